Context: an optimization exercise on an open-source flow, tuned for small area, a short achievable clock period and few clock cycles. The choices shown serve that exercise and are no tape-out recipe.
Only simulation tests tie the RTL to the original design; equivalence was not proved.
Order is by start time. A run may have started before the one above it ended, and the first run may already hold edits.
Not every run is shown, and edits may drop behaviour that the tests do not exercise.

### flow/design.v
module conv1d_pe
#(
  parameter int DW     = 32,
  parameter int FRAC   = 0,
  parameter int IN_CH  = 1,
  parameter int SIZE_K = 3,
  parameter int KW     = 2
) (
  input  logic                          clk,
  input  logic                          RSTn,
  input  logic                          bias_we,
  input  logic [DW-1:0]                 bias_i,
  input  logic                          w_we,
  input  logic [KW-1:0]                 w_k,
  input  logic [IN_CH*DW-1:0]           w_i,
  input  logic [SIZE_K*IN_CH*DW-1:0]    win_i,
  input  logic                          conv_en,
  input  logic                          pool_first,
  output logic [DW-1:0]                 res_o
);
  localparam int PW = 2 * DW;   
  logic signed [DW-1:0] bias_q, bias_d, pool_q, pool_d, conv, best, sum;
  logic [SIZE_K*IN_CH*DW-1:0] w_q, w_d;
  logic [SIZE_K*IN_CH*DW-1:0] terms;
  for (genvar j = 0; j < SIZE_K * IN_CH; j++) begin : g_mul
    logic signed [PW-1:0] a_x, b_x, p;
    assign a_x = {{(PW-DW){win_i[j*DW+DW-1]}}, win_i[j*DW +: DW]};
    assign b_x = {{(PW-DW){w_q[j*DW+DW-1]}}, w_q[j*DW +: DW]};
    assign p   = (a_x * b_x) >>> FRAC;
    assign terms[j*DW +: DW] = p[DW-1:0];
  end
  always_comb begin
    conv = '0;
    for (int j = 0; j < SIZE_K * IN_CH; j++)
      conv = conv + signed'(terms[j*DW +: DW]);
  end
  always_comb begin
    best = (pool_first || !(pool_q > conv)) ? conv : pool_q;   
    sum  = best + bias_q;
    res_o = sum;
  end
  always_comb begin
    bias_d = bias_we ? bias_i : bias_q;
    pool_d = conv_en ? best : pool_q;
    w_d    = w_q;
    if (w_we)
      for (int k = 0; k < SIZE_K; k++)
        if (w_k == KW'(k))
          for (int c = 0; c < IN_CH; c++)
            w_d[(k*IN_CH+c)*DW +: DW] = w_i[c*DW +: DW];
  end
  always_ff @(posedge clk) begin
    if (!RSTn) begin
      bias_q <= '0;
      pool_q <= '0;
      w_q    <= '0;
    end else begin
      bias_q <= bias_d;
      pool_q <= pool_d;
      w_q    <= w_d;
    end
  end
endmodule
module conv1d_pool_layer
#(
  parameter int DW     = 32,
  parameter int FRAC   = 0,
  parameter int IN_CH  = 1,
  parameter int OUT_CH = 2,
  parameter int SIZE_K = 3,
  parameter int POOL   = 2,
  parameter int LEN    = 8
) (
  input  logic                 clk,
  input  logic                 RSTn,
  input  logic                 i_EN_w,
  input  logic                 i_EN_c,
  output logic                 o_busy,
  input  logic [DW*IN_CH-1:0]  i_data,
  input  logic                 i_stb_in,
  output logic                 o_ack_in,
  output logic [DW*OUT_CH-1:0] o_data,
  output logic                 o_stb_out,
  input  logic                 i_ack_out
);
  localparam int MW  = (OUT_CH > 1) ? $clog2(OUT_CH) : 1;
  localparam int KW  = (SIZE_K > 1) ? $clog2(SIZE_K) : 1;
  localparam int PCW = (POOL > 1) ? $clog2(POOL) : 1;
  localparam int SW  = $clog2(LEN + 1);
  localparam int BW  = IN_CH * DW;
  localparam int WW  = SIZE_K * BW;
  typedef enum logic [1:0] {IDLE, LOAD_B, LOAD_W, RUN} state_e;
  state_e               state_q, state_d;
  logic [MW-1:0]        ld_m_q, ld_m_d;
  logic [KW-1:0]        ld_k_q, ld_k_d;
  logic [SW-1:0]        samp_q, samp_d;
  logic [PCW-1:0]       pool_cnt_q, pool_cnt_d;
  logic [WW-1:0]        win_q, win_d, win_nxt;
  logic                 stb_q, stb_d;
  logic [DW*OUT_CH-1:0] data_q, data_d;
  logic                 ack_in, bias_we, w_we, conv_en, pool_first;
  logic [DW*OUT_CH-1:0] pe_res;
  always_comb begin
    win_nxt = win_q;
    for (int k = 0; k < SIZE_K - 1; k++)
      win_nxt[k*BW +: BW] = win_q[(k+1)*BW +: BW];
    win_nxt[(SIZE_K-1)*BW +: BW] = i_data;
  end
  assign pool_first = (pool_cnt_q == '0);
  always_comb begin
    state_d    = state_q;
    ld_m_d     = ld_m_q;
    ld_k_d     = ld_k_q;
    samp_d     = samp_q;
    pool_cnt_d = pool_cnt_q;
    win_d      = win_q;
    stb_d      = stb_q;
    data_d     = data_q;
    ack_in     = 1'b0;
    bias_we    = 1'b0;
    w_we       = 1'b0;
    conv_en    = 1'b0;
    if (stb_q && i_ack_out) stb_d = 1'b0;
    unique case (state_q)
      IDLE: begin
        if (i_EN_w) begin
          state_d = LOAD_B;
          ld_m_d  = '0;
          ld_k_d  = '0;
        end else if (i_EN_c) begin
          state_d    = RUN;
          samp_d     = '0;
          pool_cnt_d = '0;
          win_d      = '0;
        end
      end
      LOAD_B: begin
        ack_in = 1'b1;
        if (i_stb_in) begin
          bias_we = 1'b1;
          if (ld_m_q == MW'(OUT_CH - 1)) begin
            ld_m_d  = '0;
            state_d = LOAD_W;
          end else ld_m_d = ld_m_q + MW'(1);
        end
      end
      LOAD_W: begin
        ack_in = 1'b1;
        if (i_stb_in) begin
          w_we = 1'b1;
          if (ld_k_q == KW'(SIZE_K - 1)) begin
            ld_k_d = '0;
            if (ld_m_q == MW'(OUT_CH - 1)) state_d = IDLE;
            else ld_m_d = ld_m_q + MW'(1);
          end else ld_k_d = ld_k_q + KW'(1);
        end
      end
      RUN: begin
        ack_in = !stb_q && (samp_q != SW'(LEN));
        if (ack_in && i_stb_in) begin
          win_d  = win_nxt;
          samp_d = samp_q + SW'(1);
          if (samp_q >= SW'(SIZE_K - 1)) begin
            conv_en = 1'b1;
            if (pool_cnt_q == PCW'(POOL - 1)) begin
              pool_cnt_d = '0;
              stb_d      = 1'b1;
              for (int m = 0; m < OUT_CH; m++) data_d[m*DW +: DW] = pe_res[m*DW +: DW];
            end else pool_cnt_d = pool_cnt_q + PCW'(1);
          end
        end
        if (samp_q == SW'(LEN) && !stb_d) state_d = IDLE;
      end
      default: state_d = IDLE;
    endcase
  end
  always_ff @(posedge clk) begin
    if (!RSTn) begin
      state_q    <= IDLE;
      ld_m_q     <= '0;
      ld_k_q     <= '0;
      samp_q     <= '0;
      pool_cnt_q <= '0;
      win_q      <= '0;
      stb_q      <= 1'b0;
      data_q     <= '0;
    end else begin
      state_q    <= state_d;
      ld_m_q     <= ld_m_d;
      ld_k_q     <= ld_k_d;
      samp_q     <= samp_d;
      pool_cnt_q <= pool_cnt_d;
      win_q      <= win_d;
      stb_q      <= stb_d;
      data_q     <= data_d;
    end
  end
  for (genvar m = 0; m < OUT_CH; m++) begin : g_pe
    conv1d_pe #(.DW(DW), .FRAC(FRAC), .IN_CH(IN_CH), .SIZE_K(SIZE_K), .KW(KW)) u_pe (
      .clk        (clk),
      .RSTn       (RSTn),
      .bias_we    (bias_we && (ld_m_q == MW'(m))),
      .bias_i     (i_data[DW-1:0]),
      .w_we       (w_we && (ld_m_q == MW'(m))),
      .w_k        (ld_k_q),
      .w_i        (i_data),
      .win_i      (win_nxt),
      .conv_en    (conv_en),
      .pool_first (pool_first),
      .res_o      (pe_res[m*DW +: DW])
    );
  end
  assign o_ack_in  = ack_in;
  assign o_stb_out = stb_q;
  assign o_data    = data_q;
  assign o_busy       = (state_q != IDLE) || stb_q;
endmodule
### flow/run.sh
#!/bin/bash
# synth_recipe.tcl (not shown) runs the flow's synth.tcl, then flattens the netlist and writes it again
# the make line also repeats each setting of config.mk as NAME=value (left out here)
make -C /OpenROAD-flow-scripts/flow DESIGN_CONFIG=/design/flow/config.mk WORK_HOME=/design/flow/orfs CLKGATE_MAP_FILE= SYNTH_SCRIPT=/design/flow/synth_recipe.tcl finish
### flow/config.mk
export PLATFORM = sky130hd
export DESIGN_NAME = conv1d_pool_layer
export DESIGN_NICKNAME = conv1d_pool_layer
export VERILOG_FILES = /design/flow/design.v
export SDC_FILE = /design/flow/constraint.sdc
export NUM_CORES = 4
export LEC_CHECK = 0
export CAP_MARGIN = 20
export CORE_MARGIN = 2
export CORE_UTILIZATION = 40
export SLEW_MARGIN = 20
### flow/constraint.sdc
create_clock -name core_clock -period 17.0 [get_ports {clk}]
set_input_delay 3.4000 -clock core_clock [delete_from_list [all_inputs] [get_ports {clk}]]
set_output_delay 3.4000 -clock core_clock [all_outputs]
set_load 0.01 [all_outputs]
==> flow_summary.json, run 1 <==
{
  "run_status": "no timing/DRC/antenna violations",
  "end_kind": "flip-flop",
  "post-route-min-period_ps": 16370,
  "synthSimpleGateAreaFrac_pct": 17.1,
  "critPathArrivalTime_ps": 17030,
  "setup_tns_ps": 0,
  "required_ps": 17660,
  "seq_area_frac_synth_pct": 7.73,
  "min_to": "data_q[45]",
  "cap_violations": 0,
  "synthTopCellsByArea": "fa_1, ha_1, inv_1",
  "drc": 0,
  "final_util_pct": 43.5,
  "start_util_pct": 40.1,
  "synth_comb_area_leader": "adder cells",
  "post_cts_buffers": 0,
  "tightest_slew_ps": 1200,
  "clock_sinks": 459,
  "layout-drive-gt1-share_pct": 6.08,
  "first_global_vias": 94500,
  "fp-row-count": 200,
  "drt_iter0_markers": 8186,
  "area_growth_pct": 8.40,
  "cts.reportedPaths.clkPinSlew_ps": 60,
  "r2r_start": "win_q[80]",
  "synth_edf_count": 0,
  "setup_viol": 0,
  "timing.fmax_ghz": 0.0611,
  "cts_tree": "done",
  "r2r_end": "data_q[56]",
  "insertion_delay_ps": 740,
  "cp_slowest_cell": "fa_1",
  "post-route-period-util_pct": 96.3,
  "track_usage_pct": 27.2,
  "cts_buffer_depth": 3,
  "cp.buffers_inverters": 11,
  "syn_inst": 13700,
  "hold_class": "reg2reg",
  "synth_top_area_share_pct": 45.0,
  "synthMuxAreaShare_pct": 0.173,
  "holdBufCountCts": 0,
  "rsz0062_at_grt": "no",
  "instances_no_fill": 17600,
  "crit_path_max_incr_delay_ps": 680,
  "start_kind": "primary input",
  "die-width_um": 549,
  "grt_start_max_net_pins": 168,
  "antenna_found_initial": 19,
  "synth_flop_cell": "dfxtp_1",
  "wl_per_cell_um": 22.8,
  "worst-r2r-cell-count": 52,
  "ctsRootBufferMaster": "clkbuf_16",
  "avgSynthCellArea_um2": 8.68,
  "n_fill_cell": 29500,
  "cpMostUsedCell": "fa_1",
  "dp.cells": 17500,
  "hold_viol_final": 0,
  "hold_depth": 2,
  "grt_first_pass_wirelength_mm": 614,
  "synth.distinct_cells": 75,
  "die_h_um": 549,
  "critPathMaxFanout": 11,
  "syn_area_mm2": 0.119,
  "synth_nets": 17400,
  "ys_warn_count": 2,
  "ys_ff_latch": 459,
  "num_io_pins": 105,
  "die_area_mm2": 0.302,
  "r2r_setup_slack_ps": 2280,
  "relSlewSlack_pct": 19.7,
  "core-area_mm2": 0.296,
  "wl_mm": 403,
  "hp-start": "data_q[45]",
  "grt.overflow.total": 0,
  "io_buffers": 104,
  "synth_adder_area_share_pct": 55.1,
  "cp_top_family": "adder cells",
  "antenna_left": 0,
  "final_nets": 17300,
  "cts_buffers": 59,
  "synth-compound-area-share_pct": 4.03,
  "synthXorXnorAreaFrac_pct": 3.67,
  "firstDrtPassIters": 7,
  "dp_hpwl_mm": 329,
  "gp_congestion": 0.984,
  "yosys.area.top_type": "fa_1",
  "async_flop_share_pct": 0,
  "maxSlewViolCount": 0,
  "crit_type": "in2reg",
  "cts_max_level": 2,
  "finClkSkew_ps": 54.3,
  "viasPerCell": 5.17,
  "num_vias": 91200
}
[worst min-delay path, stage by stage (launching register included)]
cell and delay [ps]:
dfxtp_1 310, nand2_1 50, a21oi_1 50
[placed cells by master, fill, tap and decap left out, drive strengths merged, types with 16 or more instances in the layout]
master	netlist	routed
mux2i	16	16
fa	2672	2672
a211oi	24	24
buf	61	632
nand3	24	24
xor2	92	92
nand2b	21	21
ha	959	959
a21o	59	59
nand4	22	22
o21ai	123	123
o21bai	23	23
nor2	176	176
dfxtp	459	459
clkinv	1	19
xnor2	375	375
inv	3042	3049
clkbuf	768	72
o21a	19	19
nand2	2697	2697
nor2b	20	20
and2	1337	1337
a21oi	496	496
nor3	56	56
clkdlybuf4s50	0	73
[registers in the layout, summed over array words and instances (netlist names)]
name	flops
win_q	64
g_pe.u_pe.bias_q	64
stb_q	1
g_pe.u_pe.w_q	192
data_q	64
ld_m_q	1
g_pe.u_pe.pool_q	64
samp_q	4
ld_k_q	2
pool_cnt_q	1
state_q	2
[worst max path at each step]
stage / from / end / slack (ps) / depth (start not counted)
after floorplan: i_data[6] / data_q[31] / 180 / 56
after global placement: i_data[15] / data_q[56] / -290 / 53
after detailed placement: i_data[15] / data_q[56] / -280 / 53
after CTS: i_data[15] / data_q[56] / 400 / 53
after global routing: i_data[15] / data_q[56] / 10 / 55
final: i_data[10] / data_q[56] / 630 / 53
[through the flow]
step / hold WS (ps) / setup slack [ps] / instance area, um2
global route: 468 / 12.5 / 129000
CTS: 451 / 398 / 129000
floorplan: 441 / 178 / 119000
detailed placement: 444 / -285 / 127000
global placement: 442 / -290 / 127000
finish: 451 / 625 / 129000
[layer usage]
metal / global-route usage, % / up-vias / part of all wire, %
li1: - / 39500 / -
met1: 39.8 / 46900 / 44
met2: 39.5 / 4341 / 41
met3: 8.19 / 508 / 13
met4: 5.78 / 22 / 2.5
met5: 0 / - / 0.027
[Yosys cell counts, drive strengths merged (59+ instances only)]
cell type and instances:
and2 1337, a21oi 496, nand2 2697, o21ai 123
a21o 59, nor2 176, inv 3042, buf 61
xnor2 375, clkbuf 768, xor2 92, ha 959
dfxtp 459, fa 2672
[timing repair]
item	CTS	global route
setup endpoints to repair	0	27
resized for setup	0	17
hold endpoints to repair	0	0
[layout make-up]
cell class              count  area [um2]  share of cell area [%]
inverters                3043       11400                    8.86
well taps                3939        4930                    3.82
repair buffers            706        5850                    4.53
multi-input cells        9373       95300                    73.9
clock inverters            40         561                   0.435
clock buffers              71        1570                    1.22
diodes                      6        15.0                  0.0116
flip-flops and latches    459        9260                    7.18
[kinds of logic after synthesis]
kind of cell             Yosys count
AND/OR/NAND/NOR                 4406
buffers and inverters           3872
adder cells (fa/ha/maj)         3631
AO/OA/AOI/OAI                    837
XOR/XNOR                         479
flip-flops                       459
multiplexers                      20
Testbench counts, summed over its fixed seeds: cycles 3,368.
Power of run 1 is not shown: the default activity estimate is doubtful for this run.
## Run 2: large edit since run 1, in outline
flow/design.v: 217 -> 2137 lines; modules unchanged: 0
  conv1d_tap0: new, 899 lines, not shown
  conv1d_tap1: new, 1041 lines, shown in part
  conv1d_pe: edited, 63 -> 43 lines
  conv1d_pool_layer: edited, 154 -> 154 lines
==> module conv1d_tap1 as of run 2, first 34 of 1041 lines <==
module conv1d_tap1 (
  input  logic [31:0] x,
  input  logic [31:0] xn,               
  input  logic [31:0] wd,               
  input  logic [31:0] acc_s, acc_c,
  input  logic [3:0]  acc_e,             
  output logic [31:0] s_o, c_o,
  output logic [3:0]  e_o
);
  logic [15:0] p1, p2, n1;
  for (genvar i = 0; i < 16; i++) begin : g_dig
    assign p1[i] = ~wd[2*i+1] &  wd[2*i];
    assign p2[i] =  wd[2*i+1] & ~wd[2*i];
    assign n1[i] =  wd[2*i+1] &  wd[2*i];
  end
  logic [31:0] q0;
  assign q0[0] = ~((p1[0] & x[0]) | (n1[0] & xn[0]));
  assign q0[1] = ~((p1[0] & x[1]) | (p2[0] & x[0]) | (n1[0] & xn[1]));
  assign q0[2] = ~((p1[0] & x[2]) | (p2[0] & x[1]) | (n1[0] & xn[2]));
  assign q0[3] = ~((p1[0] & x[3]) | (p2[0] & x[2]) | (n1[0] & xn[3]));
  assign q0[4] = ~((p1[0] & x[4]) | (p2[0] & x[3]) | (n1[0] & xn[4]));
  assign q0[5] = ~((p1[0] & x[5]) | (p2[0] & x[4]) | (n1[0] & xn[5]));
  assign q0[6] = ~((p1[0] & x[6]) | (p2[0] & x[5]) | (n1[0] & xn[6]));
  assign q0[7] = ~((p1[0] & x[7]) | (p2[0] & x[6]) | (n1[0] & xn[7]));
  assign q0[8] = ~((p1[0] & x[8]) | (p2[0] & x[7]) | (n1[0] & xn[8]));
  assign q0[9] = ~((p1[0] & x[9]) | (p2[0] & x[8]) | (n1[0] & xn[9]));
  assign q0[10] = ~((p1[0] & x[10]) | (p2[0] & x[9]) | (n1[0] & xn[10]));
  assign q0[11] = ~((p1[0] & x[11]) | (p2[0] & x[10]) | (n1[0] & xn[11]));
  assign q0[12] = ~((p1[0] & x[12]) | (p2[0] & x[11]) | (n1[0] & xn[12]));
  assign q0[13] = ~((p1[0] & x[13]) | (p2[0] & x[12]) | (n1[0] & xn[13]));
  assign q0[14] = ~((p1[0] & x[14]) | (p2[0] & x[13]) | (n1[0] & xn[14]));
  assign q0[15] = ~((p1[0] & x[15]) | (p2[0] & x[14]) | (n1[0] & xn[15]));
  assign q0[16] = ~((p1[0] & x[16]) | (p2[0] & x[15]) | (n1[0] & xn[16]));
  assign q0[17] = ~((p1[0] & x[17]) | (p2[0] & x[16]) | (n1[0] & xn[17]));
==> module conv1d_pe as of run 2 <==
module conv1d_pe (
  input  logic        clk,
  input  logic [31:0] x,                
  input  logic [31:0] xn,               
  input  logic [31:0] wd0, wd1, wd2,    
  input  logic [31:0] bias,
  input  logic        en,               
  input  logic        pool_we,          
  output logic [31:0] res_o             
);
  logic [31:0] u0s_d, u0c_d, u1s_d, u1c_d, uys_d, uyc_d;
  logic [31:0] u0s_q, u0c_q, u1s_q, u1c_q, uys_q, uyc_q, pool_q;
  logic [3:0]  u0e_d, u1e_d, uye_d, u0e_q, u1e_q, uye_q;   
  logic [31:0] us;                      
  logic [31:0] y, yb, pb, e;
  logic        gt;
  conv1d_tap0 u_t0 (.x(x), .xn(xn), .wd(wd0), .s_o(u0s_d), .c_o(u0c_d), .e_o(u0e_d));
  conv1d_tap1 u_t1 (.x(x), .xn(xn), .wd(wd1), .acc_s(u0s_q), .acc_c(u0c_q), .acc_e(u0e_q),
                    .s_o(u1s_d), .c_o(u1c_d), .e_o(u1e_d));
  conv1d_tap1 u_t2 (.x(x), .xn(xn), .wd(wd2), .acc_s(u1s_q), .acc_c(u1c_q), .acc_e(u1e_q),
                    .s_o(uys_d), .c_o(uyc_d), .e_o(uye_d));
  always_ff @(posedge clk) begin
    if (en) begin
      u0s_q <= u0s_d;
      u0c_q <= u0c_d;
      u1s_q <= u1s_d;
      u1c_q <= u1c_d;
      uys_q <= uys_d;
      uyc_q <= uyc_d;
      u0e_q <= u0e_d;
      u1e_q <= u1e_d;
      uye_q <= uye_d;
    end
    if (pool_we) pool_q <= y;
  end
  assign us    = {uys_q[31] ^ (^uye_q), uys_q[30:0]};
  assign y     = ~us + ~uyc_q + 32'd2;
  assign e     = pool_q + us + uyc_q;
  assign gt    = (y[31] ^ pool_q[31]) ? pool_q[31] : e[31];
  assign yb    = ~us + ~uyc_q + bias + 32'd2;
  assign pb    = pool_q + bias;
  assign res_o = gt ? yb : pb;
endmodule
==> module conv1d_pool_layer as of run 2 <==
module conv1d_pool_layer
#(
  parameter int DW     = 32,
  parameter int FRAC   = 0,
  parameter int IN_CH  = 1,
  parameter int OUT_CH = 2,
  parameter int SIZE_K = 3,
  parameter int POOL   = 2,
  parameter int LEN    = 8
) (
  input  logic                 clk,
  input  logic                 RSTn,
  input  logic                 i_EN_w,
  input  logic                 i_EN_c,
  output logic                 o_busy,
  input  logic [DW*IN_CH-1:0]  i_data,
  input  logic                 i_stb_in,
  output logic                 o_ack_in,
  output logic [DW*OUT_CH-1:0] o_data,
  output logic                 o_stb_out,
  input  logic                 i_ack_out
);
  logic       busy_q, busy_d;
  logic       frame_q, frame_d;      
  logic [3:0] cnt_q, cnt_d;          
  logic       ack_q, ack_d;
  logic       stb_q, stb_d;
  logic       last_q, last_d;        
  logic       wv_q, wv_d;            
  logic [2:0] wn_q, wn_d;            
  logic       csv_q, csv_d;          
  logic       cso_q, cso_d;          
  logic [1:0] g_q, g_d;              
  logic       wl_q, wl_d;            
  logic       tx, blocked, cs_en, res_we;
  logic [31:0] b_q [2];              
  logic [31:0] wd_q [6];             
  logic [31:0] wd_in;                
  logic [3:0]  ln_q, ln_d;           
  logic [31:0] x_q;                  
  logic [31:0] xn_q;                 
  logic [63:0] out_q;
  logic [31:0] res0, res1;
  assign tx      = i_stb_in && ack_q;
  assign blocked = csv_q && cso_q && stb_q;
  assign cs_en   = !blocked;         
  assign res_we  = csv_q && cso_q && !blocked;
  always_comb begin
    busy_d  = busy_q;
    frame_d = frame_q;
    cnt_d   = cnt_q;
    stb_d   = stb_q && !i_ack_out;
    last_d  = last_q;
    wv_d    = wv_q;
    wn_d    = wn_q;
    csv_d   = csv_q;
    cso_d   = cso_q;
    g_d     = g_q;
    wl_d    = tx && !frame_q;
    ln_d    = cnt_q;
    if (cs_en) begin
      csv_d = wv_q && (wn_q >= 3'd2);
      cso_d = wn_q[0];
      wv_d  = 1'b0;
    end
    if (tx) begin
      cnt_d = cnt_q + 4'd1;
      if (frame_q) begin
        wv_d = 1'b1;
        wn_d = cnt_q[2:0];
      end else if (cnt_q == 4'd7) busy_d = 1'b0;
    end
    if (res_we) begin
      stb_d  = 1'b1;
      last_d = (g_q == 2'd2);
      g_d    = g_q + 2'd1;
    end
    if (stb_q && i_ack_out && last_q) begin
      busy_d = 1'b0;
      last_d = 1'b0;
    end
    if (!busy_q && (i_EN_w || i_EN_c)) begin
      busy_d  = 1'b1;
      frame_d = !i_EN_w;
      cnt_d   = '0;
      g_d     = '0;
    end
    ack_d = busy_d && (cnt_d != 4'd8) && !(csv_d && cso_d && stb_d);
    if (!RSTn) begin
      busy_d = 1'b0;
      ack_d  = 1'b0;
      stb_d  = 1'b0;
      last_d = 1'b0;
      wv_d   = 1'b0;
      csv_d  = 1'b0;
      wl_d   = 1'b0;
    end
  end
  always_ff @(posedge clk) begin
    busy_q  <= busy_d;
    frame_q <= frame_d;
    cnt_q   <= cnt_d;
    ack_q   <= ack_d;
    stb_q   <= stb_d;
    last_q  <= last_d;
    wv_q    <= wv_d;
    wn_q    <= wn_d;
    csv_q   <= csv_d;
    cso_q   <= cso_d;
    g_q     <= g_d;
    wl_q    <= wl_d;
    ln_q    <= ln_d;
  end
  logic [15:0] rc_hi, rc_lo, rc_sum, rc_c;
  always_comb begin
    for (int i = 0; i < 16; i++) begin
      rc_hi[i] = x_q[2*i+1];
      rc_lo[i] = x_q[2*i];
    end
    rc_sum = rc_hi + (rc_hi & rc_lo);
    rc_c   = rc_sum ^ rc_hi ^ (rc_hi & rc_lo);
    for (int i = 0; i < 16; i++)
      wd_in[2*i +: 2] = x_q[2*i +: 2] + {1'b0, rc_c[i]};
  end
  always_ff @(posedge clk) begin
    if (wl_q && ln_q < 4'd2) begin
      b_q[0] <= b_q[1];
      b_q[1] <= x_q;
    end
    if (wl_q && ln_q >= 4'd2) begin
      for (int k = 0; k < 5; k++) wd_q[k] <= wd_q[k+1];
      wd_q[5] <= wd_in;
    end
  end
  always_ff @(posedge clk) begin
    if (tx) begin
      x_q  <= i_data;
      xn_q <= ~i_data;
    end
  end
  conv1d_pe u_pe0 (
    .clk(clk), .x(x_q), .xn(~x_q), .wd0(wd_q[0]), .wd1(wd_q[1]), .wd2(wd_q[2]), .bias(b_q[0]),
    .en(wv_q && cs_en), .pool_we(csv_q && !cso_q), .res_o(res0));
  conv1d_pe u_pe1 (
    .clk(clk), .x(~xn_q), .xn(xn_q), .wd0(wd_q[3]), .wd1(wd_q[4]), .wd2(wd_q[5]), .bias(b_q[1]),
    .en(wv_q && cs_en), .pool_we(csv_q && !cso_q), .res_o(res1));
  always_ff @(posedge clk) begin
    if (res_we) out_q <= {res1, res0};
  end
  assign o_busy    = busy_q;
  assign o_ack_in  = ack_q;
  assign o_stb_out = stb_q;
  assign o_data    = out_q;
endmodule
removed: flow/run.sh
==> flow/flow/run.sh (new file) <==
#!/bin/bash
# Standard synthesis, then the standard layout with repair_timing aiming at a
# setup slack margin (the SDC, clock period and all other settings unchanged).
set -euo pipefail
bash standard.sh synth > synth.log 2>&1
bash standard.sh SETUP_SLACK_MARGIN=12.0 finish > layout.log 2>&1
==> flow/standard.sh (new file) <==
#!/bin/bash
# synth_recipe.tcl (not shown) runs the flow's synth.tcl, then flattens the netlist and writes it again
# the make line also repeats each setting of config.mk as NAME=value (left out here)
make -C /OpenROAD-flow-scripts/flow DESIGN_CONFIG=/design/flow/config.mk WORK_HOME=/design/flow/orfs CLKGATE_MAP_FILE= SYNTH_SCRIPT=/design/flow/synth_recipe.tcl "${@:-finish}"
--- a/flow/config.mk
+++ b/flow/config.mk
@@ -5,7 +5,8 @@
 export SDC_FILE = /design/flow/constraint.sdc
 export NUM_CORES = 4
 export LEC_CHECK = 0
+export ABC_AREA = 1
 export CAP_MARGIN = 20
 export CORE_MARGIN = 2
-export CORE_UTILIZATION = 40
+export CORE_UTILIZATION = 55
 export SLEW_MARGIN = 20
==> run 2 against run 1 <==
Effect of this change: register-to-register slack better by 9700 ps; global-route usage up 17 points; clock skew is 4.0 ps higher; critical path depth down 42; setup slack improved by 11000 ps; via count rose by 5.1%; die area decreased by 34%; first-iteration DRC count is 78% higher.
==> flow_summary.json, run 2 <==
{
  "synth_comb_area_leader": "adder cells",
  "synthTopCellsByCount": "inv_1, nand2_1, fa_1",
  "cap_violations": 0,
  "layout-drive-gt1-share_pct": 5.49,
  "dp_slack_ps": 11280,
  "largest_register_ffs": 192,
  "drt_iter0_markers": 14600,
  "crit_type": "reg2reg",
  "syn_inst": 12100,
  "synth.most_common_cell": "inv_1",
  "avgSynthCellArea_um2": 8.81,
  "final_common_cell": "inv_1",
  "cts_max_level": 3,
  "dp_hpwl_mm": 316,
  "grt_first_pass_wirelength_mm": 636,
  "relSlewSlack_pct": 9.76,
  "post-route-min-period_ps": 5000,
  "area_growth_pct": 7.01,
  "cp-endpoint": "u_pe1.uyc_q[23]",
  "synth_adder_area_share_pct": 33.5,
  "post-route-period-util_pct": 29.4,
  "synthMuxAreaShare_pct": 0.0187,
  "grt.overflow.total": 0,
  "ys_ff_latch": 875,
  "critPathArrivalTime_ps": 5550,
  "gp_congestion": 1.01,
  "start_kind": "flip-flop",
  "synth_edf_count": 858,
  "io_buffers": 104,
  "drc": 0,
  "core-area_mm2": 0.193,
  "dp.cells": 14200,
  "async_flop_share_pct": 0,
  "final_cell_mix": "inv_1, nand2_1, fa_1",
  "antenna_left": 0,
  "synthXorXnorAreaFrac_pct": 3.36,
  "synth-compound-area-share_pct": 17.4,
  "track_usage_pct": 44.0,
  "n_fill_cell": 17000,
  "worst-r2r-cell-count": 11,
  "ys_warn_count": 6,
  "synthTopCellsByArea": "fa_1, edfxtp_1, inv_1",
  "cts_tree": "done",
  "highest_layer": "met5",
  "regMostFlops": "wd_q",
  "cts_buffers": 110,
  "tightest_slew_ps": 1350,
  "die_area_mm2": 0.198,
  "timing.fmax_ghz": 0.200,
  "r2r_setup_slack_ps": 12000,
  "finalWorstSetupSlack_ps": 12000,
  "instances_no_fill": 14400,
  "rsz0062_at_grt": "yes",
  "setup_tns_ps": 0,
  "final_nets": 13800,
  "setup_viol": 0,
  "ctsRootBufferMaster": "clkbuf_16",
  "num_vias": 95800,
  "clock_sinks": 875,
  "hold_class": "reg2reg",
  "yosys.area.top_type": "fa_1",
  "num_io_pins": 105,
  "required_ps": 17550,
  "critPathMaxFanout": 55,
  "maxSlewViolCount": 0,
  "biggestRegsByFlops": "wd_q: 192 flops, b_q: 64 flops, out_q: 64 flops",
  "antenna_found_initial": 28,
  "crit_start": "xn_q[5]",
  "r2r_end": "u_pe1.uyc_q[23]",
  "wl_met2_mm": 182,
  "hold_viol_final": 0,
  "cts_buffer_depth": 3,
  "end_kind": "flip-flop",
  "grt_start_max_net_pins": 121,
  "wl_met1_mm": 160,
  "postPlaceCellArea_mm2": 0.110,
  "die-width_um": 445,
  "insertion_delay_ps": 810,
  "die_h_um": 445,
  "fin_area_mm2": 0.114,
  "fp-row-count": 161,
  "seq_area_frac_synth_pct": 24.4,
  "run_status": "no timing/DRC/antenna violations",
  "wl_mm": 442,
  "synth_nets": 14200,
  "finClkSkew_ps": 58.2,
  "syn_area_mm2": 0.107,
  "wl_per_cell_um": 30.6,
  "viasPerCell": 6.65,
  "r2r_start": "xn_q[5]",
  "synth.distinct_cells": 54,
  "first_global_vias": 94600,
  "synth_top_area_share_pct": 27.6,
  "firstDrtPassIters": 10,
  "start_util_pct": 55.5,
  "cts.reportedPaths.clkPinSlew_ps": 60,
  "wl_met3_mm": 67.4,
  "synth_flop_cell": "edfxtp_1",
  "synthSimpleGateAreaFrac_pct": 9.98
}
run 2: cell types whose count changed in the layout (fill, tap and decap cells not counted), sizes merged, moves of 336 or more:
cell	delta
and2	-1327
fa	-1196
o22ai	+960
edfxtp	+858
nand2	-844
inv	-729
a21oi	+728
o221ai	+493
ha	-461
dfxtp	-442
buf	-336
run 2: layout make-up:
| type | instances | area [um2] | share of cell area [%] |
|---|---|---|---|
| multi-input combinational | 8048 | 69000 | 60.3 |
| sequential | 875 | 26100 | 22.8 |
| inverter | 2354 | 8960 | 7.83 |
| timing repair buffer | 398 | 3470 | 3.03 |
| tap | 2526 | 3160 | 2.76 |
| clock buffer | 121 | 2820 | 2.46 |
| clock inverter | 83 | 907 | 0.793 |
| timing repair inverter | 4 | 22.5 | 0.0197 |
| antenna | 9 | 22.5 | 0.0197 |
run 2: timing repair:
action	CTS	global route
pin swaps	0	3
gates resized for setup	110	117
setup endpoints to repair	117	74
setup buffers	5	35
gates cloned	1	5
endpoints found under the hold margin	0	0
hold buffers	0	0
run 2: cell families after synthesis:
logic type,Yosys count
buffers and inverters,3224
AO/OA/AOI/OAI,3036
AND/OR/NAND/NOR,2630
adder cells (fa/ha/maj),1974
flip-flops,875
XOR/XNOR,403
multiplexers,2
other,1
run 2: through the flow:
step,hold WS (ps),utilization (%)
floorplan,361,-
global placement,391,57.0
detailed placement,381,57.0
CTS,392,59.0
global route,404,59.4
finish,391,59.4
run 2: how the worst min path moves through the flow:
stage | start | to | slack [ps] | cells after the start
after floorplan | cnt_q[2] | ln_q[2] | 360 | 0
after global routing | cnt_q[3] | ln_q[3] | 400 | 0
after CTS | cnt_q[3] | ln_q[3] | 390 | 0
final | cnt_q[3] | ln_q[3] | 390 | 0
after detailed placement | cnt_q[3] | ln_q[3] | 380 | 0
after global placement | cnt_q[3] | ln_q[3] | 390 | 0
run 2: critical path, stage by stage (launching register included):
cell      delay [ps]
edfxtp_1         520
buf_6            490
buf_4            670
o221ai_1         270
fa_1             530
fa_1             440
fa_1             540
inv_1             70
fa_1             510
inv_1             50
fa_1             500
inv_1             60
run 2: per-layer routing:
metal	global-route usage (%)	vias to the layer above
met2	63.5	8182
met1	57.7	45900
met4	24.0	12
li1	-	39800
met5	0.464	-
met3	15.9	1905
Testbench counts for the RTL of run 2, summed over its fixed seeds: cycles 3,368.
Power of run 2 is not shown: the default activity estimate is doubtful for this run.
==> run 3, diff against run 2 <==
--- a/flow/design.v
+++ b/flow/design.v
@@ -332,570 +332,632 @@
   logic nn15;
   assign nn15 = ~n1[15];
   logic hs0, hc0;
-  assign {hc0, hs0} = nn12 + q0[24];
+  assign {hc0, hs0} = 1'b1 + nn11;
   logic hs1, hc1;
-  assign {hc1, hs1} = q0[25] + q1[23];
+  assign {hc1, hs1} = 1'b1 + q0[23];
   logic fs0, fc0;
-  assign {fc0, fs0} = nn13 + q0[26] + q1[24];
+  assign {fc0, fs0} = 1'b1 + nn12 + q0[24];
   logic hs2, hc2;
-  assign {hc2, hs2} = q2[22] + q3[20];
+  assign {hc2, hs2} = q1[22] + q2[20];
   logic fs1, fc1;
-  assign {fc1, fs1} = q0[27] + q1[25] + q2[23];
+  assign {fc1, fs1} = 1'b1 + q0[25] + q1[23];
   logic hs3, hc3;
-  assign {hc3, hs3} = q3[21] + q4[19];
+  assign {hc3, hs3} = q2[21] + q3[19];
   logic fs2, fc2;
-  assign {fc2, fs2} = nn14 + q0[28] + q1[26];
+  assign {fc2, fs2} = 1'b1 + nn13 + q0[26];
   logic fs3, fc3;
-  assign {fc3, fs3} = q2[24] + q3[22] + q4[20];
+  assign {fc3, fs3} = q1[24] + q2[22] + q3[20];
   logic hs4, hc4;
-  assign {hc4, hs4} = q5[18] + q6[16];
+  assign {hc4, hs4} = q4[18] + q5[16];
   logic fs4, fc4;
-  assign {fc4, fs4} = q0[29] + q1[27] + q2[25];
+  assign {fc4, fs4} = 1'b1 + q0[27] + q1[25];
   logic fs5, fc5;
-  assign {fc5, fs5} = q3[23] + q4[21] + q5[19];
+  assign {fc5, fs5} = q2[23] + q3[21] + q4[19];
   logic hs5, hc5;
-  assign {hc5, hs5} = q6[17] + q7[15];
+  assign {hc5, hs5} = q5[17] + q6[15];
   logic fs6, fc6;
-  assign {fc6, fs6} = nn15 + q0[30] + q1[28];
+  assign {fc6, fs6} = 1'b1 + nn14 + q0[28];
   logic fs7, fc7;
-  assign {fc7, fs7} = q2[26] + q3[24] + q4[22];
+  assign {fc7, fs7} = q1[26] + q2[24] + q3[22];
   logic fs8, fc8;
-  assign {fc8, fs8} = q5[20] + q6[18] + q7[16];
+  assign {fc8, fs8} = q4[20] + q5[18] + q6[16];
   logic hs6, hc6;
-  assign {hc6, hs6} = q8[14] + q9[12];
-  logic hs7, hc7;
-  assign {hc7, hs7} = nn8 + q0[16];
-  logic hs8, hc8;
-  assign {hc8, hs8} = q0[17] + q1[15];
+  assign {hc6, hs6} = q7[14] + q8[12];
   logic fs9, fc9;
-  assign {fc9, fs9} = nn9 + q0[18] + q1[16];
-  logic hs9, hc9;
-  assign {hc9, hs9} = q2[14] + q3[12];
+  assign {fc9, fs9} = 1'b1 + q0[29] + q1[27];
   logic fs10, fc10;
-  assign {fc10, fs10} = q0[19] + q1[17] + q2[15];
-  logic hs10, hc10;
-  assign {hc10, hs10} = q3[13] + q4[11];
+  assign {fc10, fs10} = q2[25] + q3[23] + q4[21];
   logic fs11, fc11;
-  assign {fc11, fs11} = nn10 + q0[20] + q1[18];
+  assign {fc11, fs11} = q5[19] + q6[17] + q7[15];
+  logic hs7, hc7;
+  assign {hc7, hs7} = q8[13] + q9[11];
   logic fs12, fc12;
-  assign {fc12, fs12} = q2[16] + q3[14] + q4[12];
-  logic hs11, hc11;
-  assign {hc11, hs11} = q5[10] + q6[8];
+  assign {fc12, fs12} = 1'b1 + nn15 + q0[30];
   logic fs13, fc13;
-  assign {fc13, fs13} = q0[21] + q1[19] + q2[17];
+  assign {fc13, fs13} = q1[28] + q2[26] + q3[24];
   logic fs14, fc14;
-  assign {fc14, fs14} = q3[15] + q4[13] + q5[11];
-  logic hs12, hc12;
-  assign {hc12, hs12} = q6[9] + q7[7];
+  assign {fc14, fs14} = q4[22] + q5[20] + q6[18];
   logic fs15, fc15;
-  assign {fc15, fs15} = nn11 + q0[22] + q1[20];
+  assign {fc15, fs15} = q7[16] + q8[14] + q9[12];
+  logic hs8, hc8;
+  assign {hc8, hs8} = q10[10] + q11[8];
+  logic hs9, hc9;
+  assign {hc9, hs9} = 1'b1 + nn7;
+  logic hs10, hc10;
+  assign {hc10, hs10} = 1'b1 + q0[15];
   logic fs16, fc16;
-  assign {fc16, fs16} = q2[18] + q3[16] + q4[14];
+  assign {fc16, fs16} = 1'b1 + nn8 + q0[16];
+  logic hs11, hc11;
+  assign {hc11, hs11} = q1[14] + q2[12];
   logic fs17, fc17;
-  assign {fc17, fs17} = q5[12] + q6[10] + q7[8];
-  logic hs13, hc13;
-  assign {hc13, hs13} = q8[6] + q9[4];
+  assign {fc17, fs17} = 1'b1 + q0[17] + q1[15];
+  logic hs12, hc12;
+  assign {hc12, hs12} = q2[13] + q3[11];
   logic fs18, fc18;
-  assign {fc18, fs18} = q0[23] + q1[21] + q2[19];
+  assign {fc18, fs18} = 1'b1 + nn9 + q0[18];
   logic fs19, fc19;
-  assign {fc19, fs19} = q3[17] + q4[15] + q5[13];
+  assign {fc19, fs19} = q1[16] + q2[14] + q3[12];
+  logic hs13, hc13;
+  assign {hc13, hs13} = q4[10] + q5[8];
   logic fs20, fc20;
-  assign {fc20, fs20} = q6[11] + q7[9] + q8[7];
-  logic hs14, hc14;
-  assign {hc14, hs14} = q9[5] + q10[3];
+  assign {fc20, fs20} = 1'b1 + q0[19] + q1[17];
   logic fs21, fc21;
-  assign {fc21, fs21} = q1[22] + q2[20] + q3[18];
+  assign {fc21, fs21} = q2[15] + q3[13] + q4[11];
+  logic hs14, hc14;
+  assign {hc14, hs14} = q5[9] + q6[7];
   logic fs22, fc22;
-  assign {fc22, fs22} = q4[16] + q5[14] + q6[12];
+  assign {fc22, fs22} = 1'b1 + nn10 + q0[20];
   logic fs23, fc23;
-  assign {fc23, fs23} = q7[10] + q8[8] + q9[6];
+  assign {fc23, fs23} = q1[18] + q2[16] + q3[14];
   logic fs24, fc24;
-  assign {fc24, fs24} = q10[4] + q11[2] + q12[0];
+  assign {fc24, fs24} = q4[12] + q5[10] + q6[8];
+  logic hs15, hc15;
+  assign {hc15, hs15} = q7[6] + q8[4];
   logic fs25, fc25;
-  assign {fc25, fs25} = q2[21] + q3[19] + q4[17];
+  assign {fc25, fs25} = 1'b1 + q0[21] + q1[19];
   logic fs26, fc26;
-  assign {fc26, fs26} = q5[15] + q6[13] + q7[11];
+  assign {fc26, fs26} = q2[17] + q3[15] + q4[13];
   logic fs27, fc27;
-  assign {fc27, fs27} = q8[9] + q9[7] + q10[5];
+  assign {fc27, fs27} = q5[11] + q6[9] + q7[7];
+  logic hs16, hc16;
+  assign {hc16, hs16} = q8[5] + q9[3];
   logic fs28, fc28;
-  assign {fc28, fs28} = q11[3] + q12[1] + hc0;
+  assign {fc28, fs28} = hs0 + q0[22] + q1[20];
   logic fs29, fc29;
-  assign {fc29, fs29} = q4[18] + q5[16] + q6[14];
+  assign {fc29, fs29} = q2[18] + q3[16] + q4[14];
   logic fs30, fc30;
-  assign {fc30, fs30} = q7[12] + q8[10] + q9[8];
+  assign {fc30, fs30} = q5[12] + q6[10] + q7[8];
   logic fs31, fc31;
-  assign {fc31, fs31} = q10[6] + q11[4] + q12[2];
+  assign {fc31, fs31} = q8[6] + q9[4] + q10[2];
   logic fs32, fc32;
-  assign {fc32, fs32} = q13[0] + hc1 + fs0;
+  assign {fc32, fs32} = hc0 + q1[21] + q2[19];
   logic fs33, fc33;
-  assign {fc33, fs33} = q5[17] + q6[15] + q7[13];
+  assign {fc33, fs33} = q3[17] + q4[15] + q5[13];
   logic fs34, fc34;
-  assign {fc34, fs34} = q8[11] + q9[9] + q10[7];
+  assign {fc34, fs34} = q6[11] + q7[9] + q8[7];
   logic fs35, fc35;
-  assign {fc35, fs35} = q11[5] + q12[3] + q13[1];
+  assign {fc35, fs35} = q9[5] + q10[3] + q11[1];
   logic fs36, fc36;
-  assign {fc36, fs36} = fc0 + hc2 + fs1;
+  assign {fc36, fs36} = q3[18] + q4[16] + q5[14];
   logic fs37, fc37;
-  assign {fc37, fs37} = q7[14] + q8[12] + q9[10];
+  assign {fc37, fs37} = q6[12] + q7[10] + q8[8];
   logic fs38, fc38;
-  assign {fc38, fs38} = q10[8] + q11[6] + q12[4];
+  assign {fc38, fs38} = q9[6] + q10[4] + q11[2];
   logic fs39, fc39;
-  assign {fc39, fs39} = q13[2] + q14[0] + fc1;
+  assign {fc39, fs39} = q12[0] + hc1 + fs0;
   logic fs40, fc40;
-  assign {fc40, fs40} = hc3 + fs2 + fs3;
+  assign {fc40, fs40} = q4[17] + q5[15] + q6[13];
   logic fs41, fc41;
-  assign {fc41, fs41} = q8[13] + q9[11] + q10[9];
+  assign {fc41, fs41} = q7[11] + q8[9] + q9[7];
   logic fs42, fc42;
-  assign {fc42, fs42} = q11[7] + q12[5] + q13[3];
+  assign {fc42, fs42} = q10[5] + q11[3] + q12[1];
   logic fs43, fc43;
-  assign {fc43, fs43} = q14[1] + fc2 + fc3;
+  assign {fc43, fs43} = fc0 + hc2 + fs1;
   logic fs44, fc44;
-  assign {fc44, fs44} = hc4 + fs4 + fs5;
+  assign {fc44, fs44} = q6[14] + q7[12] + q8[10];
   logic fs45, fc45;
-  assign {fc45, fs45} = q10[10] + q11[8] + q12[6];
+  assign {fc45, fs45} = q9[8] + q10[6] + q11[4];
   logic fs46, fc46;
-  assign {fc46, fs46} = q13[4] + q14[2] + q15[0];
+  assign {fc46, fs46} = q12[2] + q13[0] + fc1;
   logic fs47, fc47;
-  assign {fc47, fs47} = fc4 + fc5 + hc5;
+  assign {fc47, fs47} = hc3 + fs2 + fs3;
   logic fs48, fc48;
-  assign {fc48, fs48} = fs6 + fs7 + fs8;
-  logic hs15, hc15;
-  assign {hc15, hs15} = nn5 + q0[10];
-  logic hs16, hc16;
-  assign {hc16, hs16} = q0[11] + q1[9];
+  assign {fc48, fs48} = q7[13] + q8[11] + q9[9];
   logic fs49, fc49;
-  assign {fc49, fs49} = nn6 + q0[12] + q1[10];
-  logic hs17, hc17;
-  assign {hc17, hs17} = q2[8] + q3[6];
+  assign {fc49, fs49} = q10[7] + q11[5] + q12[3];
   logic fs50, fc50;
-  assign {fc50, fs50} = q0[13] + q1[11] + q2[9];
-  logic hs18, hc18;
-  assign {hc18, hs18} = q3[7] + q4[5];
+  assign {fc50, fs50} = q13[1] + fc2 + fc3;
   logic fs51, fc51;
-  assign {fc51, fs51} = nn7 + q0[14] + q1[12];
+  assign {fc51, fs51} = hc4 + fs4 + fs5;
   logic fs52, fc52;
-  assign {fc52, fs52} = q2[10] + q3[8] + q4[6];
-  logic hs19, hc19;
-  assign {hc19, hs19} = q5[4] + q6[2];
+  assign {fc52, fs52} = q9[10] + q10[8] + q11[6];
   logic fs53, fc53;
-  assign {fc53, fs53} = q0[15] + q1[13] + q2[11];
+  assign {fc53, fs53} = q12[4] + q13[2] + q14[0];
   logic fs54, fc54;
-  assign {fc54, fs54} = q3[9] + q4[7] + q5[5];
-  logic hs20, hc20;
-  assign {hc20, hs20} = q6[3] + q7[1];
+  assign {fc54, fs54} = fc4 + fc5 + hc5;
   logic fs55, fc55;
-  assign {fc55, fs55} = q1[14] + q2[12] + q3[10];
+  assign {fc55, fs55} = fs6 + fs7 + fs8;
   logic fs56, fc56;
-  assign {fc56, fs56} = q4[8] + q5[6] + q6[4];
+  assign {fc56, fs56} = q10[9] + q11[7] + q12[5];
   logic fs57, fc57;
-  assign {fc57, fs57} = q7[2] + q8[0] + hs7;
+  assign {fc57, fs57} = q13[3] + q14[1] + fc6;
   logic fs58, fc58;
-  assign {fc58, fs58} = q2[13] + q3[11] + q4[9];
+  assign {fc58, fs58} = fc7 + fc8 + hc6;
   logic fs59, fc59;
-  assign {fc59, fs59} = q5[7] + q6[5] + q7[3];
+  assign {fc59, fs59} = fs9 + fs10 + fs11;
   logic fs60, fc60;
-  assign {fc60, fs60} = q8[1] + hc7 + hs8;
+  assign {fc60, fs60} = q12[6] + q13[4] + q14[2];
   logic fs61, fc61;
-  assign {fc61, fs61} = q4[10] + q5[8] + q6[6];
+  assign {fc61, fs61} = q15[0] + fc9 + fc10;
   logic fs62, fc62;
-  assign {fc62, fs62} = q7[4] + q8[2] + q9[0];
+  assign {fc62, fs62} = fc11 + hc7 + fs12;
   logic fs63, fc63;
-  assign {fc63, fs63} = hc8 + fs9 + hs9;
+  assign {fc63, fs63} = fs13 + fs14 + fs15;
+  logic hs17, hc17;
+  assign {hc17, hs17} = 1'b1 + nn4;
+  logic hs18, hc18;
+  assign {hc18, hs18} = 1'b1 + q0[9];
   logic fs64, fc64;
-  assign {fc64, fs64} = q5[9] + q6[7] + q7[5];
+  assign {fc64, fs64} = 1'b1 + nn5 + q0[10];
+  logic hs19, hc19;
+  assign {hc19, hs19} = q1[8] + q2[6];
   logic fs65, fc65;
-  assign {fc65, fs65} = q8[3] + q9[1] + fc9;
+  assign {fc65, fs65} = 1'b1 + q0[11] + q1[9];
+  logic hs20, hc20;
+  assign {hc20, hs20} = q2[7] + q3[5];
   logic fs66, fc66;
-  assign {fc66, fs66} = hc9 + fs10 + hs10;
+  assign {fc66, fs66} = 1'b1 + nn6 + q0[12];
   logic fs67, fc67;
-  assign {fc67, fs67} = q7[6] + q8[4] + q9[2];
+  assign {fc67, fs67} = q1[10] + q2[8] + q3[6];
+  logic hs21, hc21;
+  assign {hc21, hs21} = q4[4] + q5[2];
   logic fs68, fc68;
-  assign {fc68, fs68} = q10[0] + fc10 + hc10;
+  assign {fc68, fs68} = 1'b1 + q0[13] + q1[11];
   logic fs69, fc69;
-  assign {fc69, fs69} = fs11 + fs12 + hs11;
+  assign {fc69, fs69} = q2[9] + q3[7] + q4[5];
+  logic hs22, hc22;
+  assign {hc22, hs22} = q5[3] + q6[1];
   logic fs70, fc70;
-  assign {fc70, fs70} = q8[5] + q9[3] + q10[1];
+  assign {fc70, fs70} = hs9 + q0[14] + q1[12];
   logic fs71, fc71;
-  assign {fc71, fs71} = fc11 + fc12 + hc11;
+  assign {fc71, fs71} = q2[10] + q3[8] + q4[6];
   logic fs72, fc72;
-  assign {fc72, fs72} = fs13 + fs14 + hs12;
+  assign {fc72, fs72} = q5[4] + q6[2] + q7[0];
   logic fs73, fc73;
-  assign {fc73, fs73} = q10[2] + q11[0] + fc13;
+  assign {fc73, fs73} = hc9 + q1[13] + q2[11];
   logic fs74, fc74;
-  assign {fc74, fs74} = fc14 + hc12 + fs15;
+  assign {fc74, fs74} = q3[9] + q4[7] + q5[5];
   logic fs75, fc75;
-  assign {fc75, fs75} = fs16 + fs17 + hs13;
+  assign {fc75, fs75} = q6[3] + q7[1] + hs10;
   logic fs76, fc76;
-  assign {fc76, fs76} = q11[1] + fc15 + fc16;
+  assign {fc76, fs76} = q3[10] + q4[8] + q5[6];
   logic fs77, fc77;
-  assign {fc77, fs77} = fc17 + hc13 + fs18;
+  assign {fc77, fs77} = q6[4] + q7[2] + q8[0];
   logic fs78, fc78;
-  assign {fc78, fs78} = fs19 + fs20 + hs14;
+  assign {fc78, fs78} = hc10 + fs16 + hs11;
   logic fs79, fc79;
-  assign {fc79, fs79} = fc18 + fc19 + fc20;
+  assign {fc79, fs79} = q4[9] + q5[7] + q6[5];
   logic fs80, fc80;
-  assign {fc80, fs80} = hc14 + fs21 + fs22;
+  assign {fc80, fs80} = q7[3] + q8[1] + fc16;
   logic fs81, fc81;
-  assign {fc81, fs81} = fs23 + fs24 + hs0;
+  assign {fc81, fs81} = hc11 + fs17 + hs12;
   logic fs82, fc82;
-  assign {fc82, fs82} = fc21 + fc22 + fc23;
+  assign {fc82, fs82} = q6[6] + q7[4] + q8[2];
   logic fs83, fc83;
-  assign {fc83, fs83} = fc24 + fs25 + fs26;
+  assign {fc83, fs83} = q9[0] + fc17 + hc12;
   logic fs84, fc84;
-  assign {fc84, fs84} = fs27 + hs1 + fs28;
+  assign {fc84, fs84} = fs18 + fs19 + hs13;
   logic fs85, fc85;
-  assign {fc85, fs85} = fc25 + fc26 + fc27;
+  assign {fc85, fs85} = q7[5] + q8[3] + q9[1];
   logic fs86, fc86;
-  assign {fc86, fs86} = fs29 + fs30 + fs31;
+  assign {fc86, fs86} = fc18 + fc19 + hc13;
   logic fs87, fc87;
-  assign {fc87, fs87} = hs2 + fc28 + fs32;
+  assign {fc87, fs87} = fs20 + fs21 + hs14;
   logic fs88, fc88;
-  assign {fc88, fs88} = fc29 + fc30 + fc31;
+  assign {fc88, fs88} = q9[2] + q10[0] + fc20;
   logic fs89, fc89;
-  assign {fc89, fs89} = fs33 + fs34 + fs35;
+  assign {fc89, fs89} = fc21 + hc14 + fs22;
   logic fs90, fc90;
-  assign {fc90, fs90} = hs3 + fc32 + fs36;
+  assign {fc90, fs90} = fs23 + fs24 + hs15;
   logic fs91, fc91;
-  assign {fc91, fs91} = fc33 + fc34 + fc35;
+  assign {fc91, fs91} = q10[1] + fc22 + fc23;
   logic fs92, fc92;
-  assign {fc92, fs92} = fs37 + fs38 + hs4;
+  assign {fc92, fs92} = fc24 + hc15 + fs25;
   logic fs93, fc93;
-  assign {fc93, fs93} = fc36 + fs39 + fs40;
+  assign {fc93, fs93} = fs26 + fs27 + hs16;
   logic fs94, fc94;
-  assign {fc94, fs94} = fc37 + fc38 + fs41;
+  assign {fc94, fs94} = q11[0] + fc25 + fc26;
   logic fs95, fc95;
-  assign {fc95, fs95} = fs42 + hs5 + fc39;
+  assign {fc95, fs95} = fc27 + hc16 + fs28;
   logic fs96, fc96;
-  assign {fc96, fs96} = fc40 + fs43 + fs44;
+  assign {fc96, fs96} = fs29 + fs30 + fs31;
   logic fs97, fc97;
-  assign {fc97, fs97} = fc41 + fc42 + fs45;
+  assign {fc97, fs97} = fc28 + fc29 + fc30;
   logic fs98, fc98;
-  assign {fc98, fs98} = fs46 + hs6 + fc43;
+  assign {fc98, fs98} = fc31 + fs32 + fs33;
   logic fs99, fc99;
-  assign {fc99, fs99} = fc44 + fs47 + fs48;
-  logic hs21, hc21;
-  assign {hc21, hs21} = nn3 + q0[6];
-  logic hs22, hc22;
-  assign {hc22, hs22} = q0[7] + q1[5];
+  assign {fc99, fs99} = fs34 + fs35 + hs1;
   logic fs100, fc100;
-  assign {fc100, fs100} = nn4 + q0[8] + q1[6];
-  logic hs23, hc23;
-  assign {hc23, hs23} = q2[4] + q3[2];
+  assign {fc100, fs100} = fc32 + fc33 + fc34;
   logic fs101, fc101;
-  assign {fc101, fs101} = q0[9] + q1[7] + q2[5];
-  logic hs24, hc24;
-  assign {hc24, hs24} = q3[3] + q4[1];
+  assign {fc101, fs101} = fc35 + fs36 + fs37;
   logic fs102, fc102;
-  assign {fc102, fs102} = q1[8] + q2[6] + q3[4];
+  assign {fc102, fs102} = fs38 + hs2 + fs39;
   logic fs103, fc103;
-  assign {fc103, fs103} = q4[2] + q5[0] + hs15;
+  assign {fc103, fs103} = fc36 + fc37 + fc38;
   logic fs104, fc104;
-  assign {fc104, fs104} = q2[7] + q3[5] + q4[3];
+  assign {fc104, fs104} = fs40 + fs41 + fs42;
   logic fs105, fc105;
-  assign {fc105, fs105} = q5[1] + hc15 + hs16;
+  assign {fc105, fs105} = hs3 + fc39 + fs43;
   logic fs106, fc106;
-  assign {fc106, fs106} = q4[4] + q5[2] + q6[0];
+  assign {fc106, fs106} = fc40 + fc41 + fc42;
   logic fs107, fc107;
-  assign {fc107, fs107} = hc16 + fs49 + hs17;
+  assign {fc107, fs107} = fs44 + fs45 + hs4;
   logic fs108, fc108;
-  assign {fc108, fs108} = q5[3] + q6[1] + fc49;
+  assign {fc108, fs108} = fc43 + fs46 + fs47;
   logic fs109, fc109;
-  assign {fc109, fs109} = hc17 + fs50 + hs18;
+  assign {fc109, fs109} = fc44 + fc45 + fs48;
   logic fs110, fc110;
-  assign {fc110, fs110} = q7[0] + fc50 + hc18;
+  assign {fc110, fs110} = fs49 + hs5 + fc46;
   logic fs111, fc111;
-  assign {fc111, fs111} = fs51 + fs52 + hs19;
+  assign {fc111, fs111} = fc47 + fs50 + fs51;
   logic fs112, fc112;
-  assign {fc112, fs112} = fc51 + fc52 + hc19;
+  assign {fc112, fs112} = fc48 + fc49 + fs52;
   logic fs113, fc113;
-  assign {fc113, fs113} = fs53 + fs54 + hs20;
+  assign {fc113, fs113} = fs53 + hs6 + fc50;
   logic fs114, fc114;
-  assign {fc114, fs114} = fc53 + fc54 + hc20;
+  assign {fc114, fs114} = fc51 + fs54 + fs55;
   logic fs115, fc115;
-  assign {fc115, fs115} = fs55 + fs56 + fs57;
+  assign {fc115, fs115} = fc52 + fc53 + fs56;
   logic fs116, fc116;
-  assign {fc116, fs116} = fc55 + fc56 + fs58;
+  assign {fc116, fs116} = hs7 + fc54 + fc55;
   logic fs117, fc117;
-  assign {fc117, fs117} = fs59 + fc57 + fs60;
+  assign {fc117, fs117} = fs57 + fs58 + fs59;
   logic fs118, fc118;
-  assign {fc118, fs118} = fc58 + fc59 + fs61;
+  assign {fc118, fs118} = fc56 + fs60 + hs8;
   logic fs119, fc119;
-  assign {fc119, fs119} = fs62 + fc60 + fs63;
+  assign {fc119, fs119} = fc57 + fc58 + fc59;
   logic fs120, fc120;
-  assign {fc120, fs120} = fc61 + fc62 + fs64;
+  assign {fc120, fs120} = fs61 + fs62 + fs63;
+  logic hs23, hc23;
+  assign {hc23, hs23} = 1'b1 + nn2;
+  logic hs24, hc24;
+  assign {hc24, hs24} = 1'b1 + q0[5];
   logic fs121, fc121;
-  assign {fc121, fs121} = fc63 + fs65 + fs66;
+  assign {fc121, fs121} = 1'b1 + nn3 + q0[6];
+  logic hs25, hc25;
+  assign {hc25, hs25} = q1[4] + q2[2];
   logic fs122, fc122;
-  assign {fc122, fs122} = fc64 + fs67 + fc65;
+  assign {fc122, fs122} = 1'b1 + q0[7] + q1[5];
+  logic hs26, hc26;
+  assign {hc26, hs26} = q2[3] + q3[1];
   logic fs123, fc123;
-  assign {fc123, fs123} = fc66 + fs68 + fs69;
+  assign {fc123, fs123} = hs17 + q0[8] + q1[6];
   logic fs124, fc124;
-  assign {fc124, fs124} = fc67 + fs70 + fc68;
+  assign {fc124, fs124} = q2[4] + q3[2] + q4[0];
   logic fs125, fc125;
-  assign {fc125, fs125} = fc69 + fs71 + fs72;
+  assign {fc125, fs125} = hc17 + q1[7] + q2[5];
   logic fs126, fc126;
-  assign {fc126, fs126} = fc70 + fc71 + fc72;
+  assign {fc126, fs126} = q3[3] + q4[1] + hs18;
   logic fs127, fc127;
-  assign {fc127, fs127} = fs73 + fs74 + fs75;
+  assign {fc127, fs127} = q3[4] + q4[2] + q5[0];
   logic fs128, fc128;
-  assign {fc128, fs128} = fc73 + fc74 + fc75;
+  assign {fc128, fs128} = hc18 + fs64 + hs19;
   logic fs129, fc129;
-  assign {fc129, fs129} = fs76 + fs77 + fs78;
+  assign {fc129, fs129} = q4[3] + q5[1] + fc64;
   logic fs130, fc130;
-  assign {fc130, fs130} = fc76 + fc77 + fc78;
+  assign {fc130, fs130} = hc19 + fs65 + hs20;
   logic fs131, fc131;
-  assign {fc131, fs131} = fs79 + fs80 + fs81;
+  assign {fc131, fs131} = q6[0] + fc65 + hc20;
   logic fs132, fc132;
-  assign {fc132, fs132} = fc79 + fc80 + fc81;
+  assign {fc132, fs132} = fs66 + fs67 + hs21;
   logic fs133, fc133;
-  assign {fc133, fs133} = fs82 + fs83 + fs84;
+  assign {fc133, fs133} = fc66 + fc67 + hc21;
   logic fs134, fc134;
-  assign {fc134, fs134} = fc82 + fc83 + fs85;
+  assign {fc134, fs134} = fs68 + fs69 + hs22;
   logic fs135, fc135;
-  assign {fc135, fs135} = fs86 + fc84 + fs87;
+  assign {fc135, fs135} = fc68 + fc69 + hc22;
   logic fs136, fc136;
-  assign {fc136, fs136} = fc85 + fc86 + fs88;
+  assign {fc136, fs136} = fs70 + fs71 + fs72;
   logic fs137, fc137;
-  assign {fc137, fs137} = fs89 + fc87 + fs90;
+  assign {fc137, fs137} = fc70 + fc71 + fc72;
   logic fs138, fc138;
-  assign {fc138, fs138} = fc88 + fc89 + fs91;
+  assign {fc138, fs138} = fs73 + fs74 + fs75;
   logic fs139, fc139;
-  assign {fc139, fs139} = fs92 + fc90 + fs93;
+  assign {fc139, fs139} = fc73 + fc74 + fs76;
   logic fs140, fc140;
-  assign {fc140, fs140} = fc91 + fc92 + fs94;
+  assign {fc140, fs140} = fs77 + fc75 + fs78;
   logic fs141, fc141;
-  assign {fc141, fs141} = fs95 + fc93 + fs96;
+  assign {fc141, fs141} = fc76 + fc77 + fs79;
   logic fs142, fc142;
-  assign {fc142, fs142} = fc94 + fs97 + fc95;
+  assign {fc142, fs142} = fc78 + fs80 + fs81;
   logic fs143, fc143;
-  assign {fc143, fs143} = fs98 + fc96 + fs99;
-  logic hs25, hc25;
-  assign {hc25, hs25} = nn2 + q0[4];
-  logic hs26, hc26;
-  assign {hc26, hs26} = q0[5] + q1[3];
+  assign {fc143, fs143} = fc79 + fs82 + fc80;
   logic fs144, fc144;
-  assign {fc144, fs144} = q1[4] + q2[2] + q3[0];
+  assign {fc144, fs144} = fc81 + fs83 + fs84;
   logic fs145, fc145;
-  assign {fc145, fs145} = q2[3] + q3[1] + hc21;
+  assign {fc145, fs145} = fc82 + fs85 + fc83;
   logic fs146, fc146;
-  assign {fc146, fs146} = q4[0] + hc22 + fs100;
+  assign {fc146, fs146} = fc84 + fs86 + fs87;
   logic fs147, fc147;
-  assign {fc147, fs147} = fc100 + hc23 + fs101;
+  assign {fc147, fs147} = fc85 + fc86 + fc87;
   logic fs148, fc148;
-  assign {fc148, fs148} = fc101 + hc24 + fs102;
+  assign {fc148, fs148} = fs88 + fs89 + fs90;
   logic fs149, fc149;
-  assign {fc149, fs149} = fc102 + fs104 + fc103;
+  assign {fc149, fs149} = fc88 + fc89 + fc90;
   logic fs150, fc150;
-  assign {fc150, fs150} = fc104 + fs106 + fc105;
+  assign {fc150, fs150} = fs91 + fs92 + fs93;
   logic fs151, fc151;
-  assign {fc151, fs151} = fc106 + fc107 + fs108;
+  assign {fc151, fs151} = fc91 + fc92 + fc93;
   logic fs152, fc152;
-  assign {fc152, fs152} = fc108 + fc109 + fs110;
+  assign {fc152, fs152} = fs94 + fs95 + fs96;
   logic fs153, fc153;
-  assign {fc153, fs153} = fc110 + fc111 + fs112;
+  assign {fc153, fs153} = fc94 + fc95 + fc96;
   logic fs154, fc154;
-  assign {fc154, fs154} = fc112 + fc113 + fs114;
+  assign {fc154, fs154} = fs97 + fs98 + fs99;
   logic fs155, fc155;
-  assign {fc155, fs155} = fc114 + fs116 + fc115;
+  assign {fc155, fs155} = fc97 + fc98 + fc99;
   logic fs156, fc156;
-  assign {fc156, fs156} = fc116 + fs118 + fc117;
+  assign {fc156, fs156} = fs100 + fs101 + fs102;
   logic fs157, fc157;
-  assign {fc157, fs157} = fc118 + fs120 + fc119;
+  assign {fc157, fs157} = fc100 + fc101 + fs103;
   logic fs158, fc158;
-  assign {fc158, fs158} = fc120 + fs122 + fc121;
+  assign {fc158, fs158} = fs104 + fc102 + fs105;
   logic fs159, fc159;
-  assign {fc159, fs159} = fc122 + fs124 + fc123;
+  assign {fc159, fs159} = fc103 + fc104 + fs106;
   logic fs160, fc160;
-  assign {fc160, fs160} = fc124 + fc125 + fs126;
+  assign {fc160, fs160} = fs107 + fc105 + fs108;
   logic fs161, fc161;
-  assign {fc161, fs161} = fc126 + fc127 + fs128;
+  assign {fc161, fs161} = fc106 + fc107 + fs109;
   logic fs162, fc162;
-  assign {fc162, fs162} = fc128 + fc129 + fs130;
+  assign {fc162, fs162} = fs110 + fc108 + fs111;
   logic fs163, fc163;
-  assign {fc163, fs163} = fc130 + fc131 + fs132;
+  assign {fc163, fs163} = fc109 + fs112 + fc110;
   logic fs164, fc164;
-  assign {fc164, fs164} = fc132 + fs134 + fc133;
+  assign {fc164, fs164} = fs113 + fc111 + fs114;
   logic fs165, fc165;
-  assign {fc165, fs165} = fc134 + fs136 + fc135;
+  assign {fc165, fs165} = fc112 + fs115 + fc113;
   logic fs166, fc166;
-  assign {fc166, fs166} = fc136 + fs138 + fc137;
+  assign {fc166, fs166} = fc114 + fs116 + fs117;
   logic fs167, fc167;
-  assign {fc167, fs167} = fc138 + fs140 + fc139;
+  assign {fc167, fs167} = fc115 + fs118 + fc116;
   logic fs168, fc168;
-  assign {fc168, fs168} = fc140 + fs142 + fc141;
+  assign {fc168, fs168} = fc117 + fs119 + fs120;
   logic hs27, hc27;
-  assign {hc27, hs27} = nn1 + q0[2];
+  assign {hc27, hs27} = 1'b1 + nn1;
   logic hs28, hc28;
-  assign {hc28, hs28} = q0[3] + q1[1];
+  assign {hc28, hs28} = 1'b1 + q0[3];
   logic fs169, fc169;
-  assign {fc169, fs169} = q1[2] + q2[0] + hs25;
+  assign {fc169, fs169} = hs23 + q0[4] + q1[2];
   logic fs170, fc170;
-  assign {fc170, fs170} = q2[1] + hc25 + hs26;
+  assign {fc170, fs170} = hc23 + q1[3] + q2[1];
   logic fs171, fc171;
-  assign {fc171, fs171} = hc26 + fs144 + hs21;
+  assign {fc171, fs171} = q3[0] + hc24 + fs121;
   logic fs172, fc172;
-  assign {fc172, fs172} = fc144 + hs22 + fs145;
+  assign {fc172, fs172} = fc121 + hc25 + fs122;
   logic fs173, fc173;
-  assign {fc173, fs173} = hs23 + fc145 + fs146;
+  assign {fc173, fs173} = fc122 + hc26 + fs123;
   logic fs174, fc174;
-  assign {fc174, fs174} = hs24 + fc146 + fs147;
+  assign {fc174, fs174} = fc123 + fc124 + fs125;
   logic fs175, fc175;
-  assign {fc175, fs175} = fc147 + fs148 + fs103;
+  assign {fc175, fs175} = fc125 + fs127 + fc126;
   logic fs176, fc176;
-  assign {fc176, fs176} = fc148 + fs105 + fs149;
+  assign {fc176, fs176} = fc127 + fc128 + fs129;
   logic fs177, fc177;
-  assign {fc177, fs177} = fs107 + fc149 + fs150;
+  assign {fc177, fs177} = fc129 + fc130 + fs131;
   logic fs178, fc178;
-  assign {fc178, fs178} = fs109 + fc150 + fs151;
+  assign {fc178, fs178} = fc131 + fc132 + fs133;
   logic fs179, fc179;
-  assign {fc179, fs179} = fs111 + fc151 + fs152;
+  assign {fc179, fs179} = fc133 + fc134 + fs135;
   logic fs180, fc180;
-  assign {fc180, fs180} = fs113 + fc152 + fs153;
+  assign {fc180, fs180} = fc135 + fc136 + fs137;
   logic fs181, fc181;
-  assign {fc181, fs181} = fc153 + fs154 + fs115;
+  assign {fc181, fs181} = fc137 + fs139 + fc138;
   logic fs182, fc182;
-  assign {fc182, fs182} = fc154 + fs117 + fs155;
+  assign {fc182, fs182} = fc139 + fs141 + fc140;
   logic fs183, fc183;
-  assign {fc183, fs183} = fs119 + fc155 + fs156;
+  assign {fc183, fs183} = fc141 + fs143 + fc142;
   logic fs184, fc184;
-  assign {fc184, fs184} = fs121 + fc156 + fs157;
+  assign {fc184, fs184} = fc143 + fs145 + fc144;
   logic fs185, fc185;
-  assign {fc185, fs185} = fs123 + fc157 + fs158;
+  assign {fc185, fs185} = fc145 + fc146 + fs147;
   logic fs186, fc186;
-  assign {fc186, fs186} = fs125 + fc158 + fs159;
+  assign {fc186, fs186} = fc147 + fc148 + fs149;
   logic fs187, fc187;
-  assign {fc187, fs187} = fs127 + fc159 + fs160;
+  assign {fc187, fs187} = fc149 + fc150 + fs151;
   logic fs188, fc188;
-  assign {fc188, fs188} = fs129 + fc160 + fs161;
+  assign {fc188, fs188} = fc151 + fc152 + fs153;
   logic fs189, fc189;
-  assign {fc189, fs189} = fs131 + fc161 + fs162;
+  assign {fc189, fs189} = fc153 + fc154 + fs155;
   logic fs190, fc190;
-  assign {fc190, fs190} = fc162 + fs163 + fs133;
+  assign {fc190, fs190} = fc155 + fs157 + fc156;
   logic fs191, fc191;
-  assign {fc191, fs191} = fc163 + fs135 + fs164;
+  assign {fc191, fs191} = fc157 + fs159 + fc158;
   logic fs192, fc192;
-  assign {fc192, fs192} = fs137 + fc164 + fs165;
+  assign {fc192, fs192} = fc159 + fs161 + fc160;
   logic fs193, fc193;
-  assign {fc193, fs193} = fs139 + fc165 + fs166;
+  assign {fc193, fs193} = fc161 + fs163 + fc162;
   logic fs194, fc194;
-  assign {fc194, fs194} = fs141 + fc166 + fs167;
+  assign {fc194, fs194} = fc163 + fs165 + fc164;
   logic fs195, fc195;
-  assign {fc195, fs195} = fs143 + fc167 + fs168;
+  assign {fc195, fs195} = fc165 + fs167 + fc166;
+  logic hs29, hc29;
+  assign {hc29, hs29} = hs27 + q0[2];
+  logic fs196, fc196;
+  assign {fc196, fs196} = hc27 + q1[1] + hs28;
+  logic fs197, fc197;
+  assign {fc197, fs197} = q2[0] + hc28 + fs169;
+  logic fs198, fc198;
+  assign {fc198, fs198} = fc169 + fs170 + hs24;
+  logic fs199, fc199;
+  assign {fc199, fs199} = fc170 + hs25 + fs171;
+  logic fs200, fc200;
+  assign {fc200, fs200} = hs26 + fc171 + fs172;
+  logic fs201, fc201;
+  assign {fc201, fs201} = fs124 + fc172 + fs173;
+  logic fs202, fc202;
+  assign {fc202, fs202} = fc173 + fs174 + fs126;
+  logic fs203, fc203;
+  assign {fc203, fs203} = fc174 + fs128 + fs175;
+  logic fs204, fc204;
+  assign {fc204, fs204} = fs130 + fc175 + fs176;
+  logic fs205, fc205;
+  assign {fc205, fs205} = fs132 + fc176 + fs177;
+  logic fs206, fc206;
+  assign {fc206, fs206} = fs134 + fc177 + fs178;
+  logic fs207, fc207;
+  assign {fc207, fs207} = fs136 + fc178 + fs179;
+  logic fs208, fc208;
+  assign {fc208, fs208} = fc179 + fs180 + fs138;
+  logic fs209, fc209;
+  assign {fc209, fs209} = fc180 + fs140 + fs181;
+  logic fs210, fc210;
+  assign {fc210, fs210} = fs142 + fc181 + fs182;
+  logic fs211, fc211;
+  assign {fc211, fs211} = fs144 + fc182 + fs183;
+  logic fs212, fc212;
+  assign {fc212, fs212} = fs146 + fc183 + fs184;
+  logic fs213, fc213;
+  assign {fc213, fs213} = fs148 + fc184 + fs185;
+  logic fs214, fc214;
+  assign {fc214, fs214} = fs150 + fc185 + fs186;
+  logic fs215, fc215;
+  assign {fc215, fs215} = fs152 + fc186 + fs187;
+  logic fs216, fc216;
+  assign {fc216, fs216} = fs154 + fc187 + fs188;
+  logic fs217, fc217;
+  assign {fc217, fs217} = fc188 + fs189 + fs156;
+  logic fs218, fc218;
+  assign {fc218, fs218} = fc189 + fs158 + fs190;
+  logic fs219, fc219;
+  assign {fc219, fs219} = fs160 + fc190 + fs191;
+  logic fs220, fc220;
+  assign {fc220, fs220} = fs162 + fc191 + fs192;
+  logic fs221, fc221;
+  assign {fc221, fs221} = fs164 + fc192 + fs193;
+  logic fs222, fc222;
+  assign {fc222, fs222} = fs166 + fc193 + fs194;
+  logic fs223, fc223;
+  assign {fc223, fs223} = fs168 + fc194 + fs195;
   logic tx0;
-  assign tx0 = q0[31] ^ q1[29];
+  assign tx0 = 1'b1 ^ q0[31];
   logic tx1;
-  assign tx1 = q2[27] ^ q3[25];
+  assign tx1 = q1[29] ^ q2[27];
   logic tx2;
-  assign tx2 = q4[23] ^ q5[21];
+  assign tx2 = q3[25] ^ q4[23];
   logic tx3;
-  assign tx3 = q6[19] ^ q7[17];
+  assign tx3 = q5[21] ^ q6[19];
   logic tx4;
-  assign tx4 = q8[15] ^ q9[13];
+  assign tx4 = q7[17] ^ q8[15];
   logic tx5;
-  assign tx5 = q10[11] ^ q11[9];
+  assign tx5 = q9[13] ^ q10[11];
   logic tx6;
-  assign tx6 = q12[7] ^ q13[5];
+  assign tx6 = q11[9] ^ q12[7];
   logic tx7;
-  assign tx7 = q14[3] ^ q15[1];
+  assign tx7 = q13[5] ^ q14[3];
   logic tx8;
-  assign tx8 = tx0 ^ tx1;
+  assign tx8 = q15[1] ^ tx0;
   logic tx9;
-  assign tx9 = tx2 ^ tx3;
+  assign tx9 = tx1 ^ tx2;
   logic tx10;
-  assign tx10 = tx4 ^ tx5;
+  assign tx10 = tx3 ^ tx4;
   logic tx11;
-  assign tx11 = tx6 ^ tx7;
+  assign tx11 = tx5 ^ tx6;
   logic tx12;
-  assign tx12 = fc45 ^ fc46;
+  assign tx12 = tx7 ^ fc60;
   logic tx13;
-  assign tx13 = fc6 ^ fc7;
+  assign tx13 = fc12 ^ fc13;
   logic tx14;
-  assign tx14 = fc8 ^ hc6;
+  assign tx14 = fc14 ^ fc15;
   logic tx15;
-  assign tx15 = tx8 ^ tx9;
+  assign tx15 = hc8 ^ tx8;
   logic tx16;
-  assign tx16 = tx10 ^ tx11;
+  assign tx16 = tx9 ^ tx10;
   logic tx17;
-  assign tx17 = tx12 ^ tx13;
+  assign tx17 = tx11 ^ tx12;
   logic tx18;
-  assign tx18 = tx14 ^ fc47;
+  assign tx18 = tx13 ^ tx14;
   logic tx19;
-  assign tx19 = tx15 ^ tx16;
+  assign tx19 = fc61 ^ tx15;
   logic tx20;
-  assign tx20 = fc97 ^ fc48;
+  assign tx20 = tx16 ^ fc118;
   logic tx21;
-  assign tx21 = tx17 ^ tx18;
+  assign tx21 = fc62 ^ fc63;
   logic tx22;
-  assign tx22 = tx19 ^ tx20;
+  assign tx22 = tx17 ^ tx18;
   logic tx23;
-  assign tx23 = fc98 ^ fc99;
+  assign tx23 = tx19 ^ tx20;
   logic tx24;
   assign tx24 = tx21 ^ tx22;
-  assign e_o = {fc195, fc168, fc143, tx24};
+  logic tx25;
+  assign tx25 = fc119 ^ fc120;
+  logic tx26;
+  assign tx26 = tx23 ^ tx24;
+  assign e_o = {fc223, fc195, fc168, tx26};
   assign s_o[0] = nn0;
   assign c_o[0] = q0[0];
-  assign s_o[1] = q0[1];
-  assign c_o[1] = 1'b0;
-  assign s_o[2] = hs27;
+  assign s_o[1] = 1'b1;
+  assign c_o[1] = q0[1];
+  assign s_o[2] = hs29;
   assign c_o[2] = q1[0];
-  assign s_o[3] = hc27;
-  assign c_o[3] = hs28;
-  assign s_o[4] = hc28;
-  assign c_o[4] = fs169;
-  assign s_o[5] = fc169;
-  assign c_o[5] = fs170;
-  assign s_o[6] = fc170;
-  assign c_o[6] = fs171;
-  assign s_o[7] = fc171;
-  assign c_o[7] = fs172;
-  assign s_o[8] = fc172;
-  assign c_o[8] = fs173;
-  assign s_o[9] = fc173;
-  assign c_o[9] = fs174;
-  assign s_o[10] = fc174;
-  assign c_o[10] = fs175;
-  assign s_o[11] = fc175;
-  assign c_o[11] = fs176;
-  assign s_o[12] = fc176;
-  assign c_o[12] = fs177;
-  assign s_o[13] = fc177;
-  assign c_o[13] = fs178;
-  assign s_o[14] = fc178;
-  assign c_o[14] = fs179;
-  assign s_o[15] = fc179;
-  assign c_o[15] = fs180;
-  assign s_o[16] = fc180;
-  assign c_o[16] = fs181;
-  assign s_o[17] = fc181;
-  assign c_o[17] = fs182;
-  assign s_o[18] = fc182;
-  assign c_o[18] = fs183;
-  assign s_o[19] = fc183;
-  assign c_o[19] = fs184;
-  assign s_o[20] = fc184;
-  assign c_o[20] = fs185;
-  assign s_o[21] = fc185;
-  assign c_o[21] = fs186;
-  assign s_o[22] = fc186;
-  assign c_o[22] = fs187;
-  assign s_o[23] = fc187;
-  assign c_o[23] = fs188;
-  assign s_o[24] = fc188;
-  assign c_o[24] = fs189;
-  assign s_o[25] = fc189;
-  assign c_o[25] = fs190;
-  assign s_o[26] = fc190;
-  assign c_o[26] = fs191;
-  assign s_o[27] = fc191;
-  assign c_o[27] = fs192;
-  assign s_o[28] = fc192;
-  assign c_o[28] = fs193;
-  assign s_o[29] = fc193;
-  assign c_o[29] = fs194;
-  assign s_o[30] = fc194;
-  assign c_o[30] = fs195;
-  assign s_o[31] = tx23;
-  assign c_o[31] = fc142;
+  assign s_o[3] = hc29;
+  assign c_o[3] = fs196;
+  assign s_o[4] = fc196;
+  assign c_o[4] = fs197;
+  assign s_o[5] = fc197;
+  assign c_o[5] = fs198;
+  assign s_o[6] = fc198;
+  assign c_o[6] = fs199;
+  assign s_o[7] = fc199;
+  assign c_o[7] = fs200;
+  assign s_o[8] = fc200;
+  assign c_o[8] = fs201;
+  assign s_o[9] = fc201;
+  assign c_o[9] = fs202;
+  assign s_o[10] = fc202;
+  assign c_o[10] = fs203;
+  assign s_o[11] = fc203;
+  assign c_o[11] = fs204;
+  assign s_o[12] = fc204;
+  assign c_o[12] = fs205;
+  assign s_o[13] = fc205;
+  assign c_o[13] = fs206;
+  assign s_o[14] = fc206;
+  assign c_o[14] = fs207;
+  assign s_o[15] = fc207;
+  assign c_o[15] = fs208;
+  assign s_o[16] = fc208;
+  assign c_o[16] = fs209;
+  assign s_o[17] = fc209;
+  assign c_o[17] = fs210;
+  assign s_o[18] = fc210;
+  assign c_o[18] = fs211;
+  assign s_o[19] = fc211;
+  assign c_o[19] = fs212;
+  assign s_o[20] = fc212;
+  assign c_o[20] = fs213;
+  assign s_o[21] = fc213;
+  assign c_o[21] = fs214;
+  assign s_o[22] = fc214;
+  assign c_o[22] = fs215;
+  assign s_o[23] = fc215;
+  assign c_o[23] = fs216;
+  assign s_o[24] = fc216;
+  assign c_o[24] = fs217;
+  assign s_o[25] = fc217;
+  assign c_o[25] = fs218;
+  assign s_o[26] = fc218;
+  assign c_o[26] = fs219;
+  assign s_o[27] = fc219;
+  assign c_o[27] = fs220;
+  assign s_o[28] = fc220;
+  assign c_o[28] = fs221;
+  assign s_o[29] = fc221;
+  assign c_o[29] = fs222;
+  assign s_o[30] = fc222;
+  assign c_o[30] = fs223;
+  assign s_o[31] = tx25;
+  assign c_o[31] = fc167;
 endmodule
 module conv1d_tap1 (
   input  logic [31:0] x,
@@ -1938,6 +2000,30 @@
   assign s_o[31] = tx31;
   assign c_o[31] = fc194;
 endmodule
+module add32 (
+  input  logic [31:0] a, b,
+  input  logic        cin,
+  output logic [31:0] s
+);
+  logic [31:0] g0, p0, gl [6], pl [6];
+  always_comb begin
+    g0 = a & b;
+    p0 = a ^ b;
+    gl[0] = g0;
+    pl[0] = p0;
+    gl[0][0] = g0[0] | (p0[0] & cin);
+    for (int l = 0; l < 5; l++) begin
+      gl[l+1] = gl[l];
+      pl[l+1] = pl[l];
+      for (int i = 0; i < 32; i++)
+        if ((i >> l) & 1) begin
+          gl[l+1][i] = gl[l][i] | (pl[l][i] & gl[l][((i >> (l+1)) << (l+1)) + (1 << l) - 1]);
+          pl[l+1][i] = pl[l][i] & pl[l][((i >> (l+1)) << (l+1)) + (1 << l) - 1];
+        end
+    end
+    s = p0 ^ {gl[5][30:0], cin};
+  end
+endmodule
 module conv1d_pe (
   input  logic        clk,
   input  logic [31:0] x,                
@@ -1949,10 +2035,11 @@
   output logic [31:0] res_o             
 );
   logic [31:0] u0s_d, u0c_d, u1s_d, u1c_d, uys_d, uyc_d;
-  logic [31:0] u0s_q, u0c_q, u1s_q, u1c_q, uys_q, uyc_q, pool_q;
+  logic [31:0] u0s_q, u0c_q, u1s_q, u1c_q, uys_q, uyc_q;
   logic [3:0]  u0e_d, u1e_d, uye_d, u0e_q, u1e_q, uye_q;   
   logic [31:0] us;                      
-  logic [31:0] y, yb, pb, e;
+  logic [31:0] yb, pb_q;
+  logic        sa_q;                    
   logic        gt;
   conv1d_tap0 u_t0 (.x(x), .xn(xn), .wd(wd0), .s_o(u0s_d), .c_o(u0c_d), .e_o(u0e_d));
   conv1d_tap1 u_t1 (.x(x), .xn(xn), .wd(wd1), .acc_s(u0s_q), .acc_c(u0c_q), .acc_e(u0e_q),
@@ -1971,15 +2058,22 @@
       u1e_q <= u1e_d;
       uye_q <= uye_d;
     end
-    if (pool_we) pool_q <= y;
+    if (pool_we) begin
+      pb_q <= yb;
+      sa_q <= ys[31];
+    end
   end
-  assign us    = {uys_q[31] ^ (^uye_q), uys_q[30:0]};
-  assign y     = ~us + ~uyc_q + 32'd2;
-  assign e     = pool_q + us + uyc_q;
-  assign gt    = (y[31] ^ pool_q[31]) ? pool_q[31] : e[31];
-  assign yb    = ~us + ~uyc_q + bias + 32'd2;
-  assign pb    = pool_q + bias;
-  assign res_o = gt ? yb : pb;
+  logic [31:0] a, b, bs, bc, ys, d;
+  assign us = {uys_q[31] ^ (^uye_q), uys_q[30:0]};
+  assign a  = ~us;
+  assign b  = ~uyc_q;
+  assign bs = a ^ b ^ bias;
+  assign bc = (a & b) | (bias & (a ^ b));
+  add32 u_y (.a(a),  .b(b),                 .cin(1'b0), .s(ys));    
+  add32 u_b (.a(bs), .b({bc[30:0], 1'b0}), .cin(1'b0), .s(yb));
+  add32 u_d (.a(yb), .b(~pb_q),            .cin(1'b0), .s(d));     
+  assign gt    = (ys[31] ^ sa_q) ? sa_q : ~d[31];
+  assign res_o = gt ? yb : pb_q;
 endmodule
 module conv1d_pool_layer
 #(
@@ -2116,7 +2210,7 @@
     end
   end
   always_ff @(posedge clk) begin
-    if (tx) begin
+    if (ack_q) begin
       x_q  <= i_data;
       xn_q <= ~i_data;
     end
==> flow/flow/run.sh (replaced) <==
#!/bin/bash
# Standard synthesis, then the standard layout with repair_timing aiming at a
# setup slack margin and buf_4 cells as the port buffers (the SDC, clock period
# and all other settings unchanged).
set -euo pipefail
bash standard.sh synth > synth.log 2>&1
bash standard.sh SETUP_SLACK_MARGIN=12.25 "BUFFER_PORTS_ARGS=-buffer_cell sky130_fd_sc_hd__buf_4" finish > layout.log 2>&1
--- a/flow/config.mk
+++ b/flow/config.mk
@@ -8,5 +8,5 @@
 export ABC_AREA = 1
 export CAP_MARGIN = 20
 export CORE_MARGIN = 2
-export CORE_UTILIZATION = 55
+export CORE_UTILIZATION = 65
 export SLEW_MARGIN = 20
==> run 3 against run 2 <==
Effect of this change: still clean; die area shrank 20%; register-to-register slack gained 140 ps; synthesized cell count shrank 10%; hold slack gained 8.1 ps.
==> flow_summary.json, run 3 <==
{
  "run_status": "no timing/DRC/antenna violations",
  "async_flop_share_pct": 0,
  "die-width_um": 397,
  "synthTopCellsByCount": "inv_1, fa_1, nand2_1",
  "rsz0062_at_grt": "yes",
  "cts.reportedPaths.clkPinSlew_ps": 60,
  "cap_violations": 0,
  "wl_per_cell_um": 31.0,
  "area_growth_pct": 9.32,
  "grt_first_pass_wirelength_mm": 563,
  "ys_ff_latch": 877,
  "final_nets": 12600,
  "gp_congestion": 1.02,
  "start_util_pct": 65.3,
  "drc": 0,
  "ctsRootBufferMaster": "clkbuf_16",
  "syn_inst": 10900,
  "io_buffers": 104,
  "post-route-min-period_ps": 4860,
  "synth.distinct_cells": 56,
  "fp-row-count": 144,
  "core-area_mm2": 0.154,
  "cts_buffers": 104,
  "synthTopCellsByArea": "fa_1, edfxtp_1, inv_1",
  "synth_edf_count": 860,
  "synth_flop_cell": "edfxtp_1",
  "holdBufCountCts": 0,
  "syn_area_mm2": 0.100,
  "track_usage_pct": 48.8,
  "wl_mm": 396,
  "num_vias": 88800,
  "end_kind": "flip-flop",
  "cts_tree": "done",
  "setup_tns_ps": 0,
  "antenna_left": 0,
  "post-route-period-util_pct": 28.6,
  "crit_type": "reg2reg",
  "r2r_setup_slack_ps": 12140,
  "grt.overflow.total": 0,
  "die_area_mm2": 0.158,
  "hold_class": "reg2reg",
  "final_common_cell": "inv_1",
  "critPathMaxFanout": 8,
  "drt_iter0_markers": 15100,
  "avgSynthCellArea_um2": 9.23,
  "dp_hpwl_mm": 262,
  "synth_nets": 12800,
  "setup_viol": 0,
  "largest_register_ffs": 192,
  "grt_start_max_net_pins": 174,
  "holdWs_ps": 399,
  "viasPerCell": 6.95,
  "final_cell_mix": "inv_1, fa_1, nand2_1",
  "cts_max_level": 3,
  "timing.fmax_ghz": 0.206,
  "clock_sinks": 877,
  "yosys.area.top_type": "fa_1",
  "cts_buffer_depth": 3,
  "firstDrtPassIters": 12,
  "critPathArrivalTime_ps": 5380,
  "synth.most_common_cell": "inv_1",
  "dp_slack_ps": 11590,
  "first_global_vias": 87700,
  "hold_viol_final": 0,
  "ys_warn_count": 9,
  "tightest_slew_ps": 1200,
  "maxSlewViolCount": 0,
  "die_h_um": 397,
  "required_ps": 17520,
  "biggestRegsByFlops": "wd_q: 192 flops, b_q: 64 flops, out_q: 64 flops",
  "finalWorstSetupSlack_ps": 12140,
  "antenna_found_initial": 8,
  "num_io_pins": 105,
  "relSlewSlack_pct": 19.9,
  "synth_top_area_share_pct": 29.9,
  "seq_area_frac_synth_pct": 26.1,
  "insertion_delay_ps": 780,
  "regMostFlops": "wd_q",
  "layout-drive-gt1-share_pct": 9.96,
  "finClkSkew_ps": 36.9,
  "start_kind": "flip-flop"
}
## run 3: cell count changes in the layout (fill, tap and decap cells not counted), moves of 128 or more
cell	change
a21oi_1	-174
buf_4	+131
ha_1	-128
inv_1	-139
nand2_1	-485
xor2_1	-131
## run 3: path summary, 6_finish.rpt
check | from | to | depth (start not counted)
max reg2reg | wd_q[4][10] | u_pe1.u1c_q[27] | 11
max | wd_q[4][10] | u_pe1.u1c_q[27] | 11
min reg2reg | cnt_q[3] | ln_q[3] | 0
min | cnt_q[3] | ln_q[3] | 0
## run 3: what timing repair did
item / in CTS / in global routing
setup buffers: 42 / 100
resized for setup: 174 / 350
pin swaps: 5 / 46
cloned: 7 / 27
endpoints found under the setup margin: 206 / 165
## run 3: critical path, stage by stage (launching register included)
cell,delay [ps]
edfxtp_1,500
nand2_1,450
clkinvlp_4,390
a21oi_1,270
fa_1,440
inv_1,90
fa_1,440
fa_1,490
fa_1,460
fa_1,510
fa_1,540
inv_1,50
## run 3: final cells by class
type | count | area, um2
multi-input combinational | 6894 | 63800
fill | 11500 | 43900
sequential | 877 | 26200
inverter | 2246 | 8630
timing repair buffer | 513 | 4940
clock buffer | 117 | 2650
tap | 2044 | 2560
clock inverter | 77 | 1000
timing repair inverter | 7 | 38.8
antenna | 5 | 12.5
## run 3: kinds of logic (layout without fill, tap and decap cells)
| group | Yosys count | in the layout | share of synthesized area (%) |
|---|---|---|---|
| mux | 1 | 1 | 0.00997 |
| fa+ha+maj | 1890 | 1890 | 34.8 |
| compound gates | 2743 | 2743 | 17.0 |
| xor+xnor | 221 | 221 | 1.93 |
| other cells | 1 | 6 | 0.00373 |
| buf+inv | 3120 | 2960 | 11.8 |
| simple gates | 2025 | 2038 | 8.42 |
| flops | 877 | 877 | 26.1 |
## run 3: layer usage
metal | global-route usage, % | routed length, um | share of wire (%) | vias to the layer above
li1 | - | - | - | 35800
met4 | 27.6 | 32100 | 8.1 | 14
met2 | 68.5 | 159000 | 40 | 8604
met3 | 21.3 | 72100 | 18 | 2129
met1 | 63.3 | 132000 | 33 | 42300
met5 | 0.454 | 256 | 0.065 | -
## run 3: metrics by stage
| step | utilization, % | instances | cell area, um2 |
|---|---|---|---|
| after floorplan | - | 10900 | 100000 |
| after global placement | 66.6 | 12400 | 102000 |
| after detailed placement | 66.6 | 12400 | 102000 |
| after CTS | 69.7 | 12600 | 107000 |
| after global routing | 71.4 | 12800 | 110000 |
| final | 71.4 | 12800 | 110000 |
Testbench counts for the RTL of run 3, summed over its fixed seeds: cycles 3,368.
Power of run 3 is not shown: the default activity estimate is doubtful for this run.
==> run 4, diff against run 3 <==
--- a/flow/config.mk
+++ b/flow/config.mk
@@ -8,5 +8,5 @@
 export ABC_AREA = 1
 export CAP_MARGIN = 20
 export CORE_MARGIN = 2
-export CORE_UTILIZATION = 65
+export CORE_UTILIZATION = 55
 export SLEW_MARGIN = 20
==> run 4 against run 3 <==
Effect of this change: cell area is 1.6% higher; routed wire length up 7.9%; first-iteration DRC count fell by 7.4%; critical endpoint is now o_data[26]; highest routed layer unchanged.
==> flow_summary.json, run 4 <==
{
  "run_status": "no timing/DRC/antenna violations",
  "crit_type": "reg2out",
  "postPlaceCellArea_mm2": 0.103,
  "cap_violations": 0,
  "start_kind": "flip-flop",
  "hold_class": "reg2reg",
  "cts_tree": "done",
  "ctsRootBufferMaster": "clkbuf_16",
  "ys_ff_latch": 877,
  "cts.reportedPaths.clkPinSlew_ps": 70,
  "synth.most_common_cell": "inv_1",
  "r2r_start": "wd_q[5][10]",
  "cp-endpoint": "o_data[26]",
  "die_h_um": 431,
  "synth_top_area_share_pct": 29.9,
  "biggestRegsByFlops": "wd_q: 192 flops, b_q: 64 flops, out_q: 64 flops",
  "cp_num_cells": 1,
  "num_io_pins": 105,
  "firstDrtPassIters": 9,
  "final_common_cell": "inv_1",
  "critPathArrivalTime_ps": 1410,
  "r2r_setup_slack_ps": 12210,
  "num_vias": 88800,
  "instances_no_fill": 13200,
  "grt_start_max_net_pins": 84,
  "start_util_pct": 55.4,
  "relSlewSlack_pct": 15.3,
  "synth_edf_count": 860,
  "cp.buffers_inverters": 1,
  "critPathMaxFanout": 1,
  "fp-row-count": 156,
  "crit_start": "out_q[26]",
  "finalWorstSetupSlack_ps": 12190,
  "cp_slowest_cell": "edfxtp_1",
  "synthTopCellsByArea": "fa_1, edfxtp_1, inv_1",
  "end_kind": "output port",
  "async_flop_share_pct": 0,
  "cp_top_family": "flip-flops",
  "tightest_slew_ps": 1270,
  "finClkSkew_ps": 53.6,
  "synth_flop_cell": "edfxtp_1",
  "dp.cells": 12700,
  "antenna_found_initial": 15,
  "setup_tns_ps": 0,
  "cts_buffer_depth": 3,
  "final_cell_mix": "inv_1, fa_1, nand2_1",
  "synth.distinct_cells": 56,
  "r2r_end": "u_pe1.uyc_q[23]",
  "grt.overflow.total": 0,
  "required_ps": 13600,
  "rsz0062_at_grt": "yes",
  "grt_first_pass_wirelength_mm": 598,
  "largest_register_ffs": 192,
  "core-area_mm2": 0.181,
  "io_buffers": 104,
  "crit_path_max_incr_delay_ps": 440,
  "maxSlewViolCount": 0,
  "post-route-min-period_ps": 4810,
  "die_area_mm2": 0.186,
  "hold_viol_final": 0,
  "gp_congestion": 1.00,
  "drc": 0,
  "track_usage_pct": 44.6,
  "cts_max_level": 3,
  "avgSynthCellArea_um2": 9.23,
  "worst-r2r-cell-count": 12,
  "drt_iter0_markers": 14000,
  "seq_area_frac_synth_pct": 26.1,
  "area_growth_pct": 11.1,
  "antenna_left": 0,
  "synthTopCellsByCount": "inv_1, fa_1, nand2_1",
  "cts_buffers": 106,
  "crit_chain": "buf_6",
  "final_nets": 12600,
  "fin_area_mm2": 0.112,
  "timing.fmax_ghz": 0.208,
  "yosys.area.top_type": "fa_1",
  "viasPerCell": 6.73,
  "synth_nets": 12800,
  "first_global_vias": 87100,
  "die-width_um": 431,
  "insertion_delay_ps": 820,
  "wl_per_cell_um": 32.3,
  "setup_viol": 0,
  "wl_mm": 427,
  "holdBufCountCts": 0,
  "dp_hpwl_mm": 287,
  "post-route-period-util_pct": 28.3,
  "dp_slack_ps": 11360,
  "syn_area_mm2": 0.100,
  "ys_warn_count": 9,
  "layout-drive-gt1-share_pct": 11.2,
  "syn_inst": 10900,
  "regMostFlops": "wd_q",
  "clock_sinks": 877
}
run 4: cell counts after synthesis:
No cell type changed its count.
run 4: layer usage:
| layer | vias up | global-route usage, % | routed length [um] |
|---|---|---|---|
| li1 | 35900 | - | - |
| met1 | 43300 | 59.9 | 155000 |
| met2 | 7768 | 63.6 | 174000 |
| met3 | 1762 | 16.2 | 66700 |
| met4 | 16 | 23.2 | 30700 |
| met5 | - | 0 | 142 |
run 4: area by class of cell:
class | instances | area (um2)
fillers | 15200 | 69600
multi-input cells | 6900 | 64100
flip-flops and latches | 877 | 26200
inverters | 2246 | 8680
repair buffers | 581 | 5830
well taps | 2370 | 2970
clock buffers | 118 | 2700
clock inverters | 83 | 972
repair inverters | 6 | 30.0
diodes | 9 | 22.5
run 4: how the worst min path moves through the flow:
stage,start,end,slack [ps],depth (start not counted)
floorplan,cnt_q[2],ln_q[2],360,0
global placement,cnt_q[3],ln_q[3],380,0
detailed placement,cnt_q[3],ln_q[3],380,0
CTS,cnt_q[3],ln_q[3],400,0
global route,cnt_q[3],ln_q[3],400,0
finish,cnt_q[3],ln_q[3],400,0
run 4: logic make-up after synthesis:
| group | after synthesis | synth area share [%] |
|---|---|---|
| AOI/OAI and AO/OA | 2743 | 17.0 |
| buffers and inverters | 3120 | 11.8 |
| other | 1 | 0.00373 |
| and+or+nand+nor | 2025 | 8.42 |
| adders and majority gates | 1890 | 34.8 |
| DFF | 877 | 26.1 |
| xor gates and xnor gates | 221 | 1.93 |
| muxes | 1 | 0.00997 |
run 4: stage by stage:
stage               hold slack [ps]  util (%)
floorplan                       361         -
global placement                379      56.8
detailed placement              384      56.8
CTS                             396      59.7
global route                    404      61.6
finish                          400      61.6
run 4: timing repair:
| action | 4_1_cts | 5_1_grt |
|---|---|---|
| cloned | 11 | 27 |
| pin swaps | 8 | 72 |
| setup buffers | 70 | 136 |
| setup endpoints to repair | 287 | 215 |
| gates resized for setup | 257 | 455 |
Power of run 4 is not shown: the default activity estimate is doubtful for this run.
==> run 5, diff against run 4 <==
--- a/flow/design.v
+++ b/flow/design.v
@@ -2035,9 +2035,9 @@
   output logic [31:0] res_o             
 );
   logic [31:0] u0s_d, u0c_d, u1s_d, u1c_d, uys_d, uyc_d;
-  logic [31:0] u0s_q, u0c_q, u1s_q, u1c_q, uys_q, uyc_q;
+  logic [31:0] u0s_q, u0c_q, u1s_q, u1c_q;
+  logic [31:0] uysn_q, uycn_q;          
   logic [3:0]  u0e_d, u1e_d, uye_d, u0e_q, u1e_q, uye_q;   
-  logic [31:0] us;                      
   logic [31:0] yb, pb_q;
   logic        sa_q;                    
   logic        gt;
@@ -2052,8 +2052,8 @@
       u0c_q <= u0c_d;
       u1s_q <= u1s_d;
       u1c_q <= u1c_d;
-      uys_q <= uys_d;
-      uyc_q <= uyc_d;
+      uysn_q <= ~uys_d;
+      uycn_q <= ~uyc_d;
       u0e_q <= u0e_d;
       u1e_q <= u1e_d;
       uye_q <= uye_d;
@@ -2064,9 +2064,8 @@
     end
   end
   logic [31:0] a, b, bs, bc, ys, d;
-  assign us = {uys_q[31] ^ (^uye_q), uys_q[30:0]};
-  assign a  = ~us;
-  assign b  = ~uyc_q;
+  assign a  = {uysn_q[31] ^ (^uye_q), uysn_q[30:0]};    
+  assign b  = uycn_q;
   assign bs = a ^ b ^ bias;
   assign bc = (a & b) | (bias & (a ^ b));
   add32 u_y (.a(a),  .b(b),                 .cin(1'b0), .s(ys));    
==> flow/flow/run.sh (replaced) <==
#!/bin/bash
# Standard synthesis, then the standard layout with repair_timing aiming at a
# setup slack margin and buf_4 cells as the port buffers (the SDC, clock period
# and all other settings unchanged).
set -euo pipefail
bash standard.sh synth > synth.log 2>&1
bash standard.sh SETUP_SLACK_MARGIN=12.15 "BUFFER_PORTS_ARGS=-buffer_cell sky130_fd_sc_hd__buf_4" finish > layout.log 2>&1
--- a/flow/config.mk
+++ b/flow/config.mk
@@ -8,5 +8,5 @@
 export ABC_AREA = 1
 export CAP_MARGIN = 20
 export CORE_MARGIN = 2
-export CORE_UTILIZATION = 55
+export CORE_UTILIZATION = 65
 export SLEW_MARGIN = 20
==> run 5 against run 4 <==
Effect of this change: still clean on timing, DRC and antenna; critical path depth up 11; sequential cell count unchanged; sequential share of layout area rose by 0.83 points; area after synthesis down 0.99%.
==> flow_summary.json, run 5 <==
{
  "synth_edf_count": 860,
  "cap_violations": 0,
  "synth_flop_cell": "edfxtp_1",
  "viasPerCell": 7.11,
  "rsz0062_at_grt": "yes",
  "grt_first_pass_wirelength_mm": 575,
  "layout-drive-gt1-share_pct": 9.03,
  "final_cell_mix": "inv_1, fa_1, nand2_1",
  "insertion_delay_ps": 800,
  "cts_tree": "done",
  "hold_viol_final": 0,
  "firstDrtPassIters": 17,
  "antenna_left": 0,
  "drt_iter0_markers": 15600,
  "num_vias": 89100,
  "critPathArrivalTime_ps": 5430,
  "r2r_start": "wd_q[0][0]",
  "finClkSkew_ps": 78.9,
  "synthTopCellsByArea": "fa_1, edfxtp_1, inv_1",
  "r2r_setup_slack_ps": 12120,
  "io_buffers": 104,
  "setup_tns_ps": 0,
  "core-area_mm2": 0.152,
  "tightest_slew_ps": 1270,
  "area_growth_pct": 8.31,
  "timing.fmax_ghz": 0.205,
  "regMostFlops": "wd_q",
  "synth_nets": 12600,
  "crit_chain": "nor2_1, buf_4, inv_1, buf_4, o221ai_1, ha_1, fa_1, fa_1, fa_1, fa_1, fa_1, inv_1",
  "worst-r2r-cell-count": 12,
  "cts_buffer_depth": 3,
  "antenna_found_initial": 15,
  "grt.overflow.total": 0,
  "final_nets": 12300,
  "drc": 0,
  "synth.distinct_cells": 55,
  "hold_class": "reg2reg",
  "avgSynthCellArea_um2": 9.31,
  "synth.most_common_cell": "inv_1",
  "cts_buffers": 102,
  "biggestRegsByFlops": "wd_q: 192 flops, b_q: 64 flops, out_q: 64 flops",
  "grt_start_max_net_pins": 92,
  "ctsRootBufferMaster": "clkbuf_16",
  "synth_top_area_share_pct": 30.2,
  "clock_sinks": 877,
  "post-route-min-period_ps": 4880,
  "holdBufCountCts": 0,
  "relSlewSlack_pct": 15.0,
  "cp_top_family": "adder cells",
  "crit_start": "wd_q[0][0]",
  "syn_area_mm2": 0.0994,
  "run_status": "no timing/DRC/antenna violations",
  "die_area_mm2": 0.156,
  "setup_viol": 0,
  "die_h_um": 395,
  "synthTopCellsByCount": "inv_1, fa_1, nand2_1",
  "ys_warn_count": 9,
  "r2r_end": "u_pe0.u0c_q[27]",
  "crit_path_max_incr_delay_ps": 600,
  "first_global_vias": 87600,
  "final_common_cell": "inv_1",
  "num_io_pins": 105,
  "async_flop_share_pct": 0,
  "cts_max_level": 3,
  "die-width_um": 395,
  "n_fill_cell": 11100,
  "post-route-period-util_pct": 28.7,
  "cp_num_cells": 12,
  "dp_hpwl_mm": 270,
  "gp_congestion": 1.02,
  "track_usage_pct": 50.4,
  "crit_type": "reg2reg",
  "cp.buffers_inverters": 4,
  "cpMostUsedCell": "fa_1",
  "ys_ff_latch": 877,
  "critPathMaxFanout": 29,
  "syn_inst": 10700,
  "maxSlewViolCount": 0,
  "wl_mm": 401,
  "seq_area_frac_synth_pct": 26.3,
  "start_kind": "flip-flop",
  "largest_register_ffs": 192,
  "yosys.area.top_type": "fa_1",
  "cp_slowest_cell": "o221ai_1",
  "start_util_pct": 65.5,
  "required_ps": 17560,
  "wl_per_cell_um": 32.0,
  "end_kind": "flip-flop",
  "cp-endpoint": "u_pe0.u0c_q[27]",
  "cts.reportedPaths.clkPinSlew_ps": 70,
  "fp-row-count": 143
}
run 5: cell count changes after synthesis, sizes merged, moves of 17 or more:
cell,change
nand2,+44
o22ai,+24
clkbuf,+20
nor2,-45
inv,-196
a21oi,+37
buf,-17
a221oi,-31
nand3,-19
run 5: how the worst min path moves through the flow:
stage,start,end,slack [ps],cells past startpoint
5_1_grt,cnt_q[3],ln_q[3],400,0
6_report,cnt_q[3],ln_q[3],400,0
4_1_cts,cnt_q[3],ln_q[3],390,0
2_1_floorplan,cnt_q[2],ln_q[2],360,0
3_3_place_gp,cnt_q[3],ln_q[3],380,0
3_5_place_dp,cnt_q[3],ln_q[3],380,0
run 5: kinds of logic after synthesis:
family,Yosys count,synth area share [%]
flops,877,26.3
buf+inv,2914,11.1
mux,1,0.0101
xor+xnor,223,1.97
fa+ha+maj,1890,35.1
other cells,1,0.00377
compound gates,2764,17.2
simple gates,2013,8.31
run 5: cell type report:
| cell class | count | area, um2 | share of cell area (%) |
|---|---|---|---|
| Timing Repair inverter | 6 | 32.5 | 0.0302 |
| Sequential cell | 877 | 26200 | 24.3 |
| Multi-Input combinational cell | 6903 | 63200 | 58.6 |
| Clock inverter | 76 | 1080 | 1.00 |
| Tap cell | 2030 | 2540 | 2.36 |
| Timing Repair Buffer | 476 | 4260 | 3.96 |
| Inverter | 2037 | 7830 | 7.27 |
| Antenna cell | 10 | 25.0 | 0.0232 |
| Clock buffer | 113 | 2590 | 2.41 |
run 5: stage by stage:
stage          hold slack [ps]  setup WS, ps  cells  util [%]  area, um2
2_1_floorplan              361          9910  10700         -      99500
3_3_place_gp               379         11650  12200      66.7     101000
3_5_place_dp               382         11500  12200      66.7     101000
4_1_cts                    394         12150  12400      69.7     106000
5_1_grt                    404         11990  12500      70.9     108000
6_report                   399         12120  12500      70.9     108000
run 5: per-layer routing:
layer	track usage, %	vias to the layer above	share of wire [%]
met2	69.8	8970	40
met3	23.3	2299	18
met5	0	-	0.049
li1	-	35200	-
met4	29.8	16	8.4
met1	64.9	42500	33
run 5: timing repair:
item	CTS	global route
setup endpoints to repair	170	154
setup buffers	52	78
gates resized for setup	111	266
cloned	8	12
pin swaps	5	30
Testbench counts for the RTL of run 5, summed over its fixed seeds: cycles 3,368.
Power of run 5 is not shown: the default activity estimate is doubtful for this run.
==> run 6, diff against run 5 <==
==> flow/flow/run.sh (replaced) <==
#!/bin/bash
# Standard synthesis, then the standard layout with repair_timing aiming at a
# setup slack margin and buf_4 cells as the port buffers (the SDC, clock period
# and all other settings unchanged).
set -euo pipefail
bash standard.sh synth > synth.log 2>&1
bash standard.sh SETUP_SLACK_MARGIN=12.25 "BUFFER_PORTS_ARGS=-buffer_cell sky130_fd_sc_hd__buf_4" finish > layout.log 2>&1
--- a/flow/config.mk
+++ b/flow/config.mk
@@ -8,5 +8,5 @@
 export ABC_AREA = 1
 export CAP_MARGIN = 20
 export CORE_MARGIN = 2
-export CORE_UTILIZATION = 65
+export CORE_UTILIZATION = 55
 export SLEW_MARGIN = 20
==> run 6 against run 5 <==
Effect of this change: maximum frequency barely moved; global-route usage fell by 6.8 points; synthesized cell count did not move; count of clock-buffer cells in the layout rose by 5; non-clock buffer count rose by 86; critical endpoint is now o_ack_in.
==> flow_summary.json, run 6 <==
{
  "dp_hpwl_mm": 277,
  "synthTopCellsByArea": "fa_1, edfxtp_1, inv_1",
  "synthSimpleGateAreaFrac_pct": 8.31,
  "synth_comb_area_leader": "adder cells",
  "io_buffers": 104,
  "instances_no_fill": 13000,
  "grt_first_pass_wirelength_mm": 582,
  "cts.reportedPaths.clkPinSlew_ps": 60,
  "ctsRootBufferMaster": "clkbuf_16",
  "highest_layer": "met5",
  "first_global_vias": 84400,
  "clock_sinks": 877,
  "die_area_mm2": 0.184,
  "core-area_mm2": 0.180,
  "end_kind": "output port",
  "crit_type": "reg2out",
  "critPathMaxFanout": 2,
  "worst-r2r-cell-count": 15,
  "largest_register_ffs": 192,
  "cts_buffer_depth": 3,
  "die-width_um": 429,
  "start_kind": "flip-flop",
  "gp_congestion": 0.991,
  "setup_viol": 0,
  "firstDrtPassIters": 13,
  "avgSynthCellArea_um2": 9.31,
  "wl_met2_mm": 174,
  "synth_edf_count": 860,
  "drt_iter0_markers": 13700,
  "grt.overflow.total": 0,
  "cp_num_cells": 1,
  "r2r_start": "wd_q[5][13]",
  "synth_nets": 12600,
  "final_common_cell": "inv_1",
  "synth_top_area_share_pct": 30.2,
  "async_flop_share_pct": 0,
  "run_status": "no timing/DRC/antenna violations",
  "ys_warn_count": 9,
  "r2r_end": "u_pe1.uycn_q[30]",
  "regMostFlops": "wd_q",
  "required_ps": 13600,
  "antenna_found_initial": 10,
  "num_io_pins": 105,
  "yosys.area.top_type": "fa_1",
  "syn_inst": 10700,
  "die_h_um": 429,
  "maxSlewViolCount": 0,
  "synth_flop_cell": "edfxtp_1",
  "r2r_setup_slack_ps": 12270,
  "postPlaceCellArea_mm2": 0.102,
  "multi_input_area_mm2": 0.0636,
  "cts_buffers": 104,
  "synth_adder_area_share_pct": 35.1,
  "wl_mm": 417,
  "wl_met1_mm": 152,
  "hold_class": "reg2reg",
  "synth-compound-area-share_pct": 17.2,
  "synth.most_common_cell": "inv_1",
  "cp_top_family": "flip-flops",
  "biggestRegsByFlops": "wd_q: 192 flops, b_q: 64 flops, out_q: 64 flops",
  "synth.distinct_cells": 55,
  "viasPerCell": 6.69,
  "rsz0062_at_grt": "yes",
  "holdBufCountCts": 0,
  "seq_area_frac_synth_pct": 26.3,
  "syn_area_mm2": 0.0994,
  "grt_start_max_net_pins": 132,
  "post-route-period-util_pct": 28.7,
  "final_cell_mix": "inv_1, fa_1, nand2_1",
  "antenna_left": 0,
  "insertion_delay_ps": 820,
  "setup_tns_ps": 0,
  "fp-row-count": 156,
  "wl_met3_mm": 62.5,
  "timing.fmax_ghz": 0.205,
  "wl_per_cell_um": 32.2,
  "area_growth_pct": 11.0,
  "final_nets": 12400,
  "post-route-min-period_ps": 4880,
  "crit_path_max_incr_delay_ps": 510,
  "register_area_mm2": 0.0262,
  "cts_max_level": 3,
  "cap_violations": 0,
  "cp.buffers_inverters": 1,
  "relSlewSlack_pct": 16.6,
  "synthTopCellsByCount": "inv_1, fa_1, nand2_1",
  "synthXorXnorAreaFrac_pct": 1.97,
  "hold_viol_final": 0,
  "crit_chain": "buf_6",
  "num_vias": 86600,
  "finClkSkew_ps": 65.8,
  "drc": 0,
  "cp_slowest_cell": "dfxtp_4",
  "start_util_pct": 55.2,
  "ys_ff_latch": 877,
  "tightest_slew_ps": 1250,
  "track_usage_pct": 43.6,
  "layout-drive-gt1-share_pct": 10.5,
  "fin_area_mm2": 0.110,
  "cts_tree": "done",
  "n_fill_cell": 15100,
  "synthMuxAreaShare_pct": 0.0101,
  "critPathArrivalTime_ps": 1480,
  "crit_start": "ack_q",
  "dp.cells": 12500,
  "cp-endpoint": "o_ack_in"
}
## run 6: cell counts after synthesis
No cell type changed its count.
## run 6: cell families after synthesis
| group | Yosys count |
|---|---|
| AOI/OAI and AO/OA | 2764 |
| xor gates and xnor gates | 223 |
| adders and majority gates | 1890 |
| buffers and inverters | 2914 |
| DFF | 877 |
| muxes | 1 |
| other | 1 |
| and+or+nand+nor | 2013 |
## run 6: area by class of cell
type                            instances  area share, %
Inverter                             2037           7.16
Multi-Input combinational cell       6906           57.6
Clock buffer                          118           2.41
Sequential cell                       877           23.7
Antenna cell                            8         0.0181
Timing Repair Buffer                  562           5.50
Tap cell                             2370           2.69
Clock inverter                         71          0.865
Timing Repair inverter                  5         0.0249
## run 6: stage by stage
step	hold WS (ps)	worst slack, ps	utilization [%]
4_1_cts	418	12100	59.5
5_1_grt	443	12080	61.2
3_5_place_dp	406	11390	56.5
6_report	419	12120	61.3
3_3_place_gp	401	11530	56.5
2_1_floorplan	361	9910	-
## run 6: how the worst min path moves through the flow
stage	start	end	slack [ps]	cells past startpoint
5_1_grt	cnt_q[3]	ln_q[3]	440	0
3_3_place_gp	cnt_q[3]	ln_q[3]	400	0
6_report	cnt_q[2]	ln_q[2]	420	0
3_5_place_dp	cnt_q[2]	ln_q[2]	410	0
2_1_floorplan	cnt_q[2]	ln_q[2]	360	0
4_1_cts	cnt_q[2]	ln_q[2]	420	0
## run 6: worst reg2reg max path, stage by stage (launching register included)
cell      delay, ps
edfxtp_1        530
nand2_1         270
inv_1           110
buf_4           310
a21oi_1         170
fa_1            520
inv_1            50
fa_1            480
inv_1            60
fa_1            520
inv_1            60
fa_1            380
inv_1            80
fa_1            440
fa_1            520
inv_1            40
## run 6: what timing repair did
item | in CTS | in global routing
gates resized for setup | 246 | 412
setup buffers | 68 | 113
cloned | 15 | 30
setup endpoints to repair | 260 | 224
pin swaps | 8 | 73
## run 6: routing by layer
layer | global-route usage, % | vias to the layer above
li1 | - | 35400
met5 | 0.0520 | -
met4 | 22.6 | 10
met1 | 58.4 | 42300
met3 | 15.1 | 1481
met2 | 62.7 | 7351
Power of run 6 is not shown: the default activity estimate is doubtful for this run.
==> run 7, diff against run 6 <==
--- a/flow/design.v
+++ b/flow/design.v
@@ -2114,7 +2114,6 @@
   logic [31:0] wd_in;                
   logic [3:0]  ln_q, ln_d;           
   logic [31:0] x_q;                  
-  logic [31:0] xn_q;                 
   logic [63:0] out_q;
   logic [31:0] res0, res1;
   assign tx      = i_stb_in && ack_q;
@@ -2211,14 +2210,13 @@
   always_ff @(posedge clk) begin
     if (ack_q) begin
       x_q  <= i_data;
-      xn_q <= ~i_data;
     end
   end
   conv1d_pe u_pe0 (
     .clk(clk), .x(x_q), .xn(~x_q), .wd0(wd_q[0]), .wd1(wd_q[1]), .wd2(wd_q[2]), .bias(b_q[0]),
     .en(wv_q && cs_en), .pool_we(csv_q && !cso_q), .res_o(res0));
   conv1d_pe u_pe1 (
-    .clk(clk), .x(~xn_q), .xn(xn_q), .wd0(wd_q[3]), .wd1(wd_q[4]), .wd2(wd_q[5]), .bias(b_q[1]),
+    .clk(clk), .x(x_q), .xn(~x_q), .wd0(wd_q[3]), .wd1(wd_q[4]), .wd2(wd_q[5]), .bias(b_q[1]),
     .en(wv_q && cs_en), .pool_we(csv_q && !cso_q), .res_o(res1));
   always_ff @(posedge clk) begin
     if (res_we) out_q <= {res1, res0};
==> run 7 against run 6 <==
Effect of this change: utilization increased by 0.071 points; maximum frequency rose by 1.9%; first-iteration DRC count increased by 11%; clock skew rose by 16 ps; global-route usage up 1.7 points; count of clock-buffer cells in the layout is the same; routed wire length rose by 5.5%; non-clock buffer count decreased by 22; highest routed layer unchanged; critical endpoint is now u_pe0.u1c_q[23]; hold slack lost 27 ps; critical path depth increased by 11.
==> flow_summary.json, run 7 <==
{
  "io_buffers": 104,
  "critPathMaxFanout": 38,
  "synth_flop_cell": "edfxtp_1",
  "synthSimpleGateAreaFrac_pct": 8.51,
  "area_growth_pct": 10.9,
  "drc": 0,
  "cp_num_cells": 12,
  "hp-start": "cnt_q[3]",
  "syn_inst": 10600,
  "cts_buffers": 103,
  "syn_area_mm2": 0.0985,
  "cts_buffer_depth": 3,
  "hold_viol_final": 0,
  "gp_congestion": 0.963,
  "synth.most_common_cell": "inv_1",
  "crit_start": "x_q[2]",
  "start_kind": "flip-flop",
  "crit_type": "reg2reg",
  "avgSynthCellArea_um2": 9.28,
  "insertion_delay_ps": 830,
  "hold_class": "reg2reg",
  "crit_path_max_incr_delay_ps": 510,
  "grt_start_max_net_pins": 150,
  "maxSlewViolCount": 0,
  "synth_edf_count": 828,
  "core-area_mm2": 0.178,
  "end_kind": "flip-flop",
  "antenna_left": 0,
  "ctsRootBufferMaster": "clkbuf_16",
  "drt_iter0_markers": 15200,
  "rsz0062_at_grt": "yes",
  "dp_slack_ps": 11050,
  "die_h_um": 427,
  "crit_chain": "clkbuf_8, inv_8, buf_6, o221ai_1, fa_1, fa_1, fa_1, inv_1, fa_1, inv_1, fa_1, inv_1",
  "start_util_pct": 55.3,
  "synthMuxAreaShare_pct": 0.0102,
  "finClkSkew_ps": 81.4,
  "firstDrtPassIters": 12,
  "cp.buffers_inverters": 6,
  "post-route-min-period_ps": 4790,
  "fp-row-count": 155,
  "postPlaceCellArea_mm2": 0.101,
  "final_common_cell": "inv_1",
  "synthTopCellsByCount": "inv_1, fa_1, nand2_1",
  "ys_ff_latch": 845,
  "cts_max_level": 3,
  "die-width_um": 427,
  "cpMostUsedCell": "fa_1",
  "wl_per_cell_um": 34.2,
  "synth_top_area_share_pct": 30.5,
  "relSlewSlack_pct": 20.5,
  "cap_violations": 0,
  "final_cell_mix": "inv_1, fa_1, nand2_1",
  "seq_area_frac_synth_pct": 25.6,
  "layout-drive-gt1-share_pct": 10.6,
  "biggestRegsByFlops": "wd_q: 192 flops, b_q: 64 flops, out_q: 64 flops",
  "synth_comb_area_leader": "adder cells",
  "clock_sinks": 845,
  "wl_mm": 440,
  "first_global_vias": 84000,
  "setup_viol": 0,
  "worst-r2r-cell-count": 12,
  "run_status": "no timing/DRC/antenna violations",
  "fin_area_mm2": 0.109,
  "grt_first_pass_wirelength_mm": 592,
  "viasPerCell": 6.90,
  "regMostFlops": "wd_q",
  "cp_top_family": "adder cells",
  "synthXorXnorAreaFrac_pct": 1.95,
  "cts.reportedPaths.clkPinSlew_ps": 60,
  "yosys.area.top_type": "fa_1",
  "die_area_mm2": 0.183,
  "synth_adder_area_share_pct": 35.4,
  "holdWs_ps": 392,
  "post-route-period-util_pct": 28.2,
  "num_vias": 88700,
  "timing.fmax_ghz": 0.209,
  "hold_depth": 0,
  "finalWorstSetupSlack_ps": 12210,
  "cts_tree": "done",
  "largest_register_ffs": 192,
  "required_ps": 17540,
  "async_flop_share_pct": 0,
  "final_nets": 12300,
  "track_usage_pct": 45.3,
  "synth-compound-area-share_pct": 17.4,
  "tightest_slew_ps": 1190,
  "ys_warn_count": 9,
  "critPathArrivalTime_ps": 5320,
  "antenna_found_initial": 22,
  "grt.overflow.total": 0,
  "r2r_start": "x_q[2]",
  "num_io_pins": 105,
  "setup_tns_ps": 0,
  "synth_nets": 12500,
  "dp_hpwl_mm": 266,
  "synth.distinct_cells": 55,
  "cp_slowest_cell": "fa_1",
  "synthTopCellsByArea": "fa_1, edfxtp_1, inv_1"
}
[run 7: changes by cell type after synthesis, sizes merged, moves of 12 or more]
cell    delta
edfxtp    -32
buf       -61
xor2      -12
or2       -18
clkbuf    +76
nand2     -13
inv       -36
clkinv    -16
a21oi     +19
a221oi    -16
[run 7: worst paths after layout]
| check | to | slack (ps) |
|---|---|---|
| hold reg to reg | ln_q[3] | 390 |
| hold / removal | ln_q[3] | 390 |
| setup / recovery | u_pe0.u1c_q[23] | 12210 |
| setup reg to reg | u_pe0.u1c_q[23] | 12210 |
[run 7: layout make-up]
| type | instances | area [um2] |
|---|---|---|
| clock buffers | 118 | 2670 |
| fillers | 14900 | 68900 |
| well taps | 2355 | 2950 |
| multi-input cells | 6907 | 63600 |
| clock inverters | 77 | 887 |
| inverters | 1985 | 7650 |
| flip-flops and latches | 845 | 25200 |
| repair buffers | 540 | 6290 |
| diodes | 21 | 52.6 |
| repair inverters | 1 | 5.00 |
[run 7: cell families after synthesis]
logic type	Yosys count
mux	1
xor+xnor	219
other cells	1
compound gates	2792
buf+inv	2877
fa+ha+maj	1890
simple gates	1990
flops	845
[run 7: metal layers]
| layer | share of wire [%] | track usage [%] |
|---|---|---|
| met3 | 17 | 18.0 |
| met1 | 34 | 59.3 |
| met5 | 0.083 | 0.0529 |
| met4 | 8.2 | 25.6 |
| met2 | 40 | 63.8 |
[run 7: per-stage QoR]
step                      utilization, %  instances
after floorplan                        -      10600
after global placement              56.7      12400
after detailed placement            56.7      12400
after CTS                           59.8      12700
after global routing                61.3      12800
final                               61.3      12800
[run 7: timing repair]
item,CTS,global route
endpoints found under the hold margin,0,0
endpoints found under the setup margin,279,155
pin swaps,13,68
hold buffers,0,0
resized for setup,275,291
gates cloned,28,34
setup buffers,40,90
Testbench counts for the RTL of run 7, summed over its fixed seeds: cycles 3,368.
Power of run 7 is not shown: the default activity estimate is doubtful for this run.

port drivers added, routing unchanged:
The flow's constraints put no driver on any port. The routed layouts listed below were extracted and timed again, unchanged, in two steps.
Step 1, drivers: a clkbuf_16 drives clk and a buf_2 each remaining input, both assumed.
Step 2, shift: input delay + t, output delay - t, t = (earliest + latest rising clock arrival at the registers) / 2. This alone moves slack from input paths to output paths.
Slacks: ideal ports / drivers / drivers and shift; pairs: ideal ports / drivers.
run	t (ns)	slack for setup (ns)	worst data-port slew with drivers (ns)
run 1	0.786	0.625 / 0.429 / -0.357	0.31
run 2	0.889	12.004 / 11.932 / 11.244	0.31
run 3	0.843	12.142 / 12.134 / 12.142	0.08
run 4	0.889	12.189 / 12.097 / 12.214	0.30
run 5	0.855	12.123 / 12.071 / 12.123	0.10
run 6	0.879	12.122 / 12.027 / 12.269	0.12
run 7	0.888	12.211 / 12.143 / 12.211	0.17
Met with ideal ports but missed after step 2: setup timing in run 1. The setup slack of run 1, which loses most, moves by -0.196 ns with the drivers and by -0.982 ns with both steps.
